This design comes from an exercise in tuning for small area, a short achievable clock period and few clock cycles on the open sky130 flow, not from production work.
At most, simulation tests tie the RTL to the original design; equivalence was not proved.
Runs are listed by start time; runs that overlapped did not see each other's results, and the first one shown may already differ from the original design.
The series may have gaps, and a smaller design here may also do less where the tests do not look.
Only the layout flow was run in run 3; the RTL was not checked for function there.
Power is estimated from default activity; no workload was simulated.

==> design/flow/design.v <==
package mtep_pkg;
  typedef enum logic [3:0] {
    PH_DELTA    = 4'd0,
    PH_STATUS   = 4'd1,
    PH_DATA1    = 4'd2,
    PH_DATA2    = 4'd3,
    PH_METATYPE = 4'd4,
    PH_LEN      = 4'd5,
    PH_BODY     = 4'd6,
    PH_HALT     = 4'd7
  } phase_t;
  localparam logic [2:0] KIND_DELTA = 3'd0;
  localparam logic [2:0] KIND_OFF   = 3'd1;
  localparam logic [2:0] KIND_ON    = 3'd2;
  localparam logic [2:0] KIND_TEMPO = 3'd3;
  localparam logic [2:0] KIND_ERR   = 3'd4;
  localparam logic ERR_TRUNCATED = 1'b0;
  localparam logic ERR_NO_STATUS = 1'b1;
  localparam logic [3:0] HI_SYSTEM   = 4'hf;
  localparam logic [3:0] HI_NOTE_OFF = 4'h8;
  localparam logic [3:0] HI_PROGRAM  = 4'hc;
  localparam logic [3:0] HI_PRESSURE = 4'hd;
  localparam logic [2:0] TOP3_NOTE   = 3'b100;
  localparam logic [7:0] META_TEMPO  = 8'h51;
  localparam int RES_DEPTH = 4;
  localparam int RES_PTR_W = 2;
  localparam int RES_CNT_W = 3;
  typedef struct packed {
    logic [2:0]  kind;
    logic [3:0]  channel;
    logic [7:0]  key;
    logic [7:0]  velocity;
    logic [31:0] value;
    logic        error_code;
    logic        last;
  } res_t;
endpackage
import mtep_pkg::*;
module midi_track_event_parser (
  input  logic        clk,
  input  logic        rst_n,
  input  logic        in_valid,
  output logic        in_ready,
  input  logic [7:0]  in_data_byte,
  input  logic        in_track_start,
  input  logic        in_track_end,
  output logic        out_valid,
  input  logic        out_ready,
  output logic [2:0]  out_kind,
  output logic [3:0]  out_channel,
  output logic [7:0]  out_key,
  output logic [7:0]  out_velocity,
  output logic [31:0] out_value,
  output logic        out_error_code,
  output logic        out_last
);
  logic [7:0]  rs_r, rs_nxt, rs_c;
  mtep_pkg::phase_t      ph_r, ph_nxt, ph_c;
  logic [27:0] acc_r, acc_nxt, acc_c;
  logic [2:0]  cnt_r, cnt_nxt, cnt_c;
  logic [7:0]  mk_r, mk_nxt;
  logic [27:0] rem_r, rem_nxt;
  logic [31:0] tempo_r, tempo_nxt;
  logic [7:0]  fd_r, fd_nxt;
  logic [7:0]  rs_e, mk_e, fd_e;
  mtep_pkg::phase_t      ph_e;
  logic [27:0] acc_e, rem_e, rem_dec;
  logic [2:0]  cnt_e, cnt_t;
  logic [31:0] tempo_e, tempo_sh;
  logic [27:0] acc_t;
  logic        vl_done;
  logic        take;
  logic [7:0]  b;
  logic        mid;
  logic [56:0]          q_r [0:RES_DEPTH-1];
  logic [RES_PTR_W-1:0] wr_r, rd_r;
  logic [RES_CNT_W-1:0] cnt_q_r;
  mtep_pkg::res_t                 r0, r1, e0, q_rd;
  logic                 r0_v, r1_v;
  logic                 pop;
  logic [1:0]           n_push;
  assign take = in_valid && in_ready;
  assign b    = in_data_byte;
  assign rs_e    = in_track_start ? 8'd0 : rs_r;
  assign ph_e    = in_track_start ? PH_DELTA : ph_r;
  assign acc_e   = in_track_start ? 28'd0 : acc_r;
  assign cnt_e   = in_track_start ? 3'd0 : cnt_r;
  assign mk_e    = in_track_start ? 8'd0 : mk_r;
  assign rem_e   = in_track_start ? 28'd0 : rem_r;
  assign tempo_e = in_track_start ? 32'd0 : tempo_r;
  assign fd_e    = in_track_start ? 8'd0 : fd_r;
  assign acc_t    = {acc_e[20:0], b[6:0]};
  assign cnt_t    = cnt_e + 3'd1;
  assign vl_done  = !b[7] || (cnt_t >= 3'd4);
  assign rem_dec  = rem_e - 28'd1;
  assign tempo_sh = {tempo_e[23:0], b};
  always_comb begin
    rs_c      = rs_e;
    ph_c      = ph_e;
    acc_c     = acc_e;
    cnt_c     = cnt_e;
    mk_nxt    = mk_e;
    rem_nxt   = rem_e;
    tempo_nxt = tempo_e;
    fd_nxt    = fd_e;
    unique case (ph_e)
      PH_DELTA: begin
        if (vl_done) begin
          acc_c = 28'd0;
          cnt_c = 3'd0;
          ph_c  = PH_STATUS;
        end else begin
          acc_c = acc_t;
          cnt_c = cnt_t;
        end
      end
      PH_STATUS: begin
        if (b[7]) begin
          rs_c = b;
          if (b[7:4] == HI_SYSTEM) begin
            mk_nxt = 8'd0;
            if (b[3]) begin
              ph_c = PH_METATYPE;
            end else begin
              acc_c = 28'd0;
              cnt_c = 3'd0;
              ph_c  = PH_LEN;
            end
          end else begin
            ph_c = PH_DATA1;
          end
        end else if (!rs_e[7]) begin
          ph_c = PH_HALT;
        end else if (rs_e[7:4] == HI_SYSTEM) begin
          acc_c = 28'd0;
          cnt_c = 3'd0;
          if (rs_e[3]) begin
            mk_nxt = b;
            ph_c   = PH_LEN;
          end else begin
            mk_nxt    = 8'd0;
            rem_nxt   = {21'd0, b[6:0]};
            tempo_nxt = 32'd0;
            ph_c      = (b[6:0] == 7'd0) ? PH_DELTA : PH_BODY;
          end
        end else begin
          fd_nxt = b;
          ph_c   = (rs_e[7:4] == HI_PROGRAM || rs_e[7:4] == HI_PRESSURE) ?
                   PH_DELTA : PH_DATA2;
        end
      end
      PH_DATA1: begin
        fd_nxt = b;
        ph_c   = (rs_e[7:4] == HI_PROGRAM || rs_e[7:4] == HI_PRESSURE) ?
                 PH_DELTA : PH_DATA2;
      end
      PH_DATA2: begin
        ph_c = PH_DELTA;
      end
      PH_METATYPE: begin
        mk_nxt = b;
        acc_c  = 28'd0;
        cnt_c  = 3'd0;
        ph_c   = PH_LEN;
      end
      PH_LEN: begin
        if (vl_done) begin
          rem_nxt   = acc_t;
          tempo_nxt = 32'd0;
          acc_c     = 28'd0;
          cnt_c     = 3'd0;
          ph_c      = (acc_t == 28'd0) ? PH_DELTA : PH_BODY;
        end else begin
          acc_c = acc_t;
          cnt_c = cnt_t;
        end
      end
      PH_BODY: begin
        rem_nxt = rem_dec;
        if (mk_e == META_TEMPO) begin
          tempo_nxt = tempo_sh;
        end
        if (rem_dec == 28'd0) begin
          ph_c = PH_DELTA;
        end
      end
      default: begin
      end
    endcase
  end
  assign mid = ((ph_c != PH_DELTA) && (ph_c != PH_HALT)) ||
               ((ph_c == PH_DELTA) && (cnt_c != 3'd0));
  assign rs_nxt  = rs_c;
  assign ph_nxt  = in_track_end ? PH_DELTA : ph_c;
  assign acc_nxt = in_track_end ? 28'd0 : acc_c;
  assign cnt_nxt = in_track_end ? 3'd0 : cnt_c;
  always_comb begin
    r0   = '0;
    r0_v = 1'b0;
    unique case (ph_e)
      PH_DELTA: begin
        if (vl_done) begin
          r0_v       = 1'b1;
          r0.kind    = KIND_DELTA;
          r0.value   = {4'd0, acc_t};
        end
      end
      PH_STATUS: begin
        if (!b[7] && !rs_e[7]) begin
          r0_v          = 1'b1;
          r0.kind       = KIND_ERR;
          r0.error_code = ERR_NO_STATUS;
        end
      end
      PH_DATA2: begin
        if (rs_e[7:5] == TOP3_NOTE) begin
          r0_v        = 1'b1;
          r0.kind     = (rs_e[7:4] == HI_NOTE_OFF || b == 8'd0) ? KIND_OFF : KIND_ON;
          r0.channel  = rs_e[3:0];
          r0.key      = fd_e;
          r0.velocity = b;
        end
      end
      PH_LEN: begin
        if (vl_done && acc_t == 28'd0 && mk_e == META_TEMPO) begin
          r0_v    = 1'b1;
          r0.kind = KIND_TEMPO;
        end
      end
      PH_BODY: begin
        if (rem_dec == 28'd0 && mk_e == META_TEMPO) begin
          r0_v     = 1'b1;
          r0.kind  = KIND_TEMPO;
          r0.value = tempo_sh;
        end
      end
      default: begin
      end
    endcase
    r1            = '0;
    r1_v          = in_track_end && mid;
    r1.kind       = KIND_ERR;
    r1.error_code = ERR_TRUNCATED;
    r1.last       = 1'b1;
    if (!r1_v) begin
      r0.last = 1'b1;
    end
  end
  assign e0     = r0_v ? r0 : r1;
  assign n_push = take ? ({1'b0, r0_v} + {1'b0, r1_v}) : 2'd0;
  assign pop    = out_valid && out_ready;
  always_ff @(posedge clk) begin
    if (!rst_n) begin
      rs_r    <= 8'd0;
      ph_r    <= PH_DELTA;
      acc_r   <= 28'd0;
      cnt_r   <= 3'd0;
      mk_r    <= 8'd0;
      rem_r   <= 28'd0;
      tempo_r <= 32'd0;
      fd_r    <= 8'd0;
    end else if (take) begin
      rs_r    <= rs_nxt;
      ph_r    <= ph_nxt;
      acc_r   <= acc_nxt;
      cnt_r   <= cnt_nxt;
      mk_r    <= mk_nxt;
      rem_r   <= rem_nxt;
      tempo_r <= tempo_nxt;
      fd_r    <= fd_nxt;
    end
  end
  always_ff @(posedge clk) begin
    if (!rst_n) begin
      wr_r    <= '0;
      rd_r    <= '0;
      cnt_q_r <= '0;
    end else begin
      wr_r    <= wr_r + RES_PTR_W'(n_push);
      rd_r    <= rd_r + RES_PTR_W'(pop);
      cnt_q_r <= cnt_q_r + RES_CNT_W'(n_push) - RES_CNT_W'(pop);
    end
  end
  always_ff @(posedge clk) begin
    if (n_push != 2'd0) begin
      q_r[wr_r] <= e0;
    end
    if (n_push == 2'd2) begin
      q_r[wr_r + RES_PTR_W'(1)] <= r1;
    end
  end
  assign in_ready       = cnt_q_r <= RES_CNT_W'(RES_DEPTH - 2);
  assign out_valid      = cnt_q_r != '0;
  assign q_rd           = q_r[rd_r];
  assign out_kind       = q_rd.kind;
  assign out_channel    = q_rd.channel;
  assign out_key        = q_rd.key;
  assign out_velocity   = q_rd.velocity;
  assign out_value      = q_rd.value;
  assign out_error_code = q_rd.error_code;
  assign out_last       = q_rd.last;
endmodule
==> design/flow/run.sh <==
#!/bin/bash
# synth_recipe.tcl (not shown) runs the flow's synth.tcl, then flattens the netlist and writes it again
# the make line also repeats each setting of config.mk as NAME=value (left out here)
make -C /OpenROAD-flow-scripts/flow DESIGN_CONFIG=/design/flow/config.mk WORK_HOME=/design/flow/orfs CLKGATE_MAP_FILE= SYNTH_SCRIPT=/design/flow/synth_recipe.tcl finish
==> design/flow/config.mk <==
export PLATFORM = sky130hd
export DESIGN_NAME = midi_track_event_parser
export DESIGN_NICKNAME = midi_track_event_parser
export VERILOG_FILES = /design/flow/design.v
export SDC_FILE = /design/flow/constraint.sdc
export NUM_CORES = 4
export LEC_CHECK = 0
export CAP_MARGIN = 20
export CORE_MARGIN = 2
export CORE_UTILIZATION = 40
export SLEW_MARGIN = 20
==> design/flow/constraint.sdc <==
create_clock -name core_clock -period 7.5 [get_ports {clk}]
set_input_delay 1.5000 -clock core_clock [delete_from_list [all_inputs] [get_ports {clk}]]
set_output_delay 1.5000 -clock core_clock [all_outputs]
set_load 0.01 [all_outputs]
==> flow_summary.yaml, run 1 <==
synth:
  yosysMostFrequentCell: "dfxtp_1"
  synthTopCellsByArea: "dfxtp_1 41%, mux4_2 7.7%, a21oi_1 5.6%"
  synth.distinct_cells: 77
  yosys_warnings: 1
  netlist_top_cells_count: "339 x dfxtp_1, 240 x nand2_1, 188 x a21oi_1"
  syn_area_sq_um: 16680
  synth-async-reset-ratio: 0
  synth_edf_count: 0
  yosys.area.top_type: "dfxtp_1"
  ys_seq_area_frac: 0.4069
  synth.avg_cell_area_sq_um: 8.493
  synth_seq_cells: 339
  synth_ff_type: "dfxtp_1"
  postSynthCellCount: 1964
  synth_top_area_share: 0.4069
layout:
  multi_input_comb_area_sq_um: 9165
  areaGrowthSynthToFinish_pct: 15.87
  nets: 1974
  drive_gt1_frac: 0.1143
  num-fill-cells: 3963
  post-route-util: 0.4712
  regArea_sq_um: 6792
sta:
  grt_setup_unrepaired: "no"
  hold_viol: 0
  max_slew_margin: 0.3072
  finalMaxSlewViolations: 0
  finClkSkew_ns: 0.01454
  finalSetupViolCount: 0
  finalSetupTns_ns: 0
  layout_worst_path_cycle_share: 0.8619
  whs_ns: 0.4501
  fin_crit_ns: 6.464
  worst_pin_slew_ns: 1.030
  max_freq_mhz: 154.7
detailed_routing:
  drtPass1Iterations: 6
  antenna_left: 0
  viasPerCell: 6.035
  num_vias: 15155
  drc: 0
  detail_route.iter0.violations: 1604
  routedWlPerCell_um: 21.73
  routed_wl_um: 54570
critical_path:
  path_buf_inv: 5
  worst_r2r_startpoint: "rem_r[0]$_SDFFE_PN0P_"
  cpLargestDelayFamily: "simple AND/OR/NAND/NOR gates"
  reg2reg_setup_slack_ns: 1.63
  cp-start-kind: "input pin"
  worst_ep_required_time_ns: 7.96
  slowest_stage: "or4b_2"
  crit_type: "input pin to flop"
  setup.worst_path.end_class: "flop"
  path_cells: "buf_2 -> clkinv_1 -> nand2_1 -> ha_1 -> buf_4 -> or4b_2 -> or2_2 -> xor2_1 -> o211a_1 -> or4b_1 -> nor2_1 -> a21o_1 -> o21ai_0 -> ha_1 -> o21ai_0 -> buf_4 -> or3_2 -> buf_4 -> nand2_1 -> o21ai_0 -> a22o_1"
  cp_max_fo: 62
  critPathMaxStageDelay_ns: 0.66
  r2r_cells: 20
  critical_path_arrival_ns: 6.92
  rr_endpoint: "q_r[0][21]$_SDFFE_PP0P_"
pwr:
  p_per_area_nw_per_um2: 279.5
  finalPower_mw: 5.401
  power_leakage_nw: 6.744
  ir_drop_mv: 0.1631
clocking:
  clk_root_buffer_cell: "clkbuf_16"
  clock_latency_ns: 0.57
  clockBufferDepth: 3
  cts_tree: "done"
  cts_resized: 0
  cts.sinks: 339
  postCtsHoldBufs: 0
  clk_pin_slew_ns: 0.06
  cts-buffers-inserted: 40
  htreeDepth: 2
  cts_setup_buffers: 0
min_path:
  hp-class: "flop to flop"
  holdPathStages: 2
  min-delay-start: "q_r[3][39]$_SDFFE_PP0P_"
  holdPathEnd: "q_r[3][39]$_SDFFE_PP0P_"
placement:
  gp_congestion: 0.9232
  io_buffers: 72
  dp.final_hpwl_um: 34150
floorplanning:
  pin_count: 73
  die_h_um: 208.2
  start_util: 0.4067
  core_area_sq_um: 41020
  die-area_sq_um: 43350
  die_w_um: 208.2
  rows: 74
global_route:
  antenna_found_initial: 0
  grt.overflow.total: 0
  grt_usage: 0.2475
  grt_first_pass_wirelength_um: 85300
  grt_start_max_net_pins: 77
  first_global_vias: 14378
status:
  outcome: "no timing/DRC/antenna violations"
flow_run:
  maxCapViolCount: 0
[worst max path at each step]
stage	slack, ns	to	startpoint	depth (start not counted)
3_5_place_dp	0.53	q_r[0][27]$_SDFFE_PP0P_	in_track_start	21
3_3_place_gp	0.67	q_r[0][14]$_SDFFE_PP0P_	in_track_start	21
2_1_floorplan	0.18	q_r[0][41]$_SDFFE_PP0P_	in_track_start	24
4_1_cts	1.14	q_r[0][27]$_SDFFE_PP0P_	in_track_start	21
6_report	1.04	q_r[0][21]$_SDFFE_PP0P_	in_track_start	21
5_1_grt	0.67	q_r[0][24]$_SDFFE_PP0P_	in_track_start	21
[routing by layer]
layer,routed length [um],global-route usage
met5,0,0
met3,4126,0.04196
met4,1274,0.08112
met1,24370,0.3428
met2,24800,0.3927
[logic make-up (layout without fill, tap and decap cells)]
logic type                 count (synthesis)  after routing  share of synthesized area
muxes                                     61             61                    0.07944
buffers and inverters                    206            220                    0.04853
AOI/OAI and AO/OA                        584            584                     0.2261
xor gates and xnor gates                  18             18                   0.009452
adders and majority gates                 11             11                   0.008702
other                                      0              1                          0
and+or+nand+nor                          745            745                     0.2209
DFF                                      339            339                     0.4069
[area by class of cell]
cell class,count,share of cell area
antenna,1,0.0001295
multi-input combinational,1419,0.4742
tap,532,0.03444
sequential,339,0.3514
inverter,20,0.003885
timing repair buffer,129,0.06150
clock buffer,60,0.06409
clock inverter,11,0.01029
[metrics by stage]
stage / cells / area (sq um) / setup slack [ns]
2_1_floorplan: 1964 / 16680 / 0.1769
3_3_place_gp: 2438 / 17870 / 0.6654
3_5_place_dp: 2439 / 17890 / 0.5335
4_1_cts: 2510 / 19320 / 1.137
5_1_grt: 2510 / 19320 / 0.6699
6_report: 2511 / 19330 / 1.036
[power breakdown]
part	switching, mW	total (mW)	internal (mW)
Clock	0.811	2.10	1.29
Sequential	0.124	2.05	1.93
Combinational	0.770	1.25	0.479
[cells in the final DEF (no fill, tap or decap), drive strengths merged, types with 25 or more instances in the layout]
cell type and instances:
and3 36, clkdlybuf4s50 70, dfxtp 339, o21ai 122
nor2 103, mux4 57, nor3 35, clkbuf 60
a21oi 188, nor2b 98, o2bb2ai 39, a22oi 72
nand2 247, o22ai 27, a22o 25, buf 59
nand3 124
[flip-flops by register name, summed over array words and instances (netlist names)]
name,count
acc_r,21
cnt_q_r,3
cnt_r,3
fd_r,8
mk_r,8
ph_r,4
q_r,228
rd_r,2
rem_r,28
rs_r,8
tempo_r,24
wr_r,2
[worst reg2reg max path: cells and delay by family, from the launching register on]
family	cells	cell delay, ns
AND/OR/NAND/NOR	7	2.65
adder cells (fa/ha/maj)	2	0.67
AO/OA/AOI/OAI	6	1.00
flip-flops	1	0.38
buffers and inverters	4	0.89
XOR/XNOR	1	0.19
Testbench counts, summed over its fixed seeds: cycles 32,010.
==> inputs of run 2 (changes only) <==
==> design/flow/design.v (replaced) <==
package mtep_pkg;
  localparam logic [2:0] PH_DELTA    = 3'd0;
  localparam logic [2:0] PH_STATUS   = 3'd1;
  localparam logic [2:0] PH_DATA1    = 3'd2;
  localparam logic [2:0] PH_DATA2    = 3'd3;
  localparam logic [2:0] PH_METATYPE = 3'd4;
  localparam logic [2:0] PH_LEN      = 3'd5;
  localparam logic [2:0] PH_BODY     = 3'd6;
  localparam logic [2:0] PH_HALT     = 3'd7;
  localparam logic [2:0] KIND_DELTA = 3'd0;
  localparam logic [2:0] KIND_OFF   = 3'd1;
  localparam logic [2:0] KIND_ON    = 3'd2;
  localparam logic [2:0] KIND_TEMPO = 3'd3;
  localparam logic [2:0] KIND_ERR   = 3'd4;
endpackage
import mtep_pkg::*;
module midi_track_event_parser (
  input  logic        clk,
  input  logic        rst_n,
  input  logic        in_valid,
  output logic        in_ready,
  input  logic [7:0]  in_data_byte,
  input  logic        in_track_start,
  input  logic        in_track_end,
  output logic        out_valid,
  input  logic        out_ready,
  output logic [2:0]  out_kind,
  output logic [3:0]  out_channel,
  output logic [7:0]  out_key,
  output logic [7:0]  out_velocity,
  output logic [31:0] out_value,
  output logic        out_error_code,
  output logic        out_last
);
  logic [2:0]  ph_r, ph_e, ph_c;
  logic [7:0]  st_r, st_e;
  logic [1:0]  cn_r, cn_e;
  logic        m51_r;
  logic [31:0] x_r, x_nxt;
  logic [27:0] y_r, y_nxt;
  logic        ov_r, tf_r, ec_r;
  logic [2:0]  ok_r;
  logic [7:0]  b;
  logic        take, pop, go, vl_done, y_one, is_f;
  logic [27:0] vlq_x, vlq_y;
  logic        r0_v, r0_ec, r1_v, mid;
  logic [2:0]  r0_k;
  assign b    = in_data_byte;
  assign take = in_valid && in_ready;
  assign pop  = ov_r && out_ready;
  assign ph_e = in_track_start ? PH_DELTA : ph_r;
  assign st_e = in_track_start ? 8'd0 : st_r;
  assign cn_e = in_track_start ? 2'd0 : cn_r;
  assign is_f = (st_e[7:4] == 4'hf);
  assign go      = (cn_e != 2'd0);
  assign vlq_x   = {go ? x_r[20:0] : 21'd0, b[6:0]};
  assign vlq_y   = {go ? y_r[20:0] : 21'd0, b[6:0]};
  assign vl_done = !b[7] || (cn_e == 2'd3);
  assign y_one   = (y_r == 28'd1);
  always_comb begin
    ph_c  = ph_e;
    r0_v  = 1'b0;
    r0_k  = KIND_DELTA;
    r0_ec = 1'b0;
    case (ph_e)
      PH_DELTA: begin
        if (vl_done) begin
          ph_c = PH_STATUS;
          r0_v = 1'b1;
        end
      end
      PH_STATUS: begin
        if (b[7]) begin
          if (b[7:4] == 4'hf) ph_c = b[3] ? PH_METATYPE : PH_LEN;
          else ph_c = PH_DATA1;
        end else if (!st_e[7]) begin
          ph_c  = PH_HALT;
          r0_v  = 1'b1;
          r0_k  = KIND_ERR;
          r0_ec = 1'b1;
        end else if (is_f) begin
          if (st_e[3]) ph_c = PH_LEN;
          else ph_c = (b[6:0] == 7'd0) ? PH_DELTA : PH_BODY;
        end else begin
          ph_c = (st_e[7:5] == 3'b110) ? PH_DELTA : PH_DATA2;
        end
      end
      PH_DATA1: ph_c = (st_e[7:5] == 3'b110) ? PH_DELTA : PH_DATA2;
      PH_DATA2: begin
        ph_c = PH_DELTA;
        if (st_e[7:5] == 3'b100) begin
          r0_v = 1'b1;
          r0_k = (!st_e[4] || b == 8'd0) ? KIND_OFF : KIND_ON;
        end
      end
      PH_METATYPE: ph_c = PH_LEN;
      PH_LEN: begin
        if (vl_done) begin
          ph_c = (vlq_y == 28'd0) ? PH_DELTA : PH_BODY;
          r0_v = m51_r && (vlq_y == 28'd0);
          r0_k = KIND_TEMPO;
        end
      end
      PH_BODY: begin
        if (y_one) begin
          ph_c = PH_DELTA;
          r0_v = m51_r;
          r0_k = KIND_TEMPO;
        end
      end
      default: ;
    endcase
  end
  assign mid  = (ph_c != PH_DELTA && ph_c != PH_HALT) ||
                (ph_c == PH_DELTA && ph_e == PH_DELTA && !vl_done);
  assign r1_v = in_track_end && mid;
  always_comb begin
    if (ph_e == PH_DELTA) x_nxt = {4'd0, vlq_x};
    else if (ph_e == PH_LEN || (ph_e == PH_STATUS && is_f)) x_nxt = 32'd0;
    else x_nxt = {x_r[23:0], b};
    y_nxt = (ph_e == PH_BODY) ? y_r - 28'd1 : vlq_y;
  end
  always_ff @(posedge clk) begin
    if (take) begin
      x_r <= x_nxt;
      y_r <= y_nxt;
      if (ph_e == PH_METATYPE || ph_e == PH_STATUS)
        m51_r <= (b == 8'h51) && (ph_e == PH_METATYPE || st_e[3]);
    end
  end
  always_ff @(posedge clk) begin
    if (!rst_n) begin
      ph_r <= PH_DELTA;
      st_r <= 8'd0;
      cn_r <= 2'd0;
    end else if (take) begin
      ph_r <= in_track_end ? PH_DELTA : ph_c;
      st_r <= (ph_e == PH_STATUS && b[7]) ? b : st_e;
      cn_r <= ((ph_e == PH_DELTA || ph_e == PH_LEN) && !vl_done && !in_track_end) ?
              cn_e + 2'd1 : 2'd0;
    end
  end
  always_ff @(posedge clk) begin
    if (!rst_n) begin
      ov_r <= 1'b0;
      tf_r <= 1'b0;
    end else if (take && (r0_v || r1_v)) begin
      ov_r <= 1'b1;
      tf_r <= r0_v && r1_v;
    end else if (pop) begin
      ov_r <= tf_r;
      tf_r <= 1'b0;
    end
  end
  always_ff @(posedge clk) begin
    if (take && (r0_v || r1_v)) begin
      ok_r <= r0_v ? r0_k : KIND_ERR;
      ec_r <= r0_v && r0_ec;
    end else if (pop) begin
      ok_r <= KIND_ERR;
      ec_r <= 1'b0;
    end
  end
  logic is_note, is_val;
  assign is_note = !ok_r[2] && (ok_r[1] ^ ok_r[0]);
  assign is_val  = !ok_r[2] && !(ok_r[1] ^ ok_r[0]);
  assign in_ready       = !ov_r || (out_ready && !tf_r);
  assign out_valid      = ov_r;
  assign out_kind       = ok_r;
  assign out_channel    = is_note ? st_r[3:0] : 4'd0;
  assign out_key        = is_note ? x_r[15:8] : 8'd0;
  assign out_velocity   = is_note ? x_r[7:0] : 8'd0;
  assign out_value      = is_val ? x_r : 32'd0;
  assign out_error_code = ec_r;
  assign out_last       = !tf_r;
endmodule
==> run 2 against run 1 <==
Count of clock-buffer cells in the layout shrank 49. Worst setup slack gained 1.9 ns. Cell count fell by 73%.
==> flow_summary.yaml, run 2 <==
pwr:
  power_leakage_nw: 1.957
  finalPower_mw: 1.093
  p_per_area_nw_per_um2: 189.4
  ir_drop_mv: 0.1322
synth:
  synthMuxAreaShare: 0
  synthXorXnorAreaFrac: 0.04734
  postSynthCellCount: 468
  synth_simple_gate_area_frac: 0.2670
  ys_seq_area_frac: 0.4869
  syn_area_sq_um: 4626
  yosys.area.top_type: "edfxtp_1"
  synth.avg_cell_area_sq_um: 9.884
  synth_seq_cells: 80
  synth_top_area_share: 0.4220
  synth.distinct_cells: 57
  synth_edf_count: 65
  synth_compound_area_frac: 0.1528
  synth_ff_type: "edfxtp_1"
  synth_comb_area_leader: "simple AND/OR/NAND/NOR gates"
  synth-async-reset-ratio: 0
  yosys.area_share.adder: 0.01082
  yosysMostFrequentCell: "edfxtp_1"
  synthTopCellsByArea: "edfxtp_1 42%, and2_1 7.6%, dfxtp_1 6.5%"
  netlist_top_cells_count: "65 x edfxtp_1, 56 x and2_1, 36 x nor2_1"
  yosys_warnings: 1
layout:
  drive_gt1_frac: 0.06704
  final_cell_area_sq_um: 5772
  nets: 550
  top_register: "x_r"
  areaGrowthSynthToFinish_pct: 24.78
  layout_common_cells: "72 x clkdlybuf4s50_1, 65 x edfxtp_1, 56 x and2_1"
  final_common_cell: "clkdlybuf4s50_1"
  top_regs: "x_r (32), y_r (28), st_r (8)"
  largest_register_ffs: 32
  antenna_cells: 0
clocking:
  cts_tree: "done"
  clock_latency_ns: 0.34
  clockBufferDepth: 2
  cts.sinks: 80
  clk_root_buffer_cell: "clkbuf_16"
  cts-buffers-inserted: 9
  cts_setup_buffers: 0
  htreeDepth: 3
  postCtsHoldBufs: 0
  clk_pin_slew_ns: 0.06
  cts_resized: 0
critical_path:
  critPathMaxStageDelay_ns: 0.92
  worst_ep_required_time_ns: 7.55
  cp_max_fo: 20
  slowest_stage: "clkdlybuf4s50_1"
  path_cells: "clkdlybuf4s50_1 -> inv_1 -> nand2_1 -> ha_1 -> clkinv_1 -> o211ai_1 -> nand4_1 -> nor4_2 -> nand4b_1 -> nand3_1"
  cp-start-kind: "input pin"
  critical_path_arrival_ns: 4.63
  crit_type: "input pin to flop"
  setup.worst_path.end_class: "flop"
sta:
  whs_ns: 0.4911
  max_freq_mhz: 218.5
  finalMaxSlewViolations: 0
  finalSetupViolCount: 0
  layout_worst_path_cycle_share: 0.6103
  hold_viol: 0
  finClkSkew_ns: 0.007772
  max_slew_margin: 0.3545
  finalSetupTns_ns: 0
  setup_ws_ns: 2.923
  worst_pin_slew_ns: 0.9608
  fin_crit_ns: 4.577
  grt_setup_unrepaired: "no"
detailed_routing:
  drtPass1Iterations: 5
  routed_wl_um: 11360
  detail_route.iter0.violations: 227
  drc: 0
  viasPerCell: 5.578
  routedWlPerCell_um: 16.70
  num_vias: 3793
  antenna_left: 0
global_route:
  first_global_vias: 3645
  antenna_found_initial: 0
  grt_usage: 0.1862
  grt_start_max_net_pins: 57
  grt.overflow.total: 0
  grt_first_pass_wirelength_um: 18920
floorplanning:
  pin_count: 73
  start_util: 0.4068
  die_h_um: 111.5
  die_w_um: 111.5
  rows: 39
  core_area_sq_um: 11370
  die-area_sq_um: 12440
placement:
  dp.final_hpwl_um: 8081
  gp_congestion: 0.8311
  place_ws_ns: 2.594
  postPlaceCellArea_sq_um: 5469
  io_buffers: 72
flow_run:
  maxCapViolCount: 0
status:
  outcome: "no timing/DRC/antenna violations"
min_path:
  hp-class: "flop to flop"
## run 2: final cells by class
type | instances | area, sq um
well taps | 143 | 178.9
fillers | 1066 | 5598
multi-input cells | 347 | 2218
flip-flops and latches | 80 | 2252
repair buffers | 77 | 758.2
inverters | 17 | 63.81
clock inverters | 5 | 36.28
clock buffers | 11 | 264.0
## run 2: stage by stage
step	std cells	util
floorplan	468	-
global placement	664	0.4810
detailed placement	664	0.4810
CTS	680	0.5074
global route	680	0.5076
finish	680	0.5076
## run 2: cells by family (layout without fill, tap and decap cells)
| family | count (synthesis) | in the layout |
|---|---|---|
| buffers and inverters | 41 | 110 |
| DFF | 80 | 80 |
| AOI/OAI and AO/OA | 102 | 102 |
| and+or+nand+nor | 216 | 216 |
| xor gates and xnor gates | 25 | 25 |
| adders and majority gates | 4 | 4 |
## run 2: report_power, final
part | switching, mW | total, mW | internal, mW | leakage (nW)
Clock | 0.180 | 0.436 | 0.255 | 0.151
Sequential | 0.0243 | 0.532 | 0.508 | 0.773
Combinational | 0.0664 | 0.126 | 0.0595 | 1.03
## run 2: per-layer routing
metal / up-vias / track usage / share of wire
li1: 1843 / - / -
met5: - / 0 / 0
met2: 103 / 0.2898 / 0.48
met3: 7 / 0.03538 / 0.046
met4: 0 / 0.05844 / 0.0082
met1: 1840 / 0.2643 / 0.47
## run 2: worst max-delay path, delay by kind of cell
| kind | cells | cell delay, ns |
|---|---|---|
| AOI/OAI and AO/OA | 1 | 0.27 |
| adders and majority gates | 1 | 0.26 |
| and+or+nand+nor | 5 | 1.02 |
| buffers and inverters | 3 | 1.57 |
## run 2: path summary, 6_finish.rpt
path | cells past startpoint | end | slack (ns) | start
max reg2reg | 9 | ec_r$_SDFFCE_PN0P_ | 4.77 | cn_r[0]$_SDFFE_PN0P_
min reg2reg | 2 | st_r[0]$_SDFFE_PN0P_ | 0.49 | st_r[0]$_SDFFE_PN0P_
max | 10 | ec_r$_SDFFCE_PN0P_ | 2.92 | in_track_start
min | 2 | st_r[0]$_SDFFE_PN0P_ | 0.49 | st_r[0]$_SDFFE_PN0P_
Testbench counts for the RTL of run 2, summed over its fixed seeds: cycles 32,983.
==> inputs of run 3 (changes only) <==
--- a/design/flow/design.v
+++ b/design/flow/design.v
@@ -41,9 +41,9 @@
   logic        ov_r, tf_r, ec_r;
   logic [2:0]  ok_r;
   logic [7:0]  b;
-  logic        take, pop, go, vl_done, y_one, is_f;
-  logic [27:0] vlq_x, vlq_y;
-  logic        r0_v, r0_ec, r1_v, mid;
+  logic        take, pop, go, vl_done, y_one, is_f, run_ch;
+  logic [27:0] vlq_y;
+  logic        r0_v, r0_ec, r1_v, mid, tr_only;
   logic [2:0]  r0_k;
   assign b    = in_data_byte;
   assign take = in_valid && in_ready;
@@ -53,10 +53,10 @@
   assign cn_e = in_track_start ? 2'd0 : cn_r;
   assign is_f = (st_e[7:4] == 4'hf);
   assign go      = (cn_e != 2'd0);
-  assign vlq_x   = {go ? x_r[20:0] : 21'd0, b[6:0]};
-  assign vlq_y   = {go ? y_r[20:0] : 21'd0, b[6:0]};
+  assign vlq_y   = {y_r[20:0], b[6:0]};
   assign vl_done = !b[7] || (cn_e == 2'd3);
   assign y_one   = (y_r == 28'd1);
+  assign run_ch  = !b[7] && st_e[7] && !(is_f && st_e[3]);
   always_comb begin
     ph_c  = ph_e;
     r0_v  = 1'b0;
@@ -111,18 +111,33 @@
       default: ;
     endcase
   end
-  assign mid  = (ph_c != PH_DELTA && ph_c != PH_HALT) ||
-                (ph_c == PH_DELTA && ph_e == PH_DELTA && !vl_done);
-  assign r1_v = in_track_end && mid;
+  assign mid     = (ph_c != PH_DELTA && ph_c != PH_HALT) ||
+                   (ph_c == PH_DELTA && ph_e == PH_DELTA && !vl_done);
+  assign r1_v    = in_track_end && mid;
+  assign tr_only = r1_v && !r0_v;
   always_comb begin
-    if (ph_e == PH_DELTA) x_nxt = {4'd0, vlq_x};
-    else if (ph_e == PH_LEN || (ph_e == PH_STATUS && is_f)) x_nxt = 32'd0;
-    else x_nxt = {x_r[23:0], b};
-    y_nxt = (ph_e == PH_BODY) ? y_r - 28'd1 : vlq_y;
+    x_nxt = 32'd0;
+    if (take && !tr_only) begin
+      if (ph_e == PH_DELTA) x_nxt = {4'd0, go ? x_r[20:0] : 21'd0, b[6:0]};
+      else if (ph_e == PH_BODY) x_nxt = {x_r[23:0], b};
+    end
+    y_nxt = 28'd0;
+    if (!tr_only) begin
+      case (ph_e)
+        PH_STATUS: if (run_ch) y_nxt = {16'd0, is_f ? 4'd0 : st_e[3:0], b};
+        PH_DATA1:  y_nxt = {16'd0, st_e[3:0], b};
+        PH_DATA2:  y_nxt = {y_r[19:0], b};
+        PH_LEN:    y_nxt = vlq_y;
+        PH_BODY:   y_nxt = y_r - 28'd1;
+        default: ;
+      endcase
+    end
+  end
+  always_ff @(posedge clk) begin
+    if (take || (pop && tf_r)) x_r <= x_nxt;
   end
   always_ff @(posedge clk) begin
     if (take) begin
-      x_r <= x_nxt;
       y_r <= y_nxt;
       if (ph_e == PH_METATYPE || ph_e == PH_STATUS)
         m51_r <= (b == 8'h51) && (ph_e == PH_METATYPE || st_e[3]);
@@ -161,16 +176,13 @@
       ec_r <= 1'b0;
     end
   end
-  logic is_note, is_val;
-  assign is_note = !ok_r[2] && (ok_r[1] ^ ok_r[0]);
-  assign is_val  = !ok_r[2] && !(ok_r[1] ^ ok_r[0]);
   assign in_ready       = !ov_r || (out_ready && !tf_r);
   assign out_valid      = ov_r;
   assign out_kind       = ok_r;
-  assign out_channel    = is_note ? st_r[3:0] : 4'd0;
-  assign out_key        = is_note ? x_r[15:8] : 8'd0;
-  assign out_velocity   = is_note ? x_r[7:0] : 8'd0;
-  assign out_value      = is_val ? x_r : 32'd0;
+  assign out_channel    = y_r[19:16];
+  assign out_key        = y_r[15:8];
+  assign out_velocity   = y_r[7:0];
+  assign out_value      = x_r;
   assign out_error_code = ec_r;
   assign out_last       = !tf_r;
 endmodule
==> design/flow/flow/run.sh (new file) <==
#!/bin/bash
# Standard layout, with the smallest buffer on each port.
cp standard.sh standard_sh.txt
export BUFFER_PORTS_ARGS="-buffer_cell sky130_fd_sc_hd__buf_1"
bash standard.sh > standard.log 2>&1
==> design/flow/standard.sh (new file) <==
#!/bin/bash
# synth_recipe.tcl (not shown) runs the flow's synth.tcl, then flattens the netlist and writes it again
# the make line also repeats each setting of config.mk as NAME=value (left out here)
make -C /OpenROAD-flow-scripts/flow DESIGN_CONFIG=/design/flow/config.mk WORK_HOME=/design/flow/orfs CLKGATE_MAP_FILE= SYNTH_SCRIPT=/design/flow/synth_recipe.tcl "${@:-finish}"
--- a/design/flow/config.mk
+++ b/design/flow/config.mk
@@ -8,4 +8,5 @@
 export CAP_MARGIN = 20
 export CORE_MARGIN = 2
 export CORE_UTILIZATION = 40
+export SETUP_SLACK_MARGIN = 3.5
 export SLEW_MARGIN = 20
removed: design/flow/run.sh
==> run 3 against run 2 <==
Non-clock buffer count is 13 higher. Critical path depth unchanged. Flip-flop and latch count is the same. Critical path type unchanged. Largest cell class is now multi-input combinational cells.
==> flow_summary.yaml, run 3 <==
pwr:
  finalPower_mw: 1.051
  clkPwrFrac: 0.397
  p_seq_frac: 0.502
  ir_drop_mv: 0.09066
  switching_power_mw: 0.2738
  pwr-share-comb: 0.101
  power_leakage_nw: 1.808
  p_int_mw: 0.7769
  p_per_area_nw_per_um2: 190.4
  switching_share: 0.2606
synth:
  yosysMostFrequentCell: "nor2_1"
  synth_top_area_share: 0.4016
  yosys_warnings: 1
  netlist_top_cells_count: "66 x nor2_1, 65 x edfxtp_1, 40 x a22oi_1"
  synthTopCellsByArea: "edfxtp_1 40%, a22oi_1 6.2%, dfxtp_1 6.2%"
  synth.avg_cell_area_sq_um: 9.778
  ys_seq_area_frac: 0.4634
  syn_area_sq_um: 4860
  synth-async-reset-ratio: 0
  yosys.area.top_type: "edfxtp_1"
  synth_seq_cells: 80
  synth_ff_type: "edfxtp_1"
  synth_edf_count: 65
  postSynthCellCount: 497
  synth.distinct_cells: 57
detailed_routing:
  viasPerCell: 6.162
  detail_route.iter0.violations: 509
  routedWlPerCell_um: 19.86
  antenna_left: 0
  routed_wl_um: 13770
  drtPass1Iterations: 8
  drc: 0
  num_vias: 4270
sta:
  finalSetupTns_ns: 0
  setup_ws_ns: 3.572
  layout_worst_path_cycle_share: 0.5238
  grt_setup_unrepaired: "yes"
  finalSetupViolCount: 0
  max_slew_margin: 0.3002
  max_freq_mhz: 254.6
  finalMaxSlewViolations: 0
  hold_viol: 0
  finClkSkew_ns: 0.007902
  worst_pin_slew_ns: 1.047
  fin_crit_ns: 3.928
critical_path:
  critical_path_arrival_ns: 3.98
  reg2reg_setup_slack_ns: 4.15
  r2r_cells: 8
  cp-start-kind: "input pin"
  crit_type: "input pin to flop"
  crit_top_cell: "buf_4"
  slowest_stage: "or4_4"
  rr_endpoint: "x_r[2]$_SDFFCE_PN0P_"
  worst_ep_required_time_ns: 7.55
  setup.worst_path.end_class: "flop"
  path_cells: "buf_1 -> or4_4 -> nand2b_2 -> o311ai_2 -> o211ai_1 -> nand4b_1 -> buf_4 -> buf_4 -> o2bb2ai_1 -> nand3b_1"
  worst_r2r_startpoint: "y_r[3]$_SDFFCE_PP0P_"
  critPathMaxStageDelay_ns: 0.59
  cp_max_fo: 5
layout:
  layout_common_cells: "72 x buf_1, 66 x nor2_1, 65 x edfxtp_1"
  final_cells: 693
  final_common_cell: "buf_1"
  drive_gt1_frac: 0.1319
  nets: 559
  antenna_cells: 0
  largest_register_ffs: 32
  areaGrowthSynthToFinish_pct: 13.54
  top_regs: "x_r (32), y_r (28), st_r (8)"
  top_register: "x_r"
global_route:
  grt_usage: 0.2122
  grt.overflow.total: 0
  first_global_vias: 4030
  grt_start_max_net_pins: 51
  antenna_found_initial: 0
  grt_first_pass_wirelength_um: 21780
clocking:
  clock_latency_ns: 0.34
  htreeDepth: 3
  cts_tree: "done"
  cts-buffers-inserted: 9
  clk_root_buffer_cell: "clkbuf_16"
  clk_pin_slew_ns: 0.06
  cts.sinks: 80
  clockBufferDepth: 2
min_path:
  min-delay-start: "cn_r[1]$_SDFFE_PN0P_"
  holdPathEnd: "cn_r[1]$_SDFFE_PN0P_"
  hp-class: "flop to flop"
  holdPathStages: 2
placement:
  dp.final_hpwl_um: 8858
  dp.cells: 666
  gp_congestion: 0.9575
  place_ws_ns: 2.553
  io_buffers: 72
floorplanning:
  start_util: 0.4080
  rows: 40
  die_h_um: 114.2
  die_w_um: 114.2
  core_area_sq_um: 11910
  pin_count: 73
  die-area_sq_um: 13050
flow_run:
  maxCapViolCount: 0
status:
  outcome: "no timing/DRC/antenna violations"
[run 3: cell type report]
| cell class | instances | area (sq um) |
|---|---|---|
| Fill cell | 1181 | 6394 |
| Multi-Input combinational cell | 348 | 2317 |
| Sequential cell | 80 | 2252 |
| Timing Repair Buffer | 90 | 441.7 |
| Clock buffer | 13 | 260.3 |
| Tap cell | 147 | 183.9 |
| Inverter | 12 | 45.04 |
| Clock inverter | 3 | 17.52 |
[run 3: layer usage]
layer / vias up / track usage / wire, um
li1: 1966 / - / -
met1: 2059 / 0.3034 / 6158
met2: 229 / 0.3242 / 6289
met3: 16 / 0.04659 / 1088
met4: 0 / 0.06098 / 228
met5: - / 0 / 0
[run 3: worst max path at each step]
stage | from | endpoint | slack [ns] | cells past startpoint
after detailed placement | in_track_start | x_r[30]$_SDFFCE_PP0P_ | 2.55 | 9
after CTS | in_data_byte[3] | ok_r[0]$_SDFFCE_PN0P_ | 3.50 | 10
final | in_data_byte[3] | ok_r[1]$_SDFFCE_PN0P_ | 3.57 | 10
after floorplan | in_track_start | y_r[12]$_SDFFCE_PP0P_ | 3.54 | 14
after global routing | in_data_byte[7] | y_r[8]$_SDFFCE_PP0P_ | 3.48 | 8
after global placement | in_track_start | y_r[21]$_SDFFCE_PP0P_ | 2.61 | 9
[run 3: power groups by stage]
| stage | Clock (mW) | Sequential [mW] | Combinational (mW) |
|---|---|---|---|
| 6_report | 0.417 | 0.527 | 0.106 |
| 3_5_place_dp | 0 | 0.536 | 0.0979 |
| 2_1_floorplan | 0 | 0.533 | 0.0680 |
| 4_1_cts | 0.422 | 0.527 | 0.102 |
| 5_1_grt | 0.440 | 0.530 | 0.116 |
| 3_3_place_gp | 0 | 0.535 | 0.0967 |
[run 3: timing repair]
item,CTS,global route
pin swaps,3,5
setup endpoints to repair,60,65
setup buffers,5,5
gates cloned,1,0
gates resized for setup,8,9
hold buffers,0,0
[run 3: cell families after synthesis]
kind of cell,synth area share
AOI/OAI and AO/OA,0.1666
DFF,0.4634
and+or+nand+nor,0.2343
adders and majority gates,0.01030
muxes,0.002060
xor gates and xnor gates,0.04686
buffers and inverters,0.07646
[run 3: critical path, delay by kind of cell]
kind                   cells  cell delay [ns]
buffers and inverters      3             0.51
AO/OA/AOI/OAI              3             0.60
AND/OR/NAND/NOR            4             1.34
[run 3: through the flow]
step | cell area, sq um | utilization | hold slack, ns
3_3_place_gp | 5080 | 0.4265 | 0.4961
6_report | 5518 | 0.4632 | 0.5092
4_1_cts | 5440 | 0.4567 | 0.5145
5_1_grt | 5518 | 0.4632 | 0.5452
3_5_place_dp | 5080 | 0.4265 | 0.5000
2_1_floorplan | 4860 | - | 0.4656
==> inputs of run 4 (changes only) <==
==> design/flow/design.v (replaced) <==
package mtep_pkg;
  localparam logic [2:0] PH_DELTA    = 3'd0;
  localparam logic [2:0] PH_STATUS   = 3'd1;
  localparam logic [2:0] PH_DATA1    = 3'd2;
  localparam logic [2:0] PH_DATA2    = 3'd3;
  localparam logic [2:0] PH_METATYPE = 3'd4;
  localparam logic [2:0] PH_LEN      = 3'd5;
  localparam logic [2:0] PH_BODY     = 3'd6;
  localparam logic [2:0] PH_HALT     = 3'd7;
  localparam logic [2:0] KIND_DELTA = 3'd0;
  localparam logic [2:0] KIND_OFF   = 3'd1;
  localparam logic [2:0] KIND_ON    = 3'd2;
  localparam logic [2:0] KIND_TEMPO = 3'd3;
  localparam logic [2:0] KIND_ERR   = 3'd4;
endpackage
import mtep_pkg::*;
module midi_track_event_parser (
  input  logic        clk,
  input  logic        rst_n,
  input  logic        in_valid,
  output logic        in_ready,
  input  logic [7:0]  in_data_byte,
  input  logic        in_track_start,
  input  logic        in_track_end,
  output logic        out_valid,
  input  logic        out_ready,
  output logic [2:0]  out_kind,
  output logic [3:0]  out_channel,
  output logic [7:0]  out_key,
  output logic [7:0]  out_velocity,
  output logic [31:0] out_value,
  output logic        out_error_code,
  output logic        out_last
);
  logic [2:0]  ph_r, ph_e, ph_c;
  logic [7:0]  st_r;
  logic [1:0]  cn_r, cn_e;
  logic        m51_r;
  logic [7:0]  y_hi_r;
  logic [27:0] y, y_nxt;
  logic [31:0] x_nxt;
  logic [7:0]  b;
  logic        take, pop, go, vl_done, y_one, is_f, run_ch;
  logic [27:0] vlq_y;
  logic        r0_v, r0_ec, r1_v, mid, tr_only;
  logic [2:0]  r0_k;
  assign b    = in_data_byte;
  assign take = in_valid && in_ready;
  assign pop  = out_valid && out_ready;
  assign y    = {y_hi_r, out_channel, out_key, out_velocity};
  assign ph_e = in_track_start ? PH_DELTA : ph_r;
  assign cn_e = in_track_start ? 2'd0 : cn_r;
  assign is_f = (st_r[7:4] == 4'hf);
  assign go      = (cn_e != 2'd0);
  assign vlq_y   = {y[20:0], b[6:0]};
  assign vl_done = !b[7] || (cn_e == 2'd3);
  assign y_one   = (y == 28'd1);
  assign run_ch  = !b[7] && st_r[7] && !(is_f && st_r[3]);
  always_comb begin
    ph_c  = ph_e;
    r0_v  = 1'b0;
    r0_k  = KIND_DELTA;
    r0_ec = 1'b0;
    case (ph_e)
      PH_DELTA: begin
        if (vl_done) begin
          ph_c = PH_STATUS;
          r0_v = 1'b1;
        end
      end
      PH_STATUS: begin
        if (b[7]) begin
          if (b[7:4] == 4'hf) ph_c = b[3] ? PH_METATYPE : PH_LEN;
          else ph_c = PH_DATA1;
        end else if (!st_r[7]) begin
          ph_c  = PH_HALT;
          r0_v  = 1'b1;
          r0_k  = KIND_ERR;
          r0_ec = 1'b1;
        end else if (is_f) begin
          if (st_r[3]) ph_c = PH_LEN;
          else ph_c = (b[6:0] == 7'd0) ? PH_DELTA : PH_BODY;
        end else begin
          ph_c = (st_r[7:5] == 3'b110) ? PH_DELTA : PH_DATA2;
        end
      end
      PH_DATA1: ph_c = (st_r[7:5] == 3'b110) ? PH_DELTA : PH_DATA2;
      PH_DATA2: begin
        ph_c = PH_DELTA;
        if (st_r[7:5] == 3'b100) begin
          r0_v = 1'b1;
          r0_k = (!st_r[4] || b == 8'd0) ? KIND_OFF : KIND_ON;
        end
      end
      PH_METATYPE: ph_c = PH_LEN;
      PH_LEN: begin
        if (vl_done) begin
          ph_c = (vlq_y == 28'd0) ? PH_DELTA : PH_BODY;
          r0_v = m51_r && (vlq_y == 28'd0);
          r0_k = KIND_TEMPO;
        end
      end
      PH_BODY: begin
        if (y_one) begin
          ph_c = PH_DELTA;
          r0_v = m51_r;
          r0_k = KIND_TEMPO;
        end
      end
      default: ;
    endcase
  end
  assign mid     = (ph_c != PH_DELTA && ph_c != PH_HALT) ||
                   (ph_c == PH_DELTA && ph_e == PH_DELTA && !vl_done);
  assign r1_v    = in_track_end && mid;
  assign tr_only = r1_v && !r0_v;
  always_comb begin
    x_nxt = 32'd0;
    if (take && !tr_only) begin
      if (ph_e == PH_DELTA) x_nxt = {4'd0, go ? out_value[20:0] : 21'd0, b[6:0]};
      else if (ph_e == PH_STATUS && (b[7] || (st_r[7] && !is_f))) x_nxt = out_value;
      else if (ph_e == PH_BODY) x_nxt = {out_value[23:0], b};
    end
    y_nxt = 28'd0;
    if (!tr_only) begin
      case (ph_e)
        PH_STATUS: if (run_ch) y_nxt = is_f ? {20'd0, b} : {b, 20'd0};
        PH_DATA1:  y_nxt = {b, 20'd0};
        PH_DATA2:  y_nxt = {8'd0, st_r[3:0], y_hi_r, b};
        PH_LEN:    y_nxt = vlq_y;
        PH_BODY:   y_nxt = y - 28'd1;
        default: ;
      endcase
    end
  end
  always_ff @(posedge clk) begin
    if (take || (pop && !out_last)) out_value <= x_nxt;
  end
  always_ff @(posedge clk) begin
    if (take) begin
      {y_hi_r, out_channel, out_key, out_velocity} <= y_nxt;
      if (ph_e == PH_METATYPE || ph_e == PH_STATUS)
        m51_r <= (b == 8'h51) && (ph_e == PH_METATYPE || st_r[3]);
    end
  end
  always_ff @(posedge clk) begin
    if (!rst_n) begin
      ph_r <= PH_DELTA;
      st_r <= 8'd0;
      cn_r <= 2'd0;
    end else if (take) begin
      ph_r <= in_track_end ? PH_DELTA : ph_c;
      if (in_track_start) st_r <= 8'd0;
      else if (ph_r == PH_STATUS && b[7]) st_r <= b;
      cn_r <= ((ph_e == PH_DELTA || ph_e == PH_LEN) && !vl_done && !in_track_end) ?
              cn_e + 2'd1 : 2'd0;
    end
  end
  always_ff @(posedge clk) begin
    if (!rst_n) begin
      out_valid <= 1'b0;
      out_last  <= 1'b1;
    end else if (take && (r0_v || r1_v)) begin
      out_valid <= 1'b1;
      out_last  <= !(r0_v && r1_v);
    end else if (pop) begin
      out_valid <= !out_last;
      out_last  <= 1'b1;
    end
  end
  always_ff @(posedge clk) begin
    if ((take && (r0_v || r1_v)) || pop) begin
      out_kind       <= (take && r0_v) ? r0_k : KIND_ERR;
      out_error_code <= take && r0_v && r0_ec;
    end
  end
  assign in_ready = !out_valid || (out_ready && out_last) ||
                    (ph_r == PH_STATUS && (b[7] || (st_r[7] && !is_f)) &&
                     !in_track_start && !in_track_end);
endmodule
==> design/flow/flow/run.sh (replaced) <==
#!/bin/bash
# The standard layout (standard.sh, unchanged synthesis), with:
# - the smallest buffer (buf_1) on each port instead of the buffer that
#   buffer_ports picks by default; repair may still resize it
# - the buffers that abc inserts removed at floorplan, so that repair_design
#   buffers only where the placed netlist needs it
# Each tool's output goes to standard.log (and ORFS's own logs under orfs/).
export BUFFER_PORTS_ARGS="-buffer_cell sky130_fd_sc_hd__buf_1"
export REMOVE_ABC_BUFFERS=1
bash standard.sh > standard.log 2>&1
--- a/design/flow/config.mk
+++ b/design/flow/config.mk
@@ -7,6 +7,6 @@
 export LEC_CHECK = 0
 export CAP_MARGIN = 20
 export CORE_MARGIN = 2
-export CORE_UTILIZATION = 40
+export CORE_UTILIZATION = 45
 export SETUP_SLACK_MARGIN = 3.5
 export SLEW_MARGIN = 20
==> run 4 against run 3 <==
Still clean on timing, DRC and antenna. Area after synthesis shrank 1.3%. Wire length increased by 1.5%. Sequential power up 0.8%. Sequential share of layout area decreased by 0.80 points. Via count up 2.2%. Combinational power up 29%. Clock skew increased by 0.0039 ns. Critical path type is now input pin to output port. Highest routed layer unchanged.
==> flow_summary.yaml, run 4 <==
clocking:
  cts_tree: "done"
  clk_root_buffer_cell: "clkbuf_8"
  cts-buffers-inserted: 9
  cts.sinks: 80
  clock_latency_ns: 0.36
  clockBufferDepth: 2
  htreeDepth: 3
  postCtsHoldBufs: 0
  clk_pin_slew_ns: 0.09
synth:
  yosys_warnings: 1
  synth_top_area_share: 0.4068
  synth_ff_type: "edfxtp_1"
  synth_edf_count: 65
  netlist_top_cells_count: "85 x nor2_1, 65 x edfxtp_1, 41 x nand2_1"
  yosysMostFrequentCell: "nor2_1"
  syn_area_sq_um: 4798
  ys_seq_area_frac: 0.4694
  synth_seq_cells: 80
  synthTopCellsByArea: "edfxtp_1 41%, nor2_1 6.6%, dfxtp_1 6.3%"
  synth.distinct_cells: 59
  synth.avg_cell_area_sq_um: 9.597
  postSynthCellCount: 500
  yosys.area.top_type: "edfxtp_1"
  synth-async-reset-ratio: 0
global_route:
  grt_start_max_net_pins: 53
  grt.overflow.total: 0
  antenna_found_initial: 0
  grt_usage: 0.2511
  grt_first_pass_wirelength_um: 22150
  first_global_vias: 4071
layout:
  final_common_cell: "nor2_1"
  multi_input_comb_area_sq_um: 2366
  largest_register_ffs: 32
  regArea_sq_um: 2252
  post-route-util: 0.5451
  final_cells: 706
  drive_gt1_frac: 0.1474
  antenna_cells: 0
  layout_common_cells: "85 x nor2_1, 66 x buf_1, 65 x edfxtp_1"
  top_register: "out_value"
  final_cell_area_sq_um: 5628
  num-fill-cells: 977
  areaGrowthSynthToFinish_pct: 17.29
  nets: 584
status:
  outcome: "no timing/DRC/antenna violations"
detailed_routing:
  drtPass1Iterations: 7
  routedWlPerCell_um: 19.78
  drc: 0
  detail_route.iter0.violations: 511
  viasPerCell: 6.181
  antenna_left: 0
  num_vias: 4364
  routed_wl_um: 13970
pwr:
  ir_drop_mv: 0.07035
  clkPwrFrac: 0.304
  switching_power_mw: 0.2826
  pwr-share-comb: 0.143
  power_leakage_nw: 1.879
  p_seq_frac: 0.553
  switching_share: 0.2944
  p_int_mw: 0.6774
  p_per_area_nw_per_um2: 170.6
  finalPower_mw: 0.9600
min_path:
  min-delay-start: "cn_r[1]$_SDFFE_PN0P_"
  holdPathEnd: "cn_r[1]$_SDFFE_PN0P_"
  holdPathStages: 2
  hp-class: "flop to flop"
critical_path:
  worst_r2r_startpoint: "out_velocity[3]$_SDFFCE_PP0P_"
  worst_ep_required_time_ns: 6.00
  critical_path_arrival_ns: 2.45
  cp_max_fo: 6
  crit_type: "input pin to output port"
  reg2reg_setup_slack_ns: 3.64
  r2r_cells: 9
  setup.worst_path.end_class: "output port"
  rr_endpoint: "out_value[17]$_SDFFCE_PP0P_"
  cp-start-kind: "input pin"
floorplanning:
  core_area_sq_um: 10320
  rows: 37
  start_util: 0.4648
  die-area_sq_um: 11500
  die_h_um: 107.3
  die_w_um: 107.3
  pin_count: 73
sta:
  grt_setup_unrepaired: "yes"
  setup_ws_ns: 3.549
  hold_viol: 0
  max_slew_margin: 0.2599
  finalSetupViolCount: 0
  layout_worst_path_cycle_share: 0.5268
  finalMaxSlewViolations: 0
  max_freq_mhz: 253.1
  worst_pin_slew_ns: 1.103
  fin_crit_ns: 3.951
  finClkSkew_ns: 0.01180
  whs_ns: 0.4792
  finalSetupTns_ns: 0
placement:
  postPlaceCellArea_sq_um: 5020
  io_buffers: 72
  place_ws_ns: 2.354
  gp_congestion: 0.9044
  dp.cells: 665
  dp.final_hpwl_um: 8919
flow_run:
  maxCapViolCount: 0
-- run 4: changes by cell type after synthesis, moves of 8 or more --
cell / before / now
a22oi_1: 40 / 28
nor3_2: 20 / 0
nor2_1: 66 / 85
nor3b_1: 0 / 11
nor2b_1: 5 / 13
nand2_1: 31 / 41
-- run 4: final cells by class --
type / instances / area share
Clock buffer: 9 / 0.02201
Inverter: 11 / 0.008004
Timing Repair Buffer: 104 / 0.1112
Tap cell: 136 / 0.03024
Clock inverter: 6 / 0.008004
Sequential cell: 80 / 0.4002
Multi-Input combinational cell: 360 / 0.4204
-- run 4: worst max-delay path, cell delays in order --
cell      delay (ns)
buf_2           0.13
buf_12          0.14
nor3_4          0.13
o21ai_2         0.11
o211ai_1        0.26
buf_2           0.19
-- run 4: how the worst max path moves through the flow --
stage	from	end
after floorplan	in_track_start	out_value[0]$_SDFFCE_PP0P_
after global placement	in_track_start	out_value[23]$_SDFFCE_PP0P_
after detailed placement	in_track_start	out_value[24]$_SDFFCE_PP0P_
after CTS	in_data_byte[5]	out_value[21]$_SDFFCE_PP0P_
after global routing	in_data_byte[3]	out_value[21]$_SDFFCE_PP0P_
final	in_track_start	in_ready
-- run 4: metal layers --
layer | global-route usage | vias to the layer above | routed length (um)
li1 | - | 1982 | -
met1 | 0.3518 | 2083 | 5874
met2 | 0.3829 | 277 | 6507
met3 | 0.05387 | 22 | 1386
met4 | 0.09091 | 0 | 200
met5 | 0 | - | 0
-- run 4: power groups by stage --
stage / Sequential, mW / Combinational (mW) / Clock, mW
after floorplan: 0.543 / 0.0523 / 0
after global placement: 0.540 / 0.104 / 0
after detailed placement: 0.541 / 0.104 / 0
after CTS: 0.530 / 0.133 / 0.296
after global routing: 0.534 / 0.149 / 0.314
final: 0.531 / 0.137 / 0.292
-- run 4: cell families after synthesis --
| family | count (synthesis) | share of synthesized area |
|---|---|---|
| AND/OR/NAND/NOR | 219 | 0.2258 |
| AO/OA/AOI/OAI | 107 | 0.1729 |
| flip-flops | 80 | 0.4694 |
| multiplexers | 2 | 0.005214 |
| adder cells (fa/ha/maj) | 4 | 0.01043 |
| buffers and inverters | 62 | 0.06884 |
| XOR/XNOR | 26 | 0.04746 |
-- run 4: repair_timing --
action / in CTS / in global routing
setup buffers: 20 / 2
resized for setup: 32 / 14
endpoints found under the setup margin: 99 / 66
gates cloned: 4 / 0
pin swaps: 10 / 10
Testbench counts for the RTL of run 4, summed over its fixed seeds: cycles 32,415.
==> inputs of run 5 (changes only) <==
==> design/flow/design.v (replaced) <==
package mtep_pkg;
  localparam logic [2:0] PH_DELTA    = 3'd0;
  localparam logic [2:0] PH_STATUS   = 3'd1;
  localparam logic [2:0] PH_DATA1    = 3'd2;
  localparam logic [2:0] PH_DATA2    = 3'd3;
  localparam logic [2:0] PH_METATYPE = 3'd4;
  localparam logic [2:0] PH_LEN      = 3'd5;
  localparam logic [2:0] PH_BODY     = 3'd6;
  localparam logic [2:0] PH_HALT     = 3'd7;
  localparam logic [2:0] KIND_DELTA = 3'd0;
  localparam logic [2:0] KIND_OFF   = 3'd1;
  localparam logic [2:0] KIND_ON    = 3'd2;
  localparam logic [2:0] KIND_TEMPO = 3'd3;
  localparam logic [2:0] KIND_ERR   = 3'd4;
endpackage
import mtep_pkg::*;
module midi_track_event_parser (
  input  logic        clk,
  input  logic        rst_n,
  input  logic        in_valid,
  output logic        in_ready,
  input  logic [7:0]  in_data_byte,
  input  logic        in_track_start,
  input  logic        in_track_end,
  output logic        out_valid,
  input  logic        out_ready,
  output logic [2:0]  out_kind,
  output logic [3:0]  out_channel,
  output logic [7:0]  out_key,
  output logic [7:0]  out_velocity,
  output logic [31:0] out_value,
  output logic        out_error_code,
  output logic        out_last
);
  logic [2:0]  ph_r, ph_e, ph_c;
  logic [7:0]  st_r;
  logic [1:0]  cn_r, cn_e;
  logic        m51_r;
  logic [7:0]  y_hi_r;
  logic [27:0] y, y_nxt;
  logic [31:0] x_nxt;
  logic [7:0]  b;
  logic        te, take, pop, go, vl_done, y_one, len_z, is_f, one_data, run_any;
  logic [27:0] vlq_y;
  logic        r0_v, r0_ec, word, mid, two, x_keep, y_keep;
  logic [2:0]  r0_k;
  assign b    = in_data_byte;
  assign te   = in_track_end;
  assign take = in_valid && in_ready;
  assign pop  = out_valid && out_ready;
  assign y    = {y_hi_r, out_channel, out_key, out_velocity};
  assign ph_e = in_track_start ? PH_DELTA : ph_r;
  assign cn_e = in_track_start ? 2'd0 : cn_r;
  assign is_f = (st_r[7:4] == 4'hf);
  assign one_data = (st_r[7:5] == 3'b110);
  assign go      = (cn_e != 2'd0);
  assign vlq_y   = {y[20:0], b[6:0]};
  assign vl_done = !b[7] || (cn_e == 2'd3);
  assign len_z   = (y[20:0] == 21'd0) && (b[6:0] == 7'd0);
  assign y_one   = (y == 28'd1);
  assign run_any = !b[7] && st_r[7] && !(is_f && st_r[3]);
  always_comb begin
    ph_c  = ph_e;
    r0_v  = 1'b0;
    r0_k  = KIND_DELTA;
    r0_ec = 1'b0;
    mid   = 1'b1;
    word  = te;
    case (ph_e)
      PH_DELTA: begin
        if (vl_done) ph_c = PH_STATUS;
        r0_v = vl_done;
        word = vl_done || te;
      end
      PH_STATUS: begin
        if (b[7]) begin
          if (b[7:4] == 4'hf) ph_c = b[3] ? PH_METATYPE : PH_LEN;
          else ph_c = PH_DATA1;
        end else if (!st_r[7]) begin
          ph_c  = PH_HALT;
          mid   = 1'b0;
        end else if (is_f) begin
          if (st_r[3]) ph_c = PH_LEN;
          else begin
            ph_c = (b[6:0] == 7'd0) ? PH_DELTA : PH_BODY;
            mid  = (b[6:0] != 7'd0);
          end
        end else begin
          ph_c = one_data ? PH_DELTA : PH_DATA2;
          mid  = !one_data;
        end
        r0_v  = !b[7] && !st_r[7];
        r0_k  = KIND_ERR;
        r0_ec = 1'b1;
        word  = (te && mid) || (!b[7] && !st_r[7]);
      end
      PH_DATA1: begin
        ph_c = one_data ? PH_DELTA : PH_DATA2;
        mid  = !one_data;
        word = te && !one_data;
      end
      PH_DATA2: begin
        ph_c = PH_DELTA;
        mid  = 1'b0;
        r0_v = (st_r[7:5] == 3'b100);
        r0_k = (!st_r[4] || b == 8'd0) ? KIND_OFF : KIND_ON;
        word = (st_r[7:5] == 3'b100);
      end
      PH_METATYPE: ph_c = PH_LEN;
      PH_LEN: begin
        if (vl_done) ph_c = len_z ? PH_DELTA : PH_BODY;
        mid  = !(vl_done && len_z);
        r0_v = m51_r && vl_done && len_z;
        r0_k = KIND_TEMPO;
        word = vl_done && len_z ? m51_r : te;
      end
      PH_BODY: begin
        if (y_one) ph_c = PH_DELTA;
        mid  = !y_one;
        r0_v = m51_r && y_one;
        r0_k = KIND_TEMPO;
        word = y_one ? m51_r : te;
      end
      default: begin
        mid  = 1'b0;
        word = 1'b0;
      end
    endcase
  end
  assign two = te && ph_e == PH_DELTA && vl_done;
  assign x_keep = (ph_e == PH_DELTA) ? vl_done : (ph_e == PH_BODY && y_one);
  assign y_keep = (ph_e == PH_DATA2);
  always_comb begin
    x_nxt = 32'd0;
    if (out_last && !(te && !x_keep)) begin
      if (ph_e == PH_DELTA) x_nxt = {4'd0, go ? out_value[20:0] : 21'd0, b[6:0]};
      else if (ph_e == PH_BODY) x_nxt = {out_value[23:0], b};
    end
    y_nxt = 28'd0;
    if (!(te && !y_keep)) begin
      case (ph_e)
        PH_STATUS: if (run_any) y_nxt = {20'd0, is_f ? 4'd0 : st_r[3:0], b};
        PH_DATA1:  y_nxt = {20'd0, st_r[3:0], b};
        PH_DATA2:  y_nxt = {8'd0, y[11:0], b};
        PH_LEN:    y_nxt = vlq_y;
        PH_BODY:   y_nxt = y - 28'd1;
        default: ;
      endcase
    end
  end
  always_ff @(posedge clk) begin
    if (take || (pop && !out_last)) out_value <= x_nxt;
  end
  always_ff @(posedge clk) begin
    if (take) begin
      {y_hi_r, out_channel, out_key, out_velocity} <= y_nxt;
      if (ph_e == PH_METATYPE || ph_e == PH_STATUS)
        m51_r <= (b == 8'h51) && (ph_e == PH_METATYPE || st_r[3]);
    end
  end
  always_ff @(posedge clk) begin
    if (!rst_n) begin
      ph_r <= PH_DELTA;
      st_r <= 8'd0;
      cn_r <= 2'd0;
    end else if (take) begin
      ph_r <= te ? PH_DELTA : ph_c;
      if (in_track_start) st_r <= 8'd0;
      else if (ph_r == PH_STATUS && b[7]) st_r <= b;
      cn_r <= ((ph_e == PH_DELTA || ph_e == PH_LEN) && !vl_done && !te) ?
              cn_e + 2'd1 : 2'd0;
    end
  end
  always_ff @(posedge clk) begin
    if (!rst_n) begin
      out_valid <= 1'b0;
      out_last  <= 1'b1;
    end else begin
      out_valid <= (take && word) || (out_valid && !(pop && out_last));
      out_last  <= !(take && two) && (out_last || pop);
    end
  end
  always_ff @(posedge clk) begin
    if (!out_valid || pop) begin
      out_kind       <= (r0_v && out_last) ? r0_k : KIND_ERR;
      out_error_code <= r0_v && r0_ec && out_last;
    end
  end
  assign in_ready = !out_valid || (out_ready && out_last);
endmodule
--- a/design/flow/config.mk
+++ b/design/flow/config.mk
@@ -8,5 +8,5 @@
 export CAP_MARGIN = 20
 export CORE_MARGIN = 2
 export CORE_UTILIZATION = 45
-export SETUP_SLACK_MARGIN = 3.5
+export SETUP_SLACK_MARGIN = 4.0
 export SLEW_MARGIN = 20
==> run 5 against run 4 <==
Non-clock buffer count fell by 27. Largest power group unchanged. Still clean on timing, DRC and antenna. Count of clock-buffer cells in the layout unchanged. Utilization decreased by 3.0 points.
==> flow_summary.yaml, run 5 <==
sta:
  finalSetupViolCount: 0
  max_freq_mhz: 289.4
  layout_worst_path_cycle_share: 0.4607
  finalSetupTns_ns: 0
  hold_viol: 0
  worst_pin_slew_ns: 0.7963
  setup_ws_ns: 4.045
  max_slew_margin: 0.4692
  fin_crit_ns: 3.455
  finClkSkew_ns: 0.01330
  grt_setup_unrepaired: "no"
  finalMaxSlewViolations: 0
layout:
  layout_common_cells: "69 x buf_1, 65 x edfxtp_1, 46 x nor2_1"
  antenna_cells: 0
  num-fill-cells: 913
  drive_gt1_frac: 0.09600
  nets: 514
  areaGrowthSynthToFinish_pct: 10.11
  largest_register_ffs: 32
  top_register: "out_value"
  final_common_cell: "buf_1"
floorplanning:
  core_area_sq_um: 9864
  start_util: 0.4678
  die_h_um: 105.3
  die_w_um: 105.3
  die-area_sq_um: 11080
  pin_count: 73
  rows: 36
clocking:
  clockBufferDepth: 2
  htreeDepth: 3
  cts_setup_buffers: 0
  clock_latency_ns: 0.37
  cts_tree: "done"
  cts-buffers-inserted: 9
  clk_root_buffer_cell: "clkbuf_8"
  cts.sinks: 80
  clk_pin_slew_ns: 0.09
synth:
  synth_edf_count: 65
  syn_area_sq_um: 4614
  netlist_top_cells_count: "65 x edfxtp_1, 46 x nor2_1, 34 x nand2_1"
  postSynthCellCount: 451
  synthTopCellsByArea: "edfxtp_1 42%, dfxtp_1 6.5%, a22o_1 4.0%"
  ys_seq_area_frac: 0.4881
  yosys_warnings: 1
  synth_ff_type: "edfxtp_1"
  synth.distinct_cells: 66
  synth-async-reset-ratio: 0
  yosys.area.top_type: "edfxtp_1"
  synth_top_area_share: 0.4230
  yosysMostFrequentCell: "edfxtp_1"
  synth_seq_cells: 80
  synth.avg_cell_area_sq_um: 10.23
critical_path:
  worst_r2r_startpoint: "out_key[0]$_SDFFCE_PP0P_"
  rr_endpoint: "out_value[23]$_SDFFCE_PN0P_"
  cp-start-kind: "input pin"
  reg2reg_setup_slack_ns: 4.45
  worst_ep_required_time_ns: 6.00
  crit_type: "input pin to output port"
  setup.worst_path.end_class: "output port"
  r2r_cells: 6
  cp_max_fo: 3
  critical_path_arrival_ns: 1.96
pwr:
  switching_power_mw: 0.2678
  ir_drop_mv: 0.07597
  clkPwrFrac: 0.328
  p_int_mw: 0.6595
  pwr-share-comb: 0.100
  power_leakage_nw: 1.592
  switching_share: 0.2888
  p_seq_frac: 0.572
  p_per_area_nw_per_um2: 182.5
detailed_routing:
  antenna_left: 0
  num_vias: 3834
  drc: 0
  viasPerCell: 6.057
  routed_wl_um: 12140
  drtPass1Iterations: 7
  routedWlPerCell_um: 19.18
  detail_route.iter0.violations: 378
global_route:
  grt.overflow.total: 0
  antenna_found_initial: 0
  grt_first_pass_wirelength_um: 19460
  grt_usage: 0.2239
  grt_start_max_net_pins: 33
  first_global_vias: 3578
placement:
  gp_congestion: 0.9552
  place_ws_ns: 3.202
  io_buffers: 72
  dp.final_hpwl_um: 8146
min_path:
  holdPathStages: 2
  holdPathEnd: "cn_r[1]$_SDFFE_PN0P_"
  hp-class: "flop to flop"
  min-delay-start: "cn_r[1]$_SDFFE_PN0P_"
status:
  outcome: "no timing/DRC/antenna violations"
flow_run:
  maxCapViolCount: 0
-- run 5: cell types whose count changed after synthesis, sizes merged, moves of 6 or more --
| cell | before | now |
|---|---|---|
| a22oi | 28 | 19 |
| o21ai | 10 | 18 |
| nor2 | 85 | 46 |
| nor3b | 11 | 2 |
| a222oi | 18 | 9 |
| nor2b | 13 | 3 |
| clkbuf | 24 | 17 |
| a22o | 1 | 21 |
| nand2 | 41 | 34 |
| xor2 | 19 | 13 |
| nor3 | 23 | 14 |
| a21oi | 16 | 9 |
| or3 | 3 | 9 |
-- run 5: logic make-up after synthesis --
group	synth area share
AO/OA/AOI/OAI	0.1931
buffers and inverters	0.06806
flip-flops	0.4881
AND/OR/NAND/NOR	0.1895
adder cells (fa/ha/maj)	0.01356
XOR/XNOR	0.04555
multiplexers	0.002169
-- run 5: worst max-delay path by stage --
stage | startpoint | end | slack, ns | cells after the start
after CTS | out_ready | in_ready | 4.02 | 4
final | out_ready | in_ready | 4.04 | 4
after detailed placement | in_track_start | out_value[23]$_SDFFCE_PN0P_ | 3.20 | 8
after floorplan | in_track_start | out_value[10]$_SDFFCE_PN0P_ | 3.39 | 4
after global placement | in_track_start | out_value[30]$_SDFFCE_PP0P_ | 3.27 | 8
after global routing | out_ready | in_ready | 4.01 | 4
-- run 5: power groups by stage --
stage	logic, mW	registers [mW]	clock network (mW)
finish	0.0923	0.531	0.304
global route	0.101	0.535	0.328
CTS	0.0918	0.530	0.309
detailed placement	0.0887	0.540	0
global placement	0.0878	0.540	0
floorplan	0.0411	0.544	0
-- run 5: layout make-up --
cell class                      instances  area, sq um  area share
Clock buffer                            9        123.9     0.02438
Clock inverter                          7        52.55     0.01034
Inverter                               13        48.80    0.009604
Multi-Input combinational cell        314         2120      0.4171
Sequential cell                        80         2252      0.4432
Tap cell                              133        166.4     0.03275
Timing Repair Buffer                   77        317.8     0.06255
-- run 5: through the flow --
stage	hold slack [ns]	total power, mW	instances	util	cell area [sq um]
2_1_floorplan	0.4653	0.5853	406	-	4349
3_3_place_gp	0.4904	0.6278	616	0.4902	4836
3_5_place_dp	0.4974	0.6292	616	0.4902	4836
4_1_cts	0.5227	0.9317	633	0.5137	5067
5_1_grt	0.5648	0.9636	633	0.5151	5081
6_report	0.5171	0.9274	633	0.5151	5081
-- run 5: routing by layer --
metal / GRT usage / wire length, um / vias to the layer above
li1: - / - / 1799
met1: 0.3166 / 5441 / 1845
met3: 0.03030 / 765 / 26
met2: 0.3452 / 5702 / 164
met4: 0.09429 / 234 / 0
met5: 0 / 0 / -
-- run 5: repair_timing --
action	in CTS	in global routing
resized for setup	14	3
gates cloned	1	0
pin swaps	2	1
endpoints found under the setup margin	32	15
endpoints found under the hold margin	0	0
hold buffers	0	0
-- run 5: worst max-delay path: stages --
cell      delay, ns
buf_6          0.10
a21boi_4       0.15
inv_1          0.07
buf_2          0.14
Testbench counts for the RTL of run 5, summed over its fixed seeds: cycles 32,983.
==> inputs of run 6 (changes only) <==
--- a/design/flow/design.v
+++ b/design/flow/design.v
@@ -34,31 +34,34 @@
 );
   logic [2:0]  ph_r, ph_e, ph_c;
   logic [7:0]  st_r;
-  logic [1:0]  cn_r, cn_e;
-  logic        m51_r;
-  logic [7:0]  y_hi_r;
-  logic [27:0] y, y_nxt;
+  logic [1:0]  cn_r, cn_e, cn_nxt;
+  logic        m51_r, lg_r, fr_r;
+  logic [19:0] n_nxt;
   logic [31:0] x_nxt;
   logic [7:0]  b;
-  logic        te, take, pop, go, vl_done, y_one, len_z, is_f, one_data, run_any;
-  logic [27:0] vlq_y;
-  logic        r0_v, r0_ec, word, mid, two, x_keep, y_keep;
+  logic        te, take, pop, go, vl_done, is_f, one_data, run_ch, sx_run;
+  logic [27:0] vlq;
+  logic        l_z, l_small, len_end, body_end, x_five;
+  logic        r0_v, r0_ec, word, mid, two, x_keep, n_keep;
   logic [2:0]  r0_k;
   assign b    = in_data_byte;
   assign te   = in_track_end;
   assign take = in_valid && in_ready;
   assign pop  = out_valid && out_ready;
-  assign y    = {y_hi_r, out_channel, out_key, out_velocity};
   assign ph_e = in_track_start ? PH_DELTA : ph_r;
   assign cn_e = in_track_start ? 2'd0 : cn_r;
   assign is_f = (st_r[7:4] == 4'hf);
   assign one_data = (st_r[7:5] == 3'b110);
   assign go      = (cn_e != 2'd0);
-  assign vlq_y   = {y[20:0], b[6:0]};
+  assign vlq     = {go ? out_value[20:0] : 21'd0, b[6:0]};
   assign vl_done = !b[7] || (cn_e == 2'd3);
-  assign len_z   = (y[20:0] == 21'd0) && (b[6:0] == 7'd0);
-  assign y_one   = (y == 28'd1);
-  assign run_any = !b[7] && st_r[7] && !(is_f && st_r[3]);
+  assign l_z     = (vlq == 28'd0);
+  assign l_small = (vlq[27:3] == 25'd0) && !(vlq[2] && vlq[1:0] != 2'd0);
+  assign run_ch  = !b[7] && st_r[7] && !is_f;
+  assign sx_run  = !b[7] && is_f && !st_r[3];
+  assign len_end = (ph_e == PH_LEN) ? vl_done : (ph_e == PH_STATUS && sx_run);
+  assign body_end = !lg_r && (cn_r == 2'd0);
+  assign x_five   = (out_value[27:0] == 28'd5);
   always_comb begin
     ph_c  = ph_e;
     r0_v  = 1'b0;
@@ -82,8 +85,8 @@
         end else if (is_f) begin
           if (st_r[3]) ph_c = PH_LEN;
           else begin
-            ph_c = (b[6:0] == 7'd0) ? PH_DELTA : PH_BODY;
-            mid  = (b[6:0] != 7'd0);
+            ph_c = l_z ? PH_DELTA : PH_BODY;
+            mid  = !l_z;
           end
         end else begin
           ph_c = one_data ? PH_DELTA : PH_DATA2;
@@ -108,18 +111,18 @@
       end
       PH_METATYPE: ph_c = PH_LEN;
       PH_LEN: begin
-        if (vl_done) ph_c = len_z ? PH_DELTA : PH_BODY;
-        mid  = !(vl_done && len_z);
-        r0_v = m51_r && vl_done && len_z;
+        if (vl_done) ph_c = l_z ? PH_DELTA : PH_BODY;
+        mid  = !(vl_done && l_z);
+        r0_v = m51_r && vl_done && l_z;
         r0_k = KIND_TEMPO;
-        word = vl_done && len_z ? m51_r : te;
+        word = (vl_done && l_z) ? m51_r : te;
       end
       PH_BODY: begin
-        if (y_one) ph_c = PH_DELTA;
-        mid  = !y_one;
-        r0_v = m51_r && y_one;
+        if (body_end) ph_c = PH_DELTA;
+        mid  = !body_end;
+        r0_v = m51_r && body_end;
         r0_k = KIND_TEMPO;
-        word = y_one ? m51_r : te;
+        word = body_end ? m51_r : te;
       end
       default: begin
         mid  = 1'b0;
@@ -128,34 +131,45 @@
     endcase
   end
   assign two = te && ph_e == PH_DELTA && vl_done;
-  assign x_keep = (ph_e == PH_DELTA) ? vl_done : (ph_e == PH_BODY && y_one);
-  assign y_keep = (ph_e == PH_DATA2);
+  assign x_keep = (ph_e == PH_DELTA) ? vl_done : (ph_e == PH_BODY && body_end);
+  assign n_keep = (ph_e == PH_DATA2);
+  logic x_ok, x_vlq, x_dec, x_sh;
+  assign x_ok  = out_last && !(te && !x_keep);
+  assign x_vlq = x_ok && (ph_e == PH_DELTA || ph_e == PH_LEN || (ph_e == PH_STATUS && sx_run));
+  assign x_dec = x_ok && ph_e == PH_BODY && lg_r;
+  assign x_sh  = x_ok && ph_e == PH_BODY && !lg_r;
   always_comb begin
-    x_nxt = 32'd0;
-    if (out_last && !(te && !x_keep)) begin
-      if (ph_e == PH_DELTA) x_nxt = {4'd0, go ? out_value[20:0] : 21'd0, b[6:0]};
-      else if (ph_e == PH_BODY) x_nxt = {out_value[23:0], b};
-    end
-    y_nxt = 28'd0;
-    if (!(te && !y_keep)) begin
+    x_nxt = ({32{x_vlq}} & {4'd0, vlq}) |
+            ({32{x_dec}} & {4'd0, out_value[27:0] - 28'd1}) |
+            ({32{x_sh}}  & {fr_r ? 24'd0 : out_value[23:0], b});
+    n_nxt = 20'd0;
+    if (!(te && !n_keep)) begin
       case (ph_e)
-        PH_STATUS: if (run_any) y_nxt = {20'd0, is_f ? 4'd0 : st_r[3:0], b};
-        PH_DATA1:  y_nxt = {20'd0, st_r[3:0], b};
-        PH_DATA2:  y_nxt = {8'd0, y[11:0], b};
-        PH_LEN:    y_nxt = vlq_y;
-        PH_BODY:   y_nxt = y - 28'd1;
+        PH_STATUS: if (run_ch) n_nxt = {st_r[3:0], b, b};
+        PH_DATA1:  n_nxt = {st_r[3:0], b, b};
+        PH_DATA2:  n_nxt = {out_channel, out_key, b};
         default: ;
       endcase
     end
+    cn_nxt = 2'd0;
+    if (!te) begin
+      if ((ph_e == PH_DELTA || ph_e == PH_LEN) && !vl_done) cn_nxt = cn_e + 2'd1;
+      else if (len_end && l_small && !l_z) cn_nxt = b[1:0] - 2'd1;
+      else if (ph_e == PH_BODY && lg_r) cn_nxt = x_five ? 2'd3 : 2'd0;
+      else if (ph_e == PH_BODY && !body_end) cn_nxt = cn_r - 2'd1;
+    end
   end
   always_ff @(posedge clk) begin
     if (take || (pop && !out_last)) out_value <= x_nxt;
   end
   always_ff @(posedge clk) begin
     if (take) begin
-      {y_hi_r, out_channel, out_key, out_velocity} <= y_nxt;
+      {out_channel, out_key, out_velocity} <= n_nxt;
       if (ph_e == PH_METATYPE || ph_e == PH_STATUS)
         m51_r <= (b == 8'h51) && (ph_e == PH_METATYPE || st_r[3]);
+      if (len_end) lg_r <= !l_small;
+      else if (ph_e == PH_BODY && x_five) lg_r <= 1'b0;
+      fr_r <= len_end || (ph_e == PH_BODY && lg_r);
     end
   end
   always_ff @(posedge clk) begin
@@ -167,8 +181,7 @@
       ph_r <= te ? PH_DELTA : ph_c;
       if (in_track_start) st_r <= 8'd0;
       else if (ph_r == PH_STATUS && b[7]) st_r <= b;
-      cn_r <= ((ph_e == PH_DELTA || ph_e == PH_LEN) && !vl_done && !te) ?
-              cn_e + 2'd1 : 2'd0;
+      cn_r <= cn_nxt;
     end
   end
   always_ff @(posedge clk) begin
==> design/flow/flow/run.sh (replaced) <==
#!/bin/bash
# The standard layout (standard.sh, unchanged synthesis), with:
# - the smallest buffer (buf_1) on each port instead of the buffer that
#   buffer_ports picks by default; repair may still resize it
# - the buffers that abc inserts removed at floorplan, so that repair_design
#   buffers only where the placed netlist needs it
# - clock tree synthesis without dummy loads (ORFS's default arguments
#   otherwise)
# The flow's output goes to standard.log (and ORFS's own logs under orfs/).
export BUFFER_PORTS_ARGS="-buffer_cell sky130_fd_sc_hd__buf_1"
export REMOVE_ABC_BUFFERS=1
export CTS_ARGS="-sink_clustering_enable -repair_clock_nets -dont_use_dummy_load"
bash standard.sh > standard.log 2>&1
==> run 6 against run 5 <==
Still clean. Worst hold slack got worse by 0.047 ns. Total power fell by 7.8%. Cell count rose by 1.4%. Synthesized cell count rose by 0.22%. Maximum frequency barely moved. Combinational power rose by 25%. Critical path type unchanged. Highest routed layer unchanged.
==> flow_summary.yaml, run 6 <==
critical_path:
  crit_type: "input pin to output port"
  worst_r2r_startpoint: "out_value[4]$_DFFE_PP_"
  cp_max_fo: 3
  worst_ep_required_time_ns: 6.00
  critical_path_arrival_ns: 1.96
  setup.worst_path.end_class: "output port"
  rr_endpoint: "out_kind[2]$_SDFFCE_PN1P_"
  reg2reg_setup_slack_ns: 4.66
  cp-start-kind: "input pin"
  r2r_cells: 6
detailed_routing:
  drc: 0
  detail_route.iter0.violations: 174
  viasPerCell: 5.956
  antenna_left: 0
  routed_wl_um: 11760
  num_vias: 3824
  drtPass1Iterations: 4
  routedWlPerCell_um: 18.31
synth:
  syn_area_sq_um: 4377
  synth.avg_cell_area_sq_um: 9.683
  synth_top_area_share: 0.4048
  synthMuxAreaShare: 0
  synth_compound_area_frac: 0.1704
  yosys.area_share.adder: 0.02001
  netlist_top_cells_count: "59 x edfxtp_1, 54 x nor2_1, 36 x nand2_1"
  yosysMostFrequentCell: "edfxtp_1"
  synth_ff_type: "edfxtp_1"
  yosys.area.top_type: "edfxtp_1"
  synth_seq_cells: 74
  synth_comb_area_leader: "simple AND/OR/NAND/NOR gates"
  ys_seq_area_frac: 0.4734
  postSynthCellCount: 452
  synthXorXnorAreaFrac: 0.05003
  synth_simple_gate_area_frac: 0.2416
  synth-async-reset-ratio: 0
  synthTopCellsByArea: "edfxtp_1 40%, dfxtp_1 6.9%, a221o_1 4.8%"
  synth.distinct_cells: 57
  yosys_warnings: 1
  synth_edf_count: 59
floorplanning:
  rows: 35
  pin_count: 73
  die-area_sq_um: 10530
  core_area_sq_um: 9328
  die_w_um: 102.6
  die_h_um: 102.6
  start_util: 0.4692
sta:
  finClkSkew_ns: 0.02513
  max_freq_mhz: 289.4
  grt_setup_unrepaired: "yes"
  finalMaxSlewViolations: 0
  hold_viol: 0
  worst_pin_slew_ns: 0.7081
  finalSetupTns_ns: 0
  layout_worst_path_cycle_share: 0.4607
  fin_crit_ns: 3.455
  whs_ns: 0.4705
  finalSetupViolCount: 0
  max_slew_margin: 0.5236
min_path:
  holdPathEnd: "st_r[2]$_SDFFE_PN0P_"
  hp-class: "flop to flop"
  min-delay-start: "st_r[2]$_SDFFE_PN0P_"
  holdPathStages: 2
global_route:
  grt.overflow.total: 0
  first_global_vias: 3582
  grt_usage: 0.2301
  antenna_found_initial: 0
  grt_start_max_net_pins: 33
  grt_first_pass_wirelength_um: 18710
clocking:
  clk_pin_slew_ns: 0.08
  clock_latency_ns: 0.35
  cts-buffers-inserted: 9
  cts_tree: "done"
  htreeDepth: 3
  cts.sinks: 74
  clk_root_buffer_cell: "clkbuf_8"
  postCtsHoldBufs: 0
  clockBufferDepth: 2
layout:
  drive_gt1_frac: 0.06823
  num-fill-cells: 939
  final_common_cell: "buf_1"
  areaGrowthSynthToFinish_pct: 12.41
  final_cell_area_sq_um: 4920
  layout_common_cells: "69 x buf_1, 59 x edfxtp_1, 54 x nor2_1"
  final_cells: 642
  antenna_cells: 0
  nets: 536
  post-route-util: 0.5274
  top_register: "out_value"
  largest_register_ffs: 32
placement:
  io_buffers: 72
  gp_congestion: 0.9384
  dp.cells: 630
  postPlaceCellArea_sq_um: 4733
  dp.final_hpwl_um: 8158
flow_run:
  maxCapViolCount: 0
pwr:
  ir_drop_mv: 0.07425
  power_leakage_nw: 1.670
  p_per_area_nw_per_um2: 173.8
status:
  outcome: "no timing/DRC/antenna violations"
-- run 6: final cells by class --
type / instances / area, sq um / share of cell area
tap: 129 / 161.4 / 0.03281
timing repair buffer: 81 / 351.6 / 0.07146
clock buffer: 9 / 123.9 / 0.02518
inverter: 20 / 78.83 / 0.01602
sequential: 74 / 2072 / 0.4212
multi-input combinational: 329 / 2132 / 0.4334
-- run 6: logic make-up (layout without fill, tap and decap cells) --
family / count (synthesis) / after routing
buffers and inverters: 49 / 110
xor gates and xnor gates: 25 / 25
DFF: 74 / 74
AOI/OAI and AO/OA: 98 / 98
and+or+nand+nor: 199 / 199
adders and majority gates: 7 / 7
-- run 6: metal layers --
layer  up-vias  share of wire  track usage
li1       1815              -            -
met5         -              0            0
met1      1847           0.44       0.3195
met2       143           0.48       0.3670
met4         0          0.019      0.08410
met3        19          0.064      0.03322
-- run 6: repair_timing --
| item | in CTS | in global routing |
|---|---|---|
| gates resized for setup | 6 | 6 |
| pin swaps | 1 | 1 |
| setup endpoints to repair | 44 | 30 |
| endpoints found under the hold margin | 0 | 0 |
| setup buffers | 2 | 1 |
-- run 6: worst max path at each step --
stage                    from  depth (start not counted)                      end
2_1_floorplan  in_track_start                          5  out_value[10]$_DFFE_PP_
3_3_place_gp   in_track_start                         12  out_value[15]$_DFFE_PP_
4_1_cts             out_ready                          4                 in_ready
6_report            out_ready                          4                 in_ready
3_5_place_dp   in_track_start                         12  out_value[10]$_DFFE_PP_
5_1_grt        in_track_start                          7   out_value[9]$_DFFE_PP_
-- run 6: worst max-delay path: stages --
cell	delay [ns]
buf_1	0.12
nand2_1	0.08
nand2_1	0.12
clkbuf_2	0.14
-- run 6: stage by stage --
step / power [mW] / setup WS, ns
2_1_floorplan: 0.5667 / 3.751
3_3_place_gp: 0.6176 / 2.874
3_5_place_dp: 0.6187 / 2.665
4_1_cts: 0.8581 / 4.023
5_1_grt: 0.8870 / 3.987
6_report: 0.8549 / 4.045
-- run 6: power breakdown --
group / switching [mW] / internal [mW]
Sequential: 0.0302 / 0.468
Combinational: 0.0740 / 0.0406
Clock: 0.134 / 0.107
Testbench counts for the RTL of run 6, summed over its fixed seeds: cycles 32,983.
==> inputs of run 7 (changes only) <==
--- a/design/flow/design.v
+++ b/design/flow/design.v
@@ -35,8 +35,8 @@
   logic [2:0]  ph_r, ph_e, ph_c;
   logic [7:0]  st_r;
   logic [1:0]  cn_r, cn_e, cn_nxt;
-  logic        m51_r, lg_r, fr_r;
-  logic [19:0] n_nxt;
+  logic        m51_r, lg_r, fr_r, rt_r;
+  logic [15:0] n_nxt;
   logic [31:0] x_nxt;
   logic [7:0]  b;
   logic        te, take, pop, go, vl_done, is_f, one_data, run_ch, sx_run;
@@ -52,7 +52,7 @@
   assign cn_e = in_track_start ? 2'd0 : cn_r;
   assign is_f = (st_r[7:4] == 4'hf);
   assign one_data = (st_r[7:5] == 3'b110);
-  assign go      = (cn_e != 2'd0);
+  assign go      = (cn_e != 2'd0) || rt_r;
   assign vlq     = {go ? out_value[20:0] : 21'd0, b[6:0]};
   assign vl_done = !b[7] || (cn_e == 2'd3);
   assign l_z     = (vlq == 28'd0);
@@ -62,6 +62,18 @@
   assign len_end = (ph_e == PH_LEN) ? vl_done : (ph_e == PH_STATUS && sx_run);
   assign body_end = !lg_r && (cn_r == 2'd0);
   assign x_five   = (out_value[27:0] == 28'd5);
+  logic       x_wrap, rt_bor;
+  logic [6:0] d_res;
+  assign x_wrap = (out_value[6:0] == 7'd0);
+  always_comb begin
+    case (cn_r)
+      2'd1:    rt_bor = (out_value[20:7] == 14'd0);
+      2'd2:    rt_bor = (out_value[20:14] == 7'd0);
+      2'd3:    rt_bor = 1'b1;
+      default: rt_bor = 1'b0;
+    endcase
+  end
+  assign d_res = rt_r ? out_value[27:21] - {6'd0, rt_bor} : out_value[6:0] - 7'd1;
   always_comb begin
     ph_c  = ph_e;
     r0_v  = 1'b0;
@@ -139,15 +151,16 @@
   assign x_dec = x_ok && ph_e == PH_BODY && lg_r;
   assign x_sh  = x_ok && ph_e == PH_BODY && !lg_r;
   always_comb begin
-    x_nxt = ({32{x_vlq}} & {4'd0, vlq}) |
-            ({32{x_dec}} & {4'd0, out_value[27:0] - 28'd1}) |
+    x_nxt = ({32{x_vlq || rt_r}} & {4'd0, vlq[27:7], 7'd0}) |
+            ({32{x_vlq}} & {25'd0, b[6:0]}) |
+            ({32{x_dec || rt_r}} & {25'd0, d_res}) |
             ({32{x_sh}}  & {fr_r ? 24'd0 : out_value[23:0], b});
-    n_nxt = 20'd0;
+    n_nxt = 16'd0;
     if (!(te && !n_keep)) begin
       case (ph_e)
-        PH_STATUS: if (run_ch) n_nxt = {st_r[3:0], b, b};
-        PH_DATA1:  n_nxt = {st_r[3:0], b, b};
-        PH_DATA2:  n_nxt = {out_channel, out_key, b};
+        PH_STATUS: if (run_ch) n_nxt = {b, b};
+        PH_DATA1:  n_nxt = {b, b};
+        PH_DATA2:  n_nxt = {out_key, b};
         default: ;
       endcase
     end
@@ -155,16 +168,17 @@
     if (!te) begin
       if ((ph_e == PH_DELTA || ph_e == PH_LEN) && !vl_done) cn_nxt = cn_e + 2'd1;
       else if (len_end && l_small && !l_z) cn_nxt = b[1:0] - 2'd1;
-      else if (ph_e == PH_BODY && lg_r) cn_nxt = x_five ? 2'd3 : 2'd0;
+      else if (ph_e == PH_BODY && lg_r) cn_nxt = x_five ? 2'd3 : x_wrap ? 2'd1 : 2'd0;
       else if (ph_e == PH_BODY && !body_end) cn_nxt = cn_r - 2'd1;
     end
   end
   always_ff @(posedge clk) begin
-    if (take || (pop && !out_last)) out_value <= x_nxt;
+    if (rt_r || take || (pop && !out_last)) out_value[6:0] <= x_nxt[6:0];
+    if (rt_r || ((take || (pop && !out_last)) && !x_dec)) out_value[31:7] <= x_nxt[31:7];
   end
   always_ff @(posedge clk) begin
     if (take) begin
-      {out_channel, out_key, out_velocity} <= n_nxt;
+      {out_key, out_velocity} <= n_nxt;
       if (ph_e == PH_METATYPE || ph_e == PH_STATUS)
         m51_r <= (b == 8'h51) && (ph_e == PH_METATYPE || st_r[3]);
       if (len_end) lg_r <= !l_small;
@@ -177,7 +191,12 @@
       ph_r <= PH_DELTA;
       st_r <= 8'd0;
       cn_r <= 2'd0;
+      rt_r <= 1'b0;
+    end else if (rt_r) begin
+      cn_r <= cn_r + {1'b0, cn_r != 2'd0};
+      rt_r <= (cn_r != 2'd0);
     end else if (take) begin
+      rt_r <= x_dec && x_wrap;
       ph_r <= te ? PH_DELTA : ph_c;
       if (in_track_start) st_r <= 8'd0;
       else if (ph_r == PH_STATUS && b[7]) st_r <= b;
@@ -199,5 +218,6 @@
       out_error_code <= r0_v && r0_ec && out_last;
     end
   end
-  assign in_ready = !out_valid || (out_ready && out_last);
+  assign in_ready    = !rt_r && (!out_valid || (out_ready && out_last));
+  assign out_channel = (!out_kind[2] && (out_kind[1] ^ out_kind[0])) ? st_r[3:0] : 4'd0;
 endmodule
==> run 7 against run 6 <==
Area after synthesis shrank 3.0%. First-iteration DRC count grew 60%. Worst hold slack gained 0.052 ns. Still clean on timing, DRC and antenna. Global-route usage grew 0.70 points. Design area shrank 2.5%. Worst setup slack lost 0.023 ns. Clock power shrank 2%. Sequential share of layout area shrank 1.0 points. Combinational power grew about 10%. Die area shrank 2.9%. Register-to-register slack lost 0.03 ns. Sequential power shrank 4.0%.
==> flow_summary.yaml, run 7 <==
layout:
  largest_register_ffs: 32
  top_register: "out_value"
  nets: 526
  final_common_cell: "buf_1"
  layout_common_cells: "69 x buf_1, 55 x edfxtp_1, 29 x nor2_1"
  antenna_cells: 0
  drive_gt1_frac: 0.08468
  areaGrowthSynthToFinish_pct: 12.99
critical_path:
  critical_path_arrival_ns: 1.98
  worst_r2r_startpoint: "ph_r[0]$_SDFFE_PN0P_"
  r2r_cells: 6
  crit_type: "input pin to output port"
  cp_max_fo: 3
  setup.worst_path.end_class: "output port"
  reg2reg_setup_slack_ns: 4.63
  cp-start-kind: "input pin"
  worst_ep_required_time_ns: 6.00
  rr_endpoint: "out_kind[1]$_SDFFCE_PN0P_"
floorplanning:
  die-area_sq_um: 10230
  core_area_sq_um: 9196
  die_w_um: 101.1
  rows: 35
  pin_count: 73
  die_h_um: 101.1
  start_util: 0.4618
clocking:
  clock_latency_ns: 0.35
  htreeDepth: 3
  cts_tree: "done"
  clockBufferDepth: 2
  clk_pin_slew_ns: 0.07
  clk_root_buffer_cell: "clkbuf_8"
  cts.sinks: 71
  postCtsHoldBufs: 0
  cts-buffers-inserted: 9
synth:
  synth_edf_count: 55
  synth_seq_cells: 71
  postSynthCellCount: 430
  synth-async-reset-ratio: 0
  synthTopCellsByArea: "edfxtp_1 39%, dfxtp_1 7.5%, a22o_1 4.3%"
  synth_top_area_share: 0.3889
  syn_area_sq_um: 4247
  ys_seq_area_frac: 0.4643
  netlist_top_cells_count: "55 x edfxtp_1, 30 x nor2_1, 26 x a21oi_1, 26 x nand2_1, 23 x and2_1"
  synth_ff_type: "edfxtp_1"
  yosys_warnings: 1
  synth.avg_cell_area_sq_um: 9.876
  yosys.area.top_type: "edfxtp_1"
  yosysMostFrequentCell: "edfxtp_1"
  synth.distinct_cells: 66
placement:
  gp_congestion: 0.9141
  dp.final_hpwl_um: 8277
  io_buffers: 72
pwr:
  pwr-share-comb: 0.151
  p_int_mw: 0.6034
  clkPwrFrac: 0.281
  power_leakage_nw: 1.702
  ir_drop_mv: 0.06401
  switching_power_mw: 0.2395
  switching_share: 0.2841
  p_per_area_nw_per_um2: 175.7
  p_seq_frac: 0.568
min_path:
  min-delay-start: "st_r[1]$_SDFFE_PN0P_"
  holdPathEnd: "st_r[1]$_SDFFE_PN0P_"
  holdPathStages: 2
  hp-class: "flop to flop"
detailed_routing:
  viasPerCell: 6.071
  drc: 0
  drtPass1Iterations: 5
  routed_wl_um: 11960
  num_vias: 3685
  routedWlPerCell_um: 19.70
  detail_route.iter0.violations: 279
  antenna_left: 0
global_route:
  grt_first_pass_wirelength_um: 18420
  first_global_vias: 3403
  grt.overflow.total: 0
  grt_usage: 0.2371
  antenna_found_initial: 0
  grt_start_max_net_pins: 29
status:
  outcome: "no timing/DRC/antenna violations"
sta:
  finalSetupViolCount: 0
  finClkSkew_ns: 0.03154
  max_slew_margin: 0.4490
  finalMaxSlewViolations: 0
  grt_setup_unrepaired: "yes"
  hold_viol: 0
  whs_ns: 0.5227
  worst_pin_slew_ns: 0.8254
  finalSetupTns_ns: 0
  fin_crit_ns: 3.479
  max_freq_mhz: 287.5
  layout_worst_path_cycle_share: 0.4638
flow_run:
  maxCapViolCount: 0
==> run 7: cell count changes in the layout (fill, tap and decap cells not counted), sizes merged, moves of 7 or more <==
| cell | delta |
|---|---|
| a21boi | -7 |
| a21oi | +13 |
| a221o | -16 |
| a22o | +21 |
| ha | +7 |
| nand2 | -10 |
| nand4 | -12 |
| nor2 | -24 |
| nor2b | +10 |
| nor3 | +11 |
| o21ai | +7 |
| xor2 | -9 |
==> run 7: power by group through the flow <==
stage | Clock [mW] | Sequential, mW | Combinational, mW
2_1_floorplan | 0 | 0.488 | 0.0637
3_3_place_gp | 0 | 0.487 | 0.117
3_5_place_dp | 0 | 0.487 | 0.117
4_1_cts | 0.242 | 0.478 | 0.125
5_1_grt | 0.255 | 0.482 | 0.141
6_report | 0.236 | 0.479 | 0.127
==> run 7: worst max-delay path by stage <==
| stage | startpoint | to | slack (ns) | depth (start not counted) |
|---|---|---|---|---|
| floorplan | in_track_start | out_value[10]$_DFFE_PP_ | 3.29 | 10 |
| global placement | in_track_start | out_value[25]$_DFFE_PP_ | 2.82 | 11 |
| detailed placement | in_track_start | out_value[28]$_DFFE_PP_ | 2.73 | 11 |
| CTS | in_data_byte[0] | out_kind[1]$_SDFFCE_PN0P_ | 4.00 | 9 |
| global route | in_track_start | out_kind[1]$_SDFFCE_PN0P_ | 3.90 | 8 |
| finish | out_ready | in_ready | 4.02 | 4 |
==> run 7: worst max-delay path, stage by stage <==
cell and delay (ns):
buf_6 0.10, a21boi_2 0.16, nor2_2 0.07, buf_2 0.16
==> run 7: timing repair <==
| action | in CTS | in global routing |
|---|---|---|
| pin swaps | 1 | 2 |
| setup endpoints to repair | 66 | 53 |
| setup buffers | 5 | 0 |
| gates cloned | 2 | 0 |
| resized for setup | 14 | 9 |
==> run 7: layout make-up <==
| cell class | instances | area [sq um] |
|---|---|---|
| clock buffers | 9 | 123.9 |
| fillers | 862 | 4398 |
| inverters | 19 | 78.83 |
| multi-input cells | 316 | 2132 |
| flip-flops and latches | 71 | 1972 |
| well taps | 111 | 138.9 |
| repair buffers | 81 | 352.8 |
==> run 7: logic make-up after synthesis <==
group,Yosys count,share of synthesized area
buf+inv,44,0.04567
fa+ha+maj,14,0.04125
simple gates,172,0.2260
flops,71,0.4643
xor+xnor,10,0.02062
compound gates,119,0.2021
==> run 7: routing by layer <==
| metal | vias to the layer above | global-route usage | routed length (um) |
|---|---|---|---|
| li1 | 1747 | - | - |
| met1 | 1770 | 0.3333 | 5487 |
| met2 | 154 | 0.3678 | 5538 |
| met3 | 14 | 0.04900 | 772 |
| met4 | 0 | 0.07692 | 162 |
| met5 | - | 0 | 0 |
==> run 7: stage by stage <==
stage               std cells  power [mW]  utilization  area [sq um]  setup slack [ns]
floorplan                 405      0.5518            -          4124             3.293
global placement          591      0.6031       0.4954          4556             2.822
detailed placement        591      0.6043       0.4954          4556             2.726
CTS                       607      0.8451       0.5188          4771             4.004
global route              607      0.8778       0.5218          4798             3.900
finish                    607      0.8429       0.5218          4798             4.021
Testbench counts for the RTL of run 7, summed over its fixed seeds: cycles 33,072.
==> inputs of run 8 (changes only) <==
==> design/flow/design.v: back to that of run 6 <==
--- a/design/flow/config.mk
+++ b/design/flow/config.mk
@@ -7,6 +7,6 @@
 export LEC_CHECK = 0
 export CAP_MARGIN = 20
 export CORE_MARGIN = 2
-export CORE_UTILIZATION = 45
+export CORE_UTILIZATION = 50
 export SETUP_SLACK_MARGIN = 4.0
 export SLEW_MARGIN = 20
==> run 8 against run 7 <==
Via count up 1.0%. Sequential share of layout area rose by 1.2 points. Count of clock-buffer cells in the layout is the same. First-iteration DRC count is 27% lower. Maximum frequency increased by 1.7%. Worst hold slack got worse by 0.052 ns. Worst setup slack better by 0.056 ns. Die area is 7.0% lower. Area after synthesis is 3.1% higher. Utilization is 4.8 points higher. Combinational power decreased by about 10%. Critical path type unchanged.
==> flow_summary.yaml, run 8 <==
synth:
  yosys.area.top_type: "edfxtp_1"
  yosys_warnings: 1
  synth.avg_cell_area_sq_um: 9.683
  synthXorXnorAreaFrac: 0.05003
  synth_compound_area_frac: 0.1704
  synth_top_area_share: 0.4048
  ys_seq_area_frac: 0.4734
  yosysMostFrequentCell: "edfxtp_1"
  synth_comb_area_leader: "simple AND/OR/NAND/NOR gates"
  synth_simple_gate_area_frac: 0.2416
  synth_seq_cells: 74
  synth_edf_count: 59
  yosys.area_share.adder: 0.02001
  synth_ff_type: "edfxtp_1"
  synth.distinct_cells: 57
  synthTopCellsByArea: "edfxtp_1 40%, dfxtp_1 6.9%, a221o_1 4.8%"
  synth-async-reset-ratio: 0
  netlist_top_cells_count: "59 x edfxtp_1, 54 x nor2_1, 36 x nand2_1"
  postSynthCellCount: 452
  syn_area_sq_um: 4377
  synthMuxAreaShare: 0
detailed_routing:
  viasPerCell: 6.003
  drtPass1Iterations: 4
  routedWlPerCell_um: 18.80
  routed_wl_um: 11660
  drc: 0
  detail_route.iter0.violations: 205
  num_vias: 3722
  antenna_left: 0
pwr:
  ir_drop_mv: 0.1135
  p_per_area_nw_per_um2: 176.0
  power_leakage_nw: 1.660
  finalPower_mw: 0.8613
critical_path:
  setup.worst_path.end_class: "output port"
  critical_path_arrival_ns: 1.92
  crit_type: "input pin to output port"
  worst_ep_required_time_ns: 6.00
  cp_max_fo: 3
  cp-start-kind: "input pin"
sta:
  finalSetupViolCount: 0
  fin_crit_ns: 3.422
  finalSetupTns_ns: 0
  grt_setup_unrepaired: "no"
  finalMaxSlewViolations: 0
  max_slew_margin: 0.4495
  hold_viol: 0
  layout_worst_path_cycle_share: 0.4563
  worst_pin_slew_ns: 0.8182
  finClkSkew_ns: 0.02905
  max_freq_mhz: 292.2
clocking:
  cts.sinks: 74
  clk_root_buffer_cell: "clkbuf_8"
  htreeDepth: 3
  postCtsHoldBufs: 0
  clk_pin_slew_ns: 0.09
  clock_latency_ns: 0.36
  cts-buffers-inserted: 9
  clockBufferDepth: 2
  cts_tree: "done"
layout:
  largest_register_ffs: 32
  num-fill-cells: 822
  nets: 535
  drive_gt1_frac: 0.07031
  top_register: "out_value"
  antenna_cells: 0
  layout_common_cells: "69 x buf_1, 59 x edfxtp_1, 53 x nor2_1"
  areaGrowthSynthToFinish_pct: 11.84
  final_common_cell: "buf_1"
global_route:
  grt_usage: 0.2448
  antenna_found_initial: 0
  grt_first_pass_wirelength_um: 18690
  grt.overflow.total: 0
  grt_start_max_net_pins: 33
  first_global_vias: 3617
floorplanning:
  die_h_um: 97.56
  start_util: 0.5093
  rows: 34
  die-area_sq_um: 9518
  die_w_um: 97.56
  pin_count: 73
  core_area_sq_um: 8593
status:
  outcome: "no timing/DRC/antenna violations"
min_path:
  hp-class: "flop to flop"
placement:
  dp.final_hpwl_um: 7974
  io_buffers: 72
  gp_congestion: 0.9163
flow_run:
  maxCapViolCount: 0
==> run 8: changes by cell type after synthesis, sizes merged, moves of 6 or more <==
cell	delta
nand3	+6
a22o	-21
xor2	+9
ha	-7
nor3	-11
nand2	+10
nor2b	-10
xnor2	+6
a21boi	+7
a21oi	-13
nand4	+12
nor2	+24
a221o	+16
o21ai	-7
==> run 8: critical path, cell delays in order <==
cell	delay, ns
buf_1	0.10
nand2_1	0.08
nand2_1	0.10
clkbuf_2	0.13
==> run 8: worst paths after layout <==
check | startpoint | endpoint | slack, ns | cells past startpoint
setup / recovery | out_ready | in_ready | 4.08 | 4
hold / removal | st_r[2]$_SDFFE_PN0P_ | st_r[2]$_SDFFE_PN0P_ | 0.47 | 2
setup reg to reg | ph_r[1]$_SDFFE_PN0P_ | cn_r[1]$_SDFFE_PN0P_ | 4.65 | 6
hold reg to reg | st_r[2]$_SDFFE_PN0P_ | st_r[2]$_SDFFE_PN0P_ | 0.47 | 2
==> run 8: layer usage <==
layer,up-vias,global-route usage,wire length [um]
met4,0,0.08333,204
met5,-,0,0
li1,1816,-,-
met3,21,0.03453,492
met1,1787,0.3197,5118
met2,98,0.4186,5842
==> run 8: cell families (layout without fill, tap and decap cells) <==
logic type	count (synthesis)	after routing
flops	74	74
simple gates	199	200
fa+ha+maj	7	7
compound gates	98	98
buf+inv	49	108
xor+xnor	25	25
==> run 8: area by class of cell <==
type / count / area (sq um) / area share
Multi-Input combinational cell: 330 / 2152 / 0.4397
Tap cell: 108 / 135.1 / 0.02761
Inverter: 20 / 78.83 / 0.01610
Timing Repair Buffer: 79 / 332.8 / 0.06800
Sequential cell: 74 / 2072 / 0.4233
Clock buffer: 9 / 123.9 / 0.02531
==> run 8: repair_timing <==
action	CTS	global route
setup buffers	2	0
endpoints found under the setup margin	44	29
pin swaps	1	1
cloned	0	1
resized for setup	7	6
==> run 8: power breakdown <==
part / total (mW) / switching (mW) / leakage [nW] / internal [mW]
clock: 0.249 / 0.141 / 0.0647 / 0.107
sequential: 0.498 / 0.0297 / 0.725 / 0.468
combinational: 0.114 / 0.0738 / 0.871 / 0.0404
total: 0.861 / 0.245 / 1.66 / 0.616
==> run 8: per-stage QoR <==
step                      area (sq um)  cells  setup slack (ns)  hold WS, ns    util
after global routing              4895    620             4.010       0.5081  0.5696
after global placement            4702    608             2.847       0.4542  0.5472
after detailed placement          4702    608             2.692       0.4601  0.5472
final                             4895    620             4.078       0.4709  0.5696
after CTS                         4867    619             4.042       0.4756  0.5664
after floorplan                   4257    423             3.751       0.4363       -
Testbench counts for the RTL of run 8, summed over its fixed seeds: cycles 32,983.

==> afterwards: timing with drivers on the ports <==
How much do the figures lean on ideal ports? The routed layouts below were timed once more, with nothing changed but the port constraints.
Step 1, drivers: a clkbuf_16 drives clk and a buf_2 each remaining input, both assumed.
Step 2 also shifts input and output timing later by t, the mid clock arrival at the registers, as if the neighbouring blocks saw the same clock.
Slacks: no drivers / after step 1 / after step 2; pairs: no drivers / after step 1.
run	t, ns	setup slack, ns	worst slew at a driven data input, ns
run 1	0.621	1.036 / 1.069 / 0.449	0.03
run 2	0.375	2.923 / 2.938 / 2.563	0.04
run 3	0.372	3.572 / 3.592 / 3.219	0.03
run 4	0.390	3.549 / 3.530 / 3.163	0.04
run 5	0.396	4.045 / 4.013 / 3.659	0.04
run 6	0.365	4.045 / 4.018 / 3.760	0.04
run 7	0.371	4.021 / 3.989 / 3.670	0.04
run 8	0.376	4.078 / 4.044 / 3.755	0.04
After both steps setup and hold are still met in every run listed. The setup slack of run 1, which loses most, moves by +0.033 ns with the drivers and by -0.587 ns with both steps.
